This is an optimization exercise on Yosys and OpenROAD, whose aim is small area, a short achievable clock period and few clock cycles per item, not a production implementation. Where RTL was checked, it was by simulation tests only, not by an equivalence proof against the original. The runs stand in the order in which they began. Some may have run side by side, so a run need not build on the results above it, and the first need not be the original design. The series may have gaps, and a smaller design here may also do less where the tests do not look. The RTL of runs 1, 4, 11 and 12 was laid out without a check of its function. No activity file was given, so power comes from the tool's default toggle rates.

==> flow/design.v <==
`timescale 1ns/1ps
package des_pkg;
  typedef enum logic [1:0] {IDLE, ROUND, DONE} ctrl_state_e;
  typedef enum logic {MODE_ENC, MODE_DEC} des_mode_e;
  typedef logic [1:64]  block_t;
  typedef logic [1:32]   half_t;
  typedef logic [1:48] subkey_t;
  typedef logic [5-1:0] round_t;
  localparam logic [511:0] IP_TAB_P = {
    256'h3a322a221a120a023c342c241c140c043e362e261e160e064038302820181008,
    256'h39312921191109013b332b231b130b033d352d251d150d053f372f271f170f07};
  function automatic int IP_AT(input int i);
    IP_AT = IP_TAB_P[(64 - i) * 8 +: 8];
  endfunction
  localparam logic [511:0] FP_TAB_P = {
    256'h280830103818402027072f0f37173f1f26062e0e36163e1e25052d0d35153d1d,
    256'h24042c0c34143c1c23032b0b33133b1b22022a0a32123a1a2101290931113919};
  function automatic int FP_AT(input int i);
    FP_AT = FP_TAB_P[(64 - i) * 8 +: 8];
  endfunction
  localparam logic [383:0] E_TAB_P = {
    256'h20010203040504050607080908090a0b0c0d0c0d0e0f10111011121314151415,
    128'h1617181918191a1b1c1d1c1d1e1f2001};
  function automatic int E_AT(input int i);
    E_AT = E_TAB_P[(48 - i) * 8 +: 8];
  endfunction
  localparam logic [255:0] P_TAB_P = {
    256'h100714151d0c1c11010f171a05121f0a0208180e201b0309130d1e06160b0419};
  function automatic int P_AT(input int i);
    P_AT = P_TAB_P[(32 - i) * 8 +: 8];
  endfunction
  localparam logic [447:0] PC1_TAB_P = {
    256'h39312921191109013a322a221a120a023b332b231b130b033c342c243f372f27,
    192'h1f170f073e362e261e160e063d352d251d150d051c140c04};
  function automatic int PC1_AT(input int i);
    PC1_AT = PC1_TAB_P[(56 - i) * 8 +: 8];
  endfunction
  localparam logic [383:0] PC2_TAB_P = {
    256'h0e110b180105031c0f06150a17130c041a0810071b140d0229341f252f371e28,
    128'h332d21302c31273822352e2a32241d20};
  function automatic int PC2_AT(input int i);
    PC2_AT = PC2_TAB_P[(48 - i) * 8 +: 8];
  endfunction
  localparam logic [2047:0] SBOX_TAB_P = {
    256'he4d12fb83a6c59070f74e2d1a6cb953841e8d62bfc973a50fc8249175b3ea06d,
    256'hf18e6b34972dc05a3d47f28ec01a69b50e7ba4d158c6932fd8a13f42b67c05e9,
    256'ha09e63f51dc7b428d709346a285ecbf1d6498f30b12c5ae71ad069874fe3b52c,
    256'h7de3069a1285bc4fd8b56f03472c1ae9a690cb7df13e52843f06a1d8945bc72e,
    256'h2c417ab6853fd0e9eb2c47d150fa3986421bad78f9c5630eb8c71e2d6f09a453,
    256'hc1af92680d34e75baf427c9561de0b389ef528c3704a1db6432c95fabe17608d,
    256'h4b2ef08d3c975a61d0b7491ae35c2f8614bdc37eaf6805926bd814a7950fe23c,
    256'hd2846fb1a93e50c71fd8a374c56b0e927b419ce206adf35821e74a8dfc90356b};
  function automatic logic [3:0] SBOX_AT(input int box, input logic [5:0] idx);
    SBOX_AT = SBOX_TAB_P[(511 - ((box - 1) * 64 + idx)) * 4 +: 4];
  endfunction
  localparam logic [31:0] SHIFT_TAB_P = 32'b01_01_10_10_10_10_10_10_01_10_10_10_10_10_10_01;
  function automatic logic [1:0] SHIFT_AT(input int i);
    SHIFT_AT = SHIFT_TAB_P[(16 - i) * 2 +: 2];
  endfunction
endpackage
`timescale 1ns/1ps
`timescale 1ns/1ps
`timescale 1ns/1ps
`timescale 1ns/1ps
`timescale 1ns/1ps
module des_core (
  input  logic            clk,
  input  logic            rst,
  input  logic            start,
  input  logic            decrypt,
  input  des_pkg::block_t block_in,
  input  des_pkg::block_t key_in,
  output logic            busy,
  output logic            done,
  output des_pkg::block_t block_out
);
  logic        busy_q;
  logic        done_q;
  logic [3:0]  cnt_q;
  logic        dec_q;
  logic [1:32] l_q, r_q;
  logic [1:28] c_q, d_q;
  always_ff @(posedge clk) begin
    if (rst) begin
      busy_q <= 1'b0;
      done_q <= 1'b0;
      cnt_q  <= 4'd0;
    end else begin
      done_q <= busy_q && (cnt_q == 4'd15);
      if (!busy_q) begin
        cnt_q <= 4'd0;
        if (start) busy_q <= 1'b1;
      end else begin
        cnt_q <= cnt_q + 4'd1;
        if (cnt_q == 4'd15) busy_q <= 1'b0;
      end
    end
  end
  always_ff @(posedge clk) begin
    if (!busy_q) dec_q <= decrypt;
  end
  assign busy = busy_q;
  assign done = done_q;
  logic [1:56] pc1_k;
  logic [1:28] c_src, d_src, c_nxt, d_nxt;
  logic        rot_left, rot_two;
  always_comb begin
    for (int i = 1; i <= 56; i++) pc1_k[i] = key_in[des_pkg::PC1_AT(i)];
  end
  assign c_src = busy_q ? c_q : {pc1_k[28], pc1_k[1:27]};
  assign d_src = busy_q ? d_q : {pc1_k[56], pc1_k[29:55]};
  assign rot_left = busy_q ? !dec_q : 1'b1;
  assign rot_two  = busy_q ? !(cnt_q == 4'd0 || cnt_q == 4'd7 || cnt_q == 4'd14) : !decrypt;
  always_comb begin
    if (rot_left) begin
      c_nxt = rot_two ? {c_src[3:28], c_src[1:2]} : {c_src[2:28], c_src[1]};
      d_nxt = rot_two ? {d_src[3:28], d_src[1:2]} : {d_src[2:28], d_src[1]};
    end else begin
      c_nxt = rot_two ? {c_src[27:28], c_src[1:26]} : {c_src[28], c_src[1:27]};
      d_nxt = rot_two ? {d_src[27:28], d_src[1:26]} : {d_src[28], d_src[1:27]};
    end
  end
  always_ff @(posedge clk) begin
    c_q <= c_nxt;
    d_q <= d_nxt;
  end
  logic [1:56] cd;
  logic [1:48] subkey, x_mix;
  logic [1:32] s_out, f_out;
  assign cd = {c_q, d_q};
  always_comb begin
    for (int i = 1; i <= 48; i++) begin
      subkey[i] = cd[des_pkg::PC2_AT(i)];
      x_mix[i]  = r_q[des_pkg::E_AT(i)] ^ subkey[i];
    end
  end
  always_comb begin : sbox_lookup
    logic [5:0] grp;
    for (int s = 0; s < 8; s++) begin
      grp = x_mix[6*s+1 +: 6];
      s_out[4*s+1 +: 4] = des_pkg::SBOX_AT(s+1, {grp[5], grp[0], grp[4:1]});
    end
  end
  always_comb begin
    for (int i = 1; i <= 32; i++) f_out[i] = s_out[des_pkg::P_AT(i)];
  end
  logic [1:64] ip_blk, pre_out;
  always_comb begin
    for (int i = 1; i <= 64; i++) ip_blk[i] = block_in[des_pkg::IP_AT(i)];
  end
  always_ff @(posedge clk) begin
    if (!busy_q) begin
      l_q <= ip_blk[1:32];
      r_q <= ip_blk[33:64];
    end else begin
      l_q <= r_q;
      r_q <= l_q ^ f_out;
    end
  end
  assign pre_out = {r_q, l_q};
  always_comb begin
    for (int i = 1; i <= 64; i++) block_out[i] = pre_out[des_pkg::FP_AT(i)];
  end
endmodule
==> flow/run.sh <==
#!/bin/bash
# synth_recipe.tcl (not shown) runs the flow's synth.tcl, then flattens the netlist and writes it again
# the make line also repeats each setting of config.mk as NAME=value (left out here)
make -C /OpenROAD-flow-scripts/flow DESIGN_CONFIG=/design/flow/config.mk WORK_HOME=/design/flow/orfs CLKGATE_MAP_FILE= SYNTH_SCRIPT=/design/flow/synth_recipe.tcl finish
==> flow/config.mk <==
export PLATFORM = sky130hd
export DESIGN_NAME = des_core
export DESIGN_NICKNAME = des_core
export VERILOG_FILES = /design/flow/design.v
export SDC_FILE = /design/flow/constraint.sdc
export NUM_CORES = 4
export LEC_CHECK = 0
export CAP_MARGIN = 20
export CORE_MARGIN = 2
export CORE_UTILIZATION = 40
export SLEW_MARGIN = 20
==> flow/constraint.sdc <==
create_clock -name core_clock -period 5.5 [get_ports {clk}]
set_input_delay 1.1000 -clock core_clock [delete_from_list [all_inputs] [get_ports {clk}]]
set_output_delay 1.1000 -clock core_clock [all_outputs]
set_load 0.01 [all_outputs]
==> metrics.md, run 1 <==
| Metric | Value |
|---|---|
| First-pass GRT wire length | 51500 um |
| Final TNS setup | 0 ps |
| Met3 Track Usage GR | 4.96% |
| GRT met2 Usage | 34.4% |
| Router iterations before antenna repair | 13 |
| Vias per std cell | 6.17 |
| Top-level I/O count | 198 |
| Tcrit/Tclk final | 64.2% |
| M1 GR Usage | 32.2% |
| Synth top area share | 23.1% |
| Crit-path max FO | 13 |
| Die Wd | 169 um |
| Pwr Total | 9.58 mW |
| Crit-path cells | xor2_1 > inv_1 > ha_1 > mux4_2 > nor2_1 > a311oi_1 > a31oi_1 > xnor2_1 > mux2_2 |
| Sequential area share after synthesis | 23.4% |
| Max cap viols | 0 |
| Root Buffer | clkbuf_16 |
| Die area | 0.0286 mm2 |
| CTS Buffer Depth | 2 |
| Setup crit start | r_q[24] |
| Slew margin rel. | 26.0% |
| DR WL/cell | 20.0 um |
| Max Slew Vio Count | 0 |
| # rows | 60 |
| Yosys warnings | 1 |
| Final hold vios | 0 |
| Initial antenna violation count | 1 |
| Vias in the first global route | 9359 |
| Fin cells | 1665 |
| RSZ-0062 raised after global routing | no |
| Slew @ Worst Pin | 1110 ps |
| H-tree depth | 4 |
| Max incr delay on CP | 810 ps |
| GPL Wtd Cong | 0.889 |
| IR drop worst, VDD | 0.000282 V |
| Sequential Area | 0.00256 mm2 |
| EDFF count, synth | 1 |
| Async SR Flop Fraction | 0% |
| Critical path data required time | 5820 ps |
| Remaining global-route overflow | 0 |
| HP Class | reg2reg |
| Cell Area, Placed | 0.0128 mm2 |
| Cells after Synth | 1202 |
| Die boundary height | 169 um |
| Share of cells above drive strength 1 | 11.4% |
| Largest net degree at the start of global routing | 115 |
| Worst clock skew | 13.0 ps |
| Fmax | 283 MHz |
| Syn Area/Cell | 9.07 um2 |
| Post-CTS Setup Bufs | 0 |
| Area growth from synthesis to layout | 23.4% |
| Ys flop type | dfxtp_1 |
| Largest cells by area after synthesis | dfxtp_1, a222oi_1, mux2i_1, ha_1, xnor2_1 |
| Post-synthesis net count | 1399 |
| Crit-path slowest cell | xor2_1 |
| Synth cell types | 68 |
| Busiest grt layer | met2 |
| # fillers | 2547 |
| Clock Latency Late Sink | 430 ps |
| IO buf count | 189 |
| Final setup viols | 0 |
| CP arrival | 3850 ps |
| Detailed-route DRC error count | 0 |
| Vias | 10.3k |
| Synthesized flop and latch total | 127 |
| Status | timing/DRC/antenna clean |
| Hold path depth | 1 |
| GRT Util Overall | 22.6% |
| R2R Path Start | r_q[24] |
| Initial Utilization | 40.6% |
| Top cells by count, synth | dfxtp_1, a222oi_1, mux2i_1 |
| # hold bufs at CTS | 0 |
| Syn Std Cell Area | 0.0109 mm2 |
| Final-stage net count | 1507 |
| Crit path kind | reg2reg |
| Pwr dens | 712 mW/mm2 |
| Placed cell count | 1631 |
| Footprint of the multi-input gates | 0.00766 mm2 |
| TritonCTS clock tree | built |
| Fin crit period | 3530 ps |
| PostCTS Resize Cnt | 0 |
| Type of origin of the critical path | flop |
| Clock transition at the registers of the reported paths | 60 ps |
| Core area | 0.0269 mm2 |
| Clk sink count | 127 |
| Reg2reg path depth | 9 |
| CTS buffer count | 17 |
| Leak Pwr | 5.04 nW |
| Most common cell in the netlist | dfxtp_1 |
| Hold path start | cnt_q[0] |
| Antenna Nets Post-Route | 0 |
| Initial drt markers | 1515 |
| Final Instance Area | 0.0134 mm2 |
| Largest area contributor in the netlist | dfxtp_1 |
| Worst Setup End Kind | flop |
| Detailed Place HPWL | 23800 um |
| WL final | 33300 um |
-- final timing paths --
check                                end  slack (ps)
worst min-delay path            cnt_q[0]         470
worst max register to register   r_q[19]        1970
worst min register to register  cnt_q[0]         470
worst max-delay path             r_q[19]        1970
-- registers in the layout, indices dropped and copies added (netlist names) --
signal,cells
d_q,28
dec_q,1
cnt_q,4
r_q,32
done_q,1
busy_q,1
l_q,32
c_q,28
-- routing by layer --
layer | share of wire (%) | vias to the layer above
li1 | - | 4865
met1 | 46 | 4933
met2 | 45 | 449
met3 | 7.9 | 29
met4 | 1.6 | 0
met5 | 0 | -
-- worst max-delay path, delay by kind of cell (launching register included) --
family                     cells  cell delay [ps]
AOI/OAI and AO/OA              2              430
xor gates and xnor gates       2              910
adders and majority gates      1              300
buffers and inverters          1              380
DFF                            1              570
muxes                          2              730
and+or+nand+nor                1              100
-- cells by family after synthesis --
| kind of cell | synth area share (%) |
|---|---|
| muxes | 18.0 |
| adders and majority gates | 7.46 |
| AOI/OAI and AO/OA | 24.5 |
| DFF | 23.4 |
| xor gates and xnor gates | 11.4 |
| buffers and inverters | 6.61 |
| and+or+nand+nor | 8.67 |
-- cell usage in the layout, fill, tap and decap left out, drive strengths merged, types with 39 or more instances in the layout --
master and instances:
inv 41, o21ai 39, nor2 80, a21oi 56, a222oi 107, clkdlybuf4s50 189
nand2 61, ha 65, xnor2 71, dfxtp 126, xor2 58, mux2 53
mux2i 83
-- area by class of cell --
class                   count  share of cell area, %
clock buffers              18                   3.27
inverters                  40                   1.14
well taps                 341                   3.17
clock inverters            14                   1.01
diodes                      1                 0.0186
repair buffers            211                   15.4
flip-flops and latches    127                   19.0
multi-input cells         913                   57.0
-- stage by stage --
step           hold slack [ps]  utilization (%)  setup WS (ps)
5_1_grt                    499             50.0           1760
4_1_cts                    471             49.9           1990
3_5_place_dp               456             47.8           2000
2_1_floorplan              430                -           2750
3_3_place_gp               446             47.8           1980
6_report                   465             50.0           1970
-- where the power goes --
part           leakage (nW)  internal (mW)  switching, mW
Sequential             1.07           1.18          0.497
Combinational          3.69           3.05           3.73
Clock                 0.279          0.641          0.479
Total                  5.04           4.88           4.70
## Run 2: large edit since run 1, in outline
flow/design.v: 164 -> 5464 lines; modules unchanged: 0
  des_sbox1: new, 630 lines, not shown
  des_sbox2: new, 676 lines, not shown
  des_sbox3: new, 612 lines
  des_sbox4: new, 630 lines, not shown
  des_sbox5: new, 750 lines, shown in part
  des_sbox6: new, 716 lines, not shown
  des_sbox7: new, 606 lines
  des_sbox8: new, 684 lines, not shown
  des_core: edited, 99 -> 95 lines
==> module des_sbox3 as of run 2 <==
module des_sbox3(x, y);
  input [5:0] x;
  wire [5:0] x;
  output [3:0] y;
  wire [3:0] y;
  wire _000_;
  wire _001_;
  wire _002_;
  wire _003_;
  wire _004_;
  wire _005_;
  wire _006_;
  wire _007_;
  wire _008_;
  wire _009_;
  wire _010_;
  wire _011_;
  wire _012_;
  wire _013_;
  wire _014_;
  wire _015_;
  wire _016_;
  wire _017_;
  wire _018_;
  wire _019_;
  wire _020_;
  wire _021_;
  wire _022_;
  wire _023_;
  wire _024_;
  wire _025_;
  wire _026_;
  wire _027_;
  wire _028_;
  wire _029_;
  wire _030_;
  wire _031_;
  wire _032_;
  wire _033_;
  wire _034_;
  wire _035_;
  wire _036_;
  wire _037_;
  wire _038_;
  wire _039_;
  wire _040_;
  wire _041_;
  wire _042_;
  wire _043_;
  wire _044_;
  wire _045_;
  wire _046_;
  wire _047_;
  wire _048_;
  wire _049_;
  wire _050_;
  wire _051_;
  wire _052_;
  wire _053_;
  wire _054_;
  wire _055_;
  wire _056_;
  wire _057_;
  wire _058_;
  wire _059_;
  wire _060_;
  wire _061_;
  wire _062_;
  wire _063_;
  wire _064_;
  wire _065_;
  wire _066_;
  wire _067_;
  wire _068_;
  wire _069_;
  wire _070_;
  wire _071_;
  wire _072_;
  wire _073_;
  wire _074_;
  wire _075_;
  wire _076_;
  wire _077_;
  wire _078_;
  wire _079_;
  wire _080_;
  wire _081_;
  wire _082_;
  wire _083_;
  wire _084_;
  wire _085_;
  wire _086_;
  wire _087_;
  wire _088_;
  wire _089_;
  wire _090_;
  wire _091_;
  wire _092_;
  wire _093_;
  wire _094_;
  wire _095_;
  wire _096_;
  wire _097_;
  wire _098_;
  wire _099_;
  wire _100_;
  wire _101_;
  wire _102_;
  wire _103_;
  wire _104_;
  wire _105_;
  wire _106_;
  wire _107_;
  wire _108_;
  wire _109_;
  wire _110_;
  wire _111_;
  wire _112_;
  wire _113_;
  wire _114_;
  wire _115_;
  wire _116_;
  wire _117_;
  wire _118_;
  wire _119_;
  wire _120_;
  wire _121_;
  wire _122_;
  wire _123_;
  wire _124_;
  wire _125_;
  wire _126_;
  wire _127_;
  wire _128_;
  wire _129_;
  wire _130_;
  wire _131_;
  wire _132_;
  wire _133_;
  wire _134_;
  wire _135_;
  wire _136_;
  wire _137_;
  wire _138_;
  wire _139_;
  wire _140_;
  wire _141_;
  wire _142_;
  wire _143_;
  wire _144_;
  wire _145_;
  wire _146_;
  wire _147_;
  wire _148_;
  wire _149_;
  wire _150_;
  wire _151_;
  wire _152_;
  wire _153_;
  wire _154_;
  wire _155_;
  wire _156_;
  wire _157_;
  wire _158_;
  wire _159_;
  wire _160_;
  wire _161_;
  wire _162_;
  wire _163_;
  wire _164_;
  wire _165_;
  wire _166_;
  wire _167_;
  wire _168_;
  wire _169_;
  wire _170_;
  wire _171_;
  wire _172_;
  wire _173_;
  wire _174_;
  wire _175_;
  wire _176_;
  wire _177_;
  wire _178_;
  wire _179_;
  wire _180_;
  wire _181_;
  wire _182_;
  wire _183_;
  wire _184_;
  wire _185_;
  wire _186_;
  wire _187_;
  wire _188_;
  wire _189_;
  wire _190_;
  wire _191_;
  wire _192_;
  wire _193_;
  wire _194_;
  wire _195_;
  wire _196_;
  wire _197_;
  wire _198_;
  wire _199_;
  wire _200_;
  wire _201_;
  wire _202_;
  wire _203_;
  wire _204_;
  wire _205_;
  wire _206_;
  wire _207_;
  wire _208_;
  wire _209_;
  wire _210_;
  wire _211_;
  wire _212_;
  wire _213_;
  wire _214_;
  wire _215_;
  wire _216_;
  wire _217_;
  wire _218_;
  wire _219_;
  wire _220_;
  wire _221_;
  wire _222_;
  wire _223_;
  wire _224_;
  wire _225_;
  wire _226_;
  wire _227_;
  wire _228_;
  wire _229_;
  wire _230_;
  wire _231_;
  wire _232_;
  wire _233_;
  wire _234_;
  wire _235_;
  wire _236_;
  wire _237_;
  wire _238_;
  wire _239_;
  wire _240_;
  wire _241_;
  wire _242_;
  wire _243_;
  wire _244_;
  wire _245_;
  wire _246_;
  wire _247_;
  wire _248_;
  wire _249_;
  wire _250_;
  wire _251_;
  wire _252_;
  wire _253_;
  wire _254_;
  wire _255_;
  wire _256_;
  wire _257_;
  wire _258_;
  wire _259_;
  wire _260_;
  wire _261_;
  wire _262_;
  wire _263_;
  wire _264_;
  wire _265_;
  wire _266_;
  wire _267_;
  wire _268_;
  wire _269_;
  wire _270_;
  wire _271_;
  wire _272_;
  wire _273_;
  wire _274_;
  wire _275_;
  wire _276_;
  wire _277_;
  wire _278_;
  wire _279_;
  wire _280_;
  wire _281_;
  wire _282_;
  wire _283_;
  wire _284_;
  wire _285_;
  wire _286_;
  wire _287_;
  wire _288_;
  wire _289_;
  wire _290_;
  wire _291_;
  wire _292_;
  wire _293_;
  wire _294_;
  wire _295_;
  wire _296_;
  wire _297_;
  wire _298_;
  wire _299_;
  wire _300_;
  assign _040_ = ~x[5];
  assign _005_ = ~x[4];
  assign _035_ = ~x[0];
  assign _031_ = _059_ & _060_;
  assign _059_ = ~x[1];
  assign _060_ = ~_035_;
  assign _033_ = ~x[1];
  assign _032_ = _061_ & _062_;
  assign _061_ = ~x[0];
  assign _062_ = ~_033_;
  assign _030_ = _063_ & _064_;
  assign _063_ = ~_031_;
  assign _064_ = ~_032_;
  assign _029_ = _065_ & _066_;
  assign _065_ = ~x[2];
  assign _066_ = ~_030_;
  assign _011_ = _067_ & _068_;
  assign _067_ = ~_031_;
  assign _068_ = ~_029_;
  assign _025_ = ~x[3];
  assign _027_ = ~x[2];
  assign _024_ = _069_ | _070_;
  assign _069_ = ~_027_;
  assign _070_ = ~_035_;
  assign _023_ = _071_ | _072_;
  assign _071_ = ~_024_;
  assign _072_ = ~_025_;
  assign _009_ = ~_023_;
  assign _022_ = ~_030_;
  assign _021_ = _073_ & _074_;
  assign _073_ = ~_027_;
  assign _074_ = ~_022_;
  assign _019_ = _075_ & _076_;
  assign _075_ = ~_029_;
  assign _076_ = ~_021_;
  assign _016_ = ~_019_;
  assign _014_ = _077_ & _078_;
  assign _077_ = ~_035_;
  assign _078_ = ~_016_;
  assign _013_ = _079_ & _080_;
  assign _079_ = ~_023_;
  assign _080_ = ~_014_;
  assign _010_ = ~_013_;
  assign _089_ = _081_ & _082_;
  assign _090_ = _083_ & _084_;
  assign _091_ = _085_ & _086_;
  assign _092_ = _087_ & _088_;
  assign _093_ = _089_ | _090_;
  assign _094_ = _093_ | _091_;
  assign _002_ = _094_ | _092_;
  assign _081_ = ~_029_;
  assign _082_ = ~_010_;
  assign _083_ = ~_029_;
  assign _084_ = ~_011_;
  assign _085_ = ~_009_;
  assign _086_ = ~_010_;
  assign _087_ = ~_009_;
  assign _088_ = ~_011_;
  assign _006_ = _095_ & _096_;
  assign _095_ = ~x[1];
  assign _096_ = ~x[0];
  assign _100_ = _097_ & _098_;
  assign _004_ = _100_ | _099_;
  assign _097_ = ~_006_;
  assign _098_ = ~_019_;
  assign _099_ = ~x[3];
  assign _000_ = _101_ | _102_;
  assign _101_ = ~_004_;
  assign _102_ = ~_005_;
  assign _003_ = _103_ & _104_;
  assign _103_ = ~x[1];
  assign _104_ = ~_027_;
  assign _108_ = _105_ & _106_;
  assign _001_ = _108_ & _107_;
  assign _105_ = ~_023_;
  assign _106_ = ~_003_;
  assign _107_ = ~_021_;
  assign _113_ = _109_ & _110_;
  assign _114_ = _111_ & _112_;
  assign _038_ = _113_ | _114_;
  assign _109_ = ~_005_;
  assign _110_ = ~_002_;
  assign _111_ = ~_000_;
  assign _112_ = ~_001_;
  assign _044_ = _115_ & _116_;
  assign _115_ = ~_003_;
  assign _116_ = ~_023_;
  assign _051_ = ~_021_;
  assign _125_ = _117_ & _118_;
  assign _126_ = _119_ & _120_;
  assign _127_ = _121_ & _122_;
  assign _128_ = _123_ & _124_;
  assign _129_ = _125_ | _126_;
  assign _130_ = _129_ | _127_;
  assign _043_ = _130_ | _128_;
  assign _117_ = ~x[3];
  assign _118_ = ~_051_;
  assign _119_ = ~x[3];
  assign _120_ = ~_009_;
  assign _121_ = ~_011_;
  assign _122_ = ~_051_;
  assign _123_ = ~_011_;
  assign _124_ = ~_009_;
  assign _131_ = _005_ & _044_;
  assign _132_ = _131_ & x[5];
  assign _133_ = _043_ & _044_;
  assign _134_ = _133_ & x[5];
  assign _135_ = _005_ & _000_;
  assign _136_ = _135_ & x[5];
  assign _137_ = _043_ & _000_;
  assign _138_ = _137_ & x[5];
  assign _139_ = _132_ | _134_;
  assign _140_ = _139_ | _136_;
  assign _041_ = _140_ | _138_;
  assign _145_ = _141_ & _142_;
  assign _146_ = _143_ & _144_;
  assign y[2] = _145_ | _146_;
  assign _141_ = ~_038_;
  assign _142_ = ~_041_;
  assign _143_ = ~_040_;
  assign _144_ = ~_041_;
  assign _153_ = _147_ & _148_;
  assign _154_ = _153_ & _149_;
  assign _155_ = _150_ & _151_;
  assign _156_ = _155_ & _152_;
  assign _015_ = _154_ | _156_;
  assign _147_ = ~_030_;
  assign _148_ = ~_005_;
  assign _149_ = ~_003_;
  assign _150_ = ~_025_;
  assign _151_ = ~_005_;
  assign _152_ = ~_003_;
  assign _160_ = _157_ & _158_;
  assign _007_ = _160_ | _159_;
  assign _157_ = ~_025_;
  assign _158_ = ~_030_;
  assign _159_ = ~_015_;
  assign _167_ = _161_ & _162_;
  assign _168_ = _163_ & _164_;
  assign _169_ = _165_ & _166_;
  assign _170_ = _167_ | _168_;
  assign _054_ = _170_ | _169_;
  assign _161_ = ~_027_;
  assign _162_ = ~x[4];
  assign _163_ = ~_025_;
  assign _164_ = ~x[4];
  assign _165_ = ~x[1];
  assign _166_ = ~x[4];
  assign _174_ = _171_ & _172_;
  assign _012_ = _174_ | _173_;
  assign _171_ = ~_025_;
  assign _172_ = ~_019_;
  assign _173_ = ~_054_;
  assign _179_ = _175_ & _176_;
  assign _180_ = _177_ & _178_;
  assign _017_ = _179_ | _180_;
  assign _175_ = ~_012_;
  assign _176_ = ~_040_;
  assign _177_ = ~_007_;
  assign _178_ = ~_040_;
  assign _050_ = _181_ | _182_;
  assign _181_ = ~_051_;
  assign _182_ = ~_011_;
  assign _187_ = _183_ & _184_;
  assign _188_ = _185_ & _186_;
  assign _055_ = _187_ | _188_;
  assign _183_ = ~_050_;
  assign _184_ = ~x[4];
  assign _185_ = ~_025_;
  assign _186_ = ~x[4];
  assign _192_ = _189_ & _190_;
  assign _018_ = _192_ | _191_;
  assign _189_ = ~_033_;
  assign _190_ = ~_004_;
  assign _191_ = ~_055_;
  assign _197_ = _193_ & _194_;
  assign _198_ = _195_ & _196_;
  assign _008_ = _197_ | _198_;
  assign _193_ = ~_006_;
  assign _194_ = ~_010_;
  assign _195_ = ~_032_;
  assign _196_ = ~_004_;
  assign _203_ = _199_ & _200_;
  assign _204_ = _201_ & _202_;
  assign _020_ = _203_ | _204_;
  assign _199_ = ~_008_;
  assign _200_ = ~x[5];
  assign _201_ = ~x[4];
  assign _202_ = ~x[5];
  assign _209_ = _205_ & _206_;
  assign _210_ = _207_ & _208_;
  assign y[1] = _209_ | _210_;
  assign _205_ = ~_020_;
  assign _206_ = ~_017_;
  assign _207_ = ~_018_;
  assign _208_ = ~_017_;
  assign _026_ = _211_ | _212_;
  assign _211_ = ~_027_;
  assign _212_ = ~x[1];
  assign _216_ = _213_ | _214_;
  assign _028_ = _216_ | _215_;
  assign _213_ = ~_051_;
  assign _214_ = ~_025_;
  assign _215_ = ~_026_;
  assign _034_ = ~_028_;
  assign _221_ = _217_ & _218_;
  assign _222_ = _219_ & _220_;
  assign _036_ = _221_ | _222_;
  assign _217_ = ~_051_;
  assign _218_ = ~_025_;
  assign _219_ = ~_026_;
  assign _220_ = ~_025_;
  assign _227_ = _223_ & _224_;
  assign _228_ = _225_ & _226_;
  assign _037_ = _227_ | _228_;
  assign _223_ = ~_050_;
  assign _224_ = ~_034_;
  assign _225_ = ~_036_;
  assign _226_ = ~_034_;
  assign _039_ = _229_ & _230_;
  assign _229_ = ~_006_;
  assign _230_ = ~_037_;
  assign _042_ = _231_ & _232_;
  assign _231_ = ~_003_;
  assign _232_ = ~_039_;
  assign _047_ = _233_ & _234_;
  assign _233_ = ~_005_;
  assign _234_ = ~_042_;
  assign _239_ = _235_ & _236_;
  assign _240_ = _239_ & _237_;
  assign _048_ = _240_ | _238_;
  assign _235_ = ~x[4];
  assign _236_ = ~_036_;
  assign _237_ = ~_034_;
  assign _238_ = ~x[5];
  assign _245_ = _241_ & _242_;
  assign _246_ = _243_ & _244_;
  assign _045_ = _245_ | _246_;
  assign _241_ = ~x[1];
  assign _242_ = ~_003_;
  assign _243_ = ~x[3];
  assign _244_ = ~_003_;
  assign _249_ = x[0] & _247_;
  assign _250_ = _248_ & x[4];
  assign _046_ = _249_ | _250_;
  assign _247_ = ~x[4];
  assign _248_ = ~x[0];
  assign _253_ = _046_ & _251_;
  assign _254_ = _252_ & _045_;
  assign _049_ = _253_ | _254_;
  assign _251_ = ~_045_;
  assign _252_ = ~_046_;
  assign _259_ = _255_ & _256_;
  assign _260_ = _257_ & _258_;
  assign y[0] = _259_ | _260_;
  assign _255_ = ~_048_;
  assign _256_ = ~_047_;
  assign _257_ = ~x[5];
  assign _258_ = ~_049_;
  assign _265_ = _261_ & _262_;
  assign _266_ = _265_ | _263_;
  assign _052_ = _266_ | _264_;
  assign _261_ = ~_003_;
  assign _262_ = ~_028_;
  assign _263_ = ~_005_;
  assign _264_ = ~_051_;
  assign _270_ = _267_ & _268_;
  assign _056_ = _270_ | _269_;
  assign _267_ = ~_005_;
  assign _268_ = ~_037_;
  assign _269_ = ~_052_;
  assign _053_ = _271_ | _272_;
  assign _271_ = ~_024_;
  assign _272_ = ~_005_;
  assign _278_ = _273_ & _274_;
  assign _279_ = _275_ & _276_;
  assign _280_ = _278_ | _279_;
  assign _058_ = _280_ | _277_;
  assign _273_ = ~_053_;
  assign _274_ = ~_014_;
  assign _275_ = ~_005_;
  assign _276_ = ~_016_;
  assign _277_ = ~x[3];
  assign _285_ = _281_ & _282_;
  assign _286_ = _283_ & _284_;
  assign _057_ = _285_ | _286_;
  assign _281_ = ~_019_;
  assign _282_ = ~_040_;
  assign _283_ = ~_025_;
  assign _284_ = ~_040_;
  assign _295_ = _287_ & _288_;
  assign _296_ = _289_ & _290_;
  assign _297_ = _291_ & _292_;
  assign _298_ = _293_ & _294_;
  assign _299_ = _295_ | _296_;
  assign _300_ = _299_ | _297_;
  assign y[3] = _300_ | _298_;
  assign _287_ = ~_058_;
  assign _288_ = ~_056_;
  assign _289_ = ~_058_;
  assign _290_ = ~_040_;
  assign _291_ = ~_057_;
  assign _292_ = ~_056_;
  assign _293_ = ~_057_;
  assign _294_ = ~_040_;
endmodule
==> module des_sbox5 as of run 2, first 127 of 750 lines <==
module des_sbox5(x, y);
  input [5:0] x;
  wire [5:0] x;
  output [3:0] y;
  wire [3:0] y;
  wire _000_;
  wire _001_;
  wire _002_;
  wire _003_;
  wire _004_;
  wire _005_;
  wire _006_;
  wire _007_;
  wire _008_;
  wire _009_;
  wire _010_;
  wire _011_;
  wire _012_;
  wire _013_;
  wire _014_;
  wire _015_;
  wire _016_;
  wire _017_;
  wire _018_;
  wire _019_;
  wire _020_;
  wire _021_;
  wire _022_;
  wire _023_;
  wire _024_;
  wire _025_;
  wire _026_;
  wire _027_;
  wire _028_;
  wire _029_;
  wire _030_;
  wire _031_;
  wire _032_;
  wire _033_;
  wire _034_;
  wire _035_;
  wire _036_;
  wire _037_;
  wire _038_;
  wire _039_;
  wire _040_;
  wire _041_;
  wire _042_;
  wire _043_;
  wire _044_;
  wire _045_;
  wire _046_;
  wire _047_;
  wire _048_;
  wire _049_;
  wire _050_;
  wire _051_;
  wire _052_;
  wire _053_;
  wire _054_;
  wire _055_;
  wire _056_;
  wire _057_;
  wire _058_;
  wire _059_;
  wire _060_;
  wire _061_;
  wire _062_;
  wire _063_;
  wire _064_;
  wire _065_;
  wire _066_;
  wire _067_;
  wire _068_;
  wire _069_;
  wire _070_;
  wire _071_;
  wire _072_;
  wire _073_;
  wire _074_;
  wire _075_;
  wire _076_;
  wire _077_;
  wire _078_;
  wire _079_;
  wire _080_;
  wire _081_;
  wire _082_;
  wire _083_;
  wire _084_;
  wire _085_;
  wire _086_;
  wire _087_;
  wire _088_;
  wire _089_;
  wire _090_;
  wire _091_;
  wire _092_;
  wire _093_;
  wire _094_;
  wire _095_;
  wire _096_;
  wire _097_;
  wire _098_;
  wire _099_;
  wire _100_;
  wire _101_;
  wire _102_;
  wire _103_;
  wire _104_;
  wire _105_;
  wire _106_;
  wire _107_;
  wire _108_;
  wire _109_;
  wire _110_;
  wire _111_;
  wire _112_;
  wire _113_;
  wire _114_;
  wire _115_;
  wire _116_;
  wire _117_;
  wire _118_;
  wire _119_;
  wire _120_;
  wire _121_;
==> module des_sbox7 as of run 2 <==
module des_sbox7(x, y);
  input [5:0] x;
  wire [5:0] x;
  output [3:0] y;
  wire [3:0] y;
  wire _000_;
  wire _001_;
  wire _002_;
  wire _003_;
  wire _004_;
  wire _005_;
  wire _006_;
  wire _007_;
  wire _008_;
  wire _009_;
  wire _010_;
  wire _011_;
  wire _012_;
  wire _013_;
  wire _014_;
  wire _015_;
  wire _016_;
  wire _017_;
  wire _018_;
  wire _019_;
  wire _020_;
  wire _021_;
  wire _022_;
  wire _023_;
  wire _024_;
  wire _025_;
  wire _026_;
  wire _027_;
  wire _028_;
  wire _029_;
  wire _030_;
  wire _031_;
  wire _032_;
  wire _033_;
  wire _034_;
  wire _035_;
  wire _036_;
  wire _037_;
  wire _038_;
  wire _039_;
  wire _040_;
  wire _041_;
  wire _042_;
  wire _043_;
  wire _044_;
  wire _045_;
  wire _046_;
  wire _047_;
  wire _048_;
  wire _049_;
  wire _050_;
  wire _051_;
  wire _052_;
  wire _053_;
  wire _054_;
  wire _055_;
  wire _056_;
  wire _057_;
  wire _058_;
  wire _059_;
  wire _060_;
  wire _061_;
  wire _062_;
  wire _063_;
  wire _064_;
  wire _065_;
  wire _066_;
  wire _067_;
  wire _068_;
  wire _069_;
  wire _070_;
  wire _071_;
  wire _072_;
  wire _073_;
  wire _074_;
  wire _075_;
  wire _076_;
  wire _077_;
  wire _078_;
  wire _079_;
  wire _080_;
  wire _081_;
  wire _082_;
  wire _083_;
  wire _084_;
  wire _085_;
  wire _086_;
  wire _087_;
  wire _088_;
  wire _089_;
  wire _090_;
  wire _091_;
  wire _092_;
  wire _093_;
  wire _094_;
  wire _095_;
  wire _096_;
  wire _097_;
  wire _098_;
  wire _099_;
  wire _100_;
  wire _101_;
  wire _102_;
  wire _103_;
  wire _104_;
  wire _105_;
  wire _106_;
  wire _107_;
  wire _108_;
  wire _109_;
  wire _110_;
  wire _111_;
  wire _112_;
  wire _113_;
  wire _114_;
  wire _115_;
  wire _116_;
  wire _117_;
  wire _118_;
  wire _119_;
  wire _120_;
  wire _121_;
  wire _122_;
  wire _123_;
  wire _124_;
  wire _125_;
  wire _126_;
  wire _127_;
  wire _128_;
  wire _129_;
  wire _130_;
  wire _131_;
  wire _132_;
  wire _133_;
  wire _134_;
  wire _135_;
  wire _136_;
  wire _137_;
  wire _138_;
  wire _139_;
  wire _140_;
  wire _141_;
  wire _142_;
  wire _143_;
  wire _144_;
  wire _145_;
  wire _146_;
  wire _147_;
  wire _148_;
  wire _149_;
  wire _150_;
  wire _151_;
  wire _152_;
  wire _153_;
  wire _154_;
  wire _155_;
  wire _156_;
  wire _157_;
  wire _158_;
  wire _159_;
  wire _160_;
  wire _161_;
  wire _162_;
  wire _163_;
  wire _164_;
  wire _165_;
  wire _166_;
  wire _167_;
  wire _168_;
  wire _169_;
  wire _170_;
  wire _171_;
  wire _172_;
  wire _173_;
  wire _174_;
  wire _175_;
  wire _176_;
  wire _177_;
  wire _178_;
  wire _179_;
  wire _180_;
  wire _181_;
  wire _182_;
  wire _183_;
  wire _184_;
  wire _185_;
  wire _186_;
  wire _187_;
  wire _188_;
  wire _189_;
  wire _190_;
  wire _191_;
  wire _192_;
  wire _193_;
  wire _194_;
  wire _195_;
  wire _196_;
  wire _197_;
  wire _198_;
  wire _199_;
  wire _200_;
  wire _201_;
  wire _202_;
  wire _203_;
  wire _204_;
  wire _205_;
  wire _206_;
  wire _207_;
  wire _208_;
  wire _209_;
  wire _210_;
  wire _211_;
  wire _212_;
  wire _213_;
  wire _214_;
  wire _215_;
  wire _216_;
  wire _217_;
  wire _218_;
  wire _219_;
  wire _220_;
  wire _221_;
  wire _222_;
  wire _223_;
  wire _224_;
  wire _225_;
  wire _226_;
  wire _227_;
  wire _228_;
  wire _229_;
  wire _230_;
  wire _231_;
  wire _232_;
  wire _233_;
  wire _234_;
  wire _235_;
  wire _236_;
  wire _237_;
  wire _238_;
  wire _239_;
  wire _240_;
  wire _241_;
  wire _242_;
  wire _243_;
  wire _244_;
  wire _245_;
  wire _246_;
  wire _247_;
  wire _248_;
  wire _249_;
  wire _250_;
  wire _251_;
  wire _252_;
  wire _253_;
  wire _254_;
  wire _255_;
  wire _256_;
  wire _257_;
  wire _258_;
  wire _259_;
  wire _260_;
  wire _261_;
  wire _262_;
  wire _263_;
  wire _264_;
  wire _265_;
  wire _266_;
  wire _267_;
  wire _268_;
  wire _269_;
  wire _270_;
  wire _271_;
  wire _272_;
  wire _273_;
  wire _274_;
  wire _275_;
  wire _276_;
  wire _277_;
  wire _278_;
  wire _279_;
  wire _280_;
  wire _281_;
  wire _282_;
  wire _283_;
  wire _284_;
  wire _285_;
  wire _286_;
  wire _287_;
  wire _288_;
  wire _289_;
  wire _290_;
  wire _291_;
  wire _292_;
  wire _293_;
  wire _294_;
  wire _295_;
  wire _296_;
  wire _297_;
  assign _033_ = ~x[1];
  assign _034_ = ~x[0];
  assign _031_ = _066_ & _067_;
  assign _066_ = ~_033_;
  assign _067_ = ~_034_;
  assign _023_ = ~_031_;
  assign _029_ = ~x[2];
  assign _024_ = _068_ & _069_;
  assign _068_ = ~x[1];
  assign _069_ = ~_029_;
  assign _027_ = _070_ & _071_;
  assign _070_ = ~x[2];
  assign _071_ = ~x[0];
  assign _026_ = ~_027_;
  assign _025_ = _072_ & _073_;
  assign _072_ = ~_033_;
  assign _073_ = ~_026_;
  assign _022_ = _074_ & _075_;
  assign _074_ = ~_024_;
  assign _075_ = ~_025_;
  assign _020_ = _076_ | _077_;
  assign _076_ = ~_022_;
  assign _077_ = ~_023_;
  assign _004_ = ~_020_;
  assign _019_ = ~x[4];
  assign _082_ = _078_ & _079_;
  assign _083_ = _082_ & _080_;
  assign _005_ = _083_ | _081_;
  assign _078_ = ~x[3];
  assign _079_ = ~_033_;
  assign _080_ = ~_029_;
  assign _081_ = ~_019_;
  assign _010_ = ~x[3];
  assign _012_ = _084_ & _085_;
  assign _084_ = ~x[1];
  assign _085_ = ~x[0];
  assign _011_ = _086_ & _087_;
  assign _086_ = ~_012_;
  assign _087_ = ~_031_;
  assign _090_ = _010_ & _088_;
  assign _091_ = _089_ & _011_;
  assign _009_ = _090_ | _091_;
  assign _088_ = ~_011_;
  assign _089_ = ~_010_;
  assign _097_ = _092_ & _093_;
  assign _098_ = _097_ & _094_;
  assign _099_ = _098_ | _095_;
  assign _006_ = _099_ | _096_;
  assign _092_ = ~_033_;
  assign _093_ = ~_029_;
  assign _094_ = ~x[3];
  assign _095_ = ~x[4];
  assign _096_ = ~_009_;
  assign _103_ = _100_ & _101_;
  assign _035_ = _103_ | _102_;
  assign _100_ = ~_004_;
  assign _101_ = ~_005_;
  assign _102_ = ~_006_;
  assign _002_ = _104_ & _105_;
  assign _104_ = ~x[0];
  assign _105_ = ~_024_;
  assign _112_ = _106_ & _107_;
  assign _113_ = _112_ & _108_;
  assign _114_ = _109_ & _110_;
  assign _115_ = _114_ & _111_;
  assign _001_ = _113_ | _115_;
  assign _106_ = ~x[2];
  assign _107_ = ~x[3];
  assign _108_ = ~_002_;
  assign _109_ = ~x[0];
  assign _110_ = ~x[3];
  assign _111_ = ~_002_;
  assign _055_ = ~_001_;
  assign _119_ = _116_ & _117_;
  assign _060_ = _119_ & _118_;
  assign _116_ = ~x[2];
  assign _117_ = ~_012_;
  assign _118_ = ~_031_;
  assign _062_ = _120_ & _121_;
  assign _120_ = ~_029_;
  assign _121_ = ~_011_;
  assign _058_ = _122_ & _123_;
  assign _122_ = ~_060_;
  assign _123_ = ~_062_;
  assign _049_ = _124_ & _125_;
  assign _124_ = ~_012_;
  assign _125_ = ~_058_;
  assign _129_ = _126_ & _127_;
  assign _052_ = _129_ | _128_;
  assign _126_ = ~_060_;
  assign _127_ = ~_055_;
  assign _128_ = ~x[4];
  assign _134_ = _130_ & _131_;
  assign _135_ = _132_ & _133_;
  assign _038_ = _134_ | _135_;
  assign _130_ = ~_049_;
  assign _131_ = ~_052_;
  assign _132_ = ~_055_;
  assign _133_ = ~_052_;
  assign _141_ = _136_ & _137_;
  assign _142_ = _141_ & _138_;
  assign _143_ = _142_ | _139_;
  assign _042_ = _143_ | _140_;
  assign _136_ = ~_033_;
  assign _137_ = ~_029_;
  assign _138_ = ~x[0];
  assign _139_ = ~_019_;
  assign _140_ = ~_009_;
  assign _036_ = _144_ | _145_;
  assign _144_ = ~_042_;
  assign _145_ = ~x[5];
  assign _150_ = _146_ & _147_;
  assign _151_ = _148_ & _149_;
  assign y[2] = _150_ | _151_;
  assign _146_ = ~_036_;
  assign _147_ = ~_038_;
  assign _148_ = ~x[5];
  assign _149_ = ~_035_;
  assign _016_ = ~x[5];
  assign _160_ = _152_ & _153_;
  assign _161_ = _154_ & _155_;
  assign _162_ = _156_ & _157_;
  assign _163_ = _158_ & _159_;
  assign _164_ = _160_ | _161_;
  assign _165_ = _164_ | _162_;
  assign _013_ = _165_ | _163_;
  assign _152_ = ~_034_;
  assign _153_ = ~_019_;
  assign _154_ = ~_010_;
  assign _155_ = ~_019_;
  assign _156_ = ~x[1];
  assign _157_ = ~_019_;
  assign _158_ = ~x[2];
  assign _159_ = ~_019_;
  assign _059_ = _166_ & _167_;
  assign _166_ = ~x[2];
  assign _167_ = ~_025_;
  assign _018_ = _168_ | _169_;
  assign _168_ = ~_059_;
  assign _169_ = ~_010_;
  assign _030_ = ~_058_;
  assign _173_ = _170_ & _171_;
  assign _032_ = _173_ | _172_;
  assign _170_ = ~_031_;
  assign _171_ = ~_030_;
  assign _172_ = ~x[3];
  assign _177_ = _174_ | _175_;
  assign _050_ = _177_ | _176_;
  assign _174_ = ~_032_;
  assign _175_ = ~_013_;
  assign _176_ = ~_018_;
  assign _000_ = ~_062_;
  assign _181_ = _178_ | _179_;
  assign _017_ = _181_ | _180_;
  assign _178_ = ~_000_;
  assign _179_ = ~x[3];
  assign _180_ = ~_026_;
  assign _186_ = _182_ & _183_;
  assign _187_ = _186_ | _184_;
  assign _044_ = _187_ | _185_;
  assign _182_ = ~_010_;
  assign _183_ = ~_022_;
  assign _184_ = ~_018_;
  assign _185_ = ~_017_;
  assign _192_ = _188_ & _189_;
  assign _193_ = _190_ & _191_;
  assign _053_ = _192_ | _193_;
  assign _188_ = ~_044_;
  assign _189_ = ~x[5];
  assign _190_ = ~_019_;
  assign _191_ = ~x[5];
  assign _014_ = _194_ | _195_;
  assign _194_ = ~_053_;
  assign _195_ = ~_050_;
  assign _199_ = _196_ & _197_;
  assign _008_ = _199_ | _198_;
  assign _196_ = ~_010_;
  assign _197_ = ~_059_;
  assign _198_ = ~_055_;
  assign _203_ = _200_ & _201_;
  assign _003_ = _203_ | _202_;
  assign _200_ = ~_027_;
  assign _201_ = ~_062_;
  assign _202_ = ~_010_;
  assign _207_ = _204_ | _205_;
  assign _007_ = _207_ | _206_;
  assign _204_ = ~_017_;
  assign _205_ = ~x[4];
  assign _206_ = ~_003_;
  assign _211_ = _208_ & _209_;
  assign _015_ = _211_ | _210_;
  assign _208_ = ~x[4];
  assign _209_ = ~_008_;
  assign _210_ = ~_007_;
  assign _215_ = _212_ & _213_;
  assign y[1] = _215_ | _214_;
  assign _212_ = ~_016_;
  assign _213_ = ~_015_;
  assign _214_ = ~_014_;
  assign _021_ = _216_ & _217_;
  assign _216_ = ~_010_;
  assign _217_ = ~_022_;
  assign _221_ = _218_ & _219_;
  assign _037_ = _221_ | _220_;
  assign _218_ = ~_021_;
  assign _219_ = ~_049_;
  assign _220_ = ~x[4];
  assign _028_ = _222_ | _223_;
  assign _222_ = ~_049_;
  assign _223_ = ~_010_;
  assign _227_ = _224_ & _225_;
  assign _039_ = _227_ | _226_;
  assign _224_ = ~_010_;
  assign _225_ = ~_030_;
  assign _226_ = ~_028_;
  assign _231_ = _228_ & _229_;
  assign _040_ = _231_ & _230_;
  assign _228_ = ~x[1];
  assign _229_ = ~_029_;
  assign _230_ = ~_034_;
  assign _237_ = _232_ & _233_;
  assign _238_ = _237_ & _234_;
  assign _239_ = _238_ | _235_;
  assign _046_ = _239_ | _236_;
  assign _232_ = ~x[4];
  assign _233_ = ~_040_;
  assign _234_ = ~_039_;
  assign _235_ = ~_016_;
  assign _236_ = ~_037_;
  assign _041_ = ~_039_;
  assign _047_ = _240_ & _241_;
  assign _240_ = ~x[4];
  assign _241_ = ~_041_;
  assign _043_ = _242_ & _243_;
  assign _242_ = ~_031_;
  assign _243_ = ~_060_;
  assign _045_ = _244_ & _245_;
  assign _244_ = ~x[3];
  assign _245_ = ~_043_;
  assign _250_ = _246_ & _247_;
  assign _251_ = _250_ & _248_;
  assign _048_ = _251_ | _249_;
  assign _246_ = ~_019_;
  assign _247_ = ~_021_;
  assign _248_ = ~_045_;
  assign _249_ = ~x[5];
  assign _255_ = _252_ & _253_;
  assign y[0] = _255_ | _254_;
  assign _252_ = ~_048_;
  assign _253_ = ~_047_;
  assign _254_ = ~_046_;
  assign _260_ = _256_ & _257_;
  assign _261_ = _258_ & _259_;
  assign _051_ = _260_ | _261_;
  assign _256_ = ~_004_;
  assign _257_ = ~_049_;
  assign _258_ = ~x[0];
  assign _259_ = ~_010_;
  assign _266_ = _262_ & _263_;
  assign _267_ = _264_ & _265_;
  assign _065_ = _266_ | _267_;
  assign _262_ = ~_051_;
  assign _263_ = ~_005_;
  assign _264_ = ~_032_;
  assign _265_ = ~_005_;
  assign _271_ = _268_ & _269_;
  assign _054_ = _271_ | _270_;
  assign _268_ = ~_019_;
  assign _269_ = ~_021_;
  assign _270_ = ~_006_;
  assign _056_ = _272_ | _273_;
  assign _272_ = ~_054_;
  assign _273_ = ~_051_;
  assign _064_ = _274_ | _275_;
  assign _274_ = ~_056_;
  assign _275_ = ~x[5];
  assign _282_ = _276_ & _277_;
  assign _283_ = _278_ & _279_;
  assign _284_ = _280_ & _281_;
  assign _285_ = _282_ | _283_;
  assign _057_ = _285_ | _284_;
  assign _276_ = ~_000_;
  assign _277_ = ~_019_;
  assign _278_ = ~_020_;
  assign _279_ = ~_019_;
  assign _280_ = ~x[3];
  assign _281_ = ~_019_;
  assign _289_ = _286_ & _287_;
  assign _061_ = _289_ | _288_;
  assign _286_ = ~x[3];
  assign _287_ = ~_058_;
  assign _288_ = ~_057_;
  assign _293_ = _290_ | _291_;
  assign _063_ = _293_ | _292_;
  assign _290_ = ~_061_;
  assign _291_ = ~_016_;
  assign _292_ = ~_042_;
  assign _297_ = _294_ & _295_;
  assign y[3] = _297_ | _296_;
  assign _294_ = ~_065_;
  assign _295_ = ~_064_;
  assign _296_ = ~_063_;
endmodule
==> module des_core, changes in run 2 <==
@@ -71,9 +71,10 @@
   end
-  always_comb begin : sbox_lookup
-    logic [5:0] grp;
-    for (int s = 0; s < 8; s++) begin
-      grp = x_mix[6*s+1 +: 6];
-      s_out[4*s+1 +: 4] = des_pkg::SBOX_AT(s+1, {grp[5], grp[0], grp[4:1]});
-    end
-  end
+  des_sbox1 u_s1 (.x(x_mix[ 1: 6]), .y(s_out[ 1: 4]));
+  des_sbox2 u_s2 (.x(x_mix[ 7:12]), .y(s_out[ 5: 8]));
+  des_sbox3 u_s3 (.x(x_mix[13:18]), .y(s_out[ 9:12]));
+  des_sbox4 u_s4 (.x(x_mix[19:24]), .y(s_out[13:16]));
+  des_sbox5 u_s5 (.x(x_mix[25:30]), .y(s_out[17:20]));
+  des_sbox6 u_s6 (.x(x_mix[31:36]), .y(s_out[21:24]));
+  des_sbox7 u_s7 (.x(x_mix[37:42]), .y(s_out[25:28]));
+  des_sbox8 u_s8 (.x(x_mix[43:48]), .y(s_out[29:32]));
   always_comb begin
@@ -86,9 +87,4 @@
   always_ff @(posedge clk) begin
-    if (!busy_q) begin
-      l_q <= ip_blk[1:32];
-      r_q <= ip_blk[33:64];
-    end else begin
-      l_q <= r_q;
-      r_q <= l_q ^ f_out;
-    end
+    l_q <= busy_q ? r_q : ip_blk[1:32];
+    r_q <= (busy_q ? l_q : ip_blk[33:64]) ^ (f_out & {32{busy_q}});
   end
removed: flow/run.sh
==> flow/flow/run.sh (new file) <==
#!/bin/bash
# Own flow: the standard layout (standard.sh) with three changes.
#  - Synthesis: ABC maps for area (area.abc: strash; dch -f; map -a) in place of
#    ORFS's speed script, which sizes every gate up for a 5.5 ps target (the
#    SDC period in ns read as ps). repair_timing sizes the real critical paths
#    after placement instead.
#  - Synthesis: Yosys's adder extraction is skipped, so the XORs stay with ABC.
#  - Placement: the port buffers are buf_1 instead of the resizer's own pick.
# Registers, their names and cells are those of the standard synthesis.
# Each tool's full output is in orfs/logs/; make's own output in flow_make.log.
set -euo pipefail
W=$(pwd)
F=$W/flow
cat > "$W/own_synth.tcl" <<EOT
proc abc {args} {
  set i [lsearch \$args -script]
  if {\$i >= 0} { lset args [expr {\$i + 1}] $F/area.abc }
  yosys abc {*}\$args
}
proc extract_fa {args} { puts "own flow: adder extraction skipped" }
source $W/synth_recipe.tcl
EOT
bash "$W/standard.sh" SYNTH_SCRIPT="$W/own_synth.tcl" \
  "BUFFER_PORTS_ARGS=-buffer_cell sky130_fd_sc_hd__buf_1" finish > "$W/flow_make.log" 2>&1
==> flow/flow/area.abc (new file) <==
strash
dch -f
map -a
==> flow/standard.sh (new file) <==
#!/bin/bash
# synth_recipe.tcl (not shown) runs the flow's synth.tcl, then flattens the netlist and writes it again
# the make line also repeats each setting of config.mk as NAME=value (left out here)
make -C /OpenROAD-flow-scripts/flow DESIGN_CONFIG=/design/flow/config.mk WORK_HOME=/design/flow/orfs CLKGATE_MAP_FILE= SYNTH_SCRIPT=/design/flow/synth_recipe.tcl "${@:-finish}"
--- a/flow/config.mk
+++ b/flow/config.mk
@@ -9,3 +9,5 @@
 export CORE_MARGIN = 2
-export CORE_UTILIZATION = 40
+export CORE_UTILIZATION = 55
+export CTS_BUF_LIST = sky130_fd_sc_hd__clkbuf_4 sky130_fd_sc_hd__clkbuf_8
+export SETUP_SLACK_MARGIN = 3.1
 export SLEW_MARGIN = 20
==> metrics.md, run 2 <==
| Metric | Value |
|---|---|
| Status | timing/DRC/antenna clean |
| GRT Util Overall | 33.1% |
| Crit-path max FO | 5 |
| Die area | 0.0170 mm2 |
| Fmax | 406 MHz |
| Core area | 0.0158 mm2 |
| Sequential area share after synthesis | 29.0% |
| Worst Setup End Kind | flop |
| Die boundary height | 130 um |
| Vias in the first global route | 9318 |
| Slew @ Worst Pin | 908 ps |
| EDFF count, synth | 1 |
| Clock Latency Late Sink | 470 ps |
| Syn Area/Cell | 6.17 um2 |
| Area growth from synthesis to layout | 33.4% |
| H-tree depth | 4 |
| Placed cell count | 1837 |
| Top-level I/O count | 198 |
| Tcrit/Tclk final | 44.8% |
| Final hold vios | 0 |
| Capture point of the worst reg-to-reg path | r_q[4] |
| IR drop worst, VDD | 0.000348 V |
| WHS Endpoint | l_q[31] |
| R2R Path Start | d_q[2] |
| Async SR Flop Fraction | 0% |
| GPL Wtd Cong | 0.968 |
| CTS buffer count | 17 |
| FF-to-FF setup slack | 3030 ps |
| Antenna cells | 0 |
| Sequential Area | 0.00262 mm2 |
| Hold path depth | 2 |
| Crit path kind | reg2reg |
| Synthesized flop and latch total | 127 |
| Max Slew Vio Count | 0 |
| Die Wd | 130 um |
| Antenna Nets Post-Route | 0 |
| Most frequent cells in the layout | nor2_1, o21ai_0, buf_1 |
| WL final | 30600 um |
| Post-synthesis net count | 1557 |
| Root Buffer | clkbuf_8 |
| Hold path start | r_q[31] |
| Router iterations before antenna repair | 7 |
| Slew margin rel. | 39.2% |
| CP arrival | 2810 ps |
| Worst clock skew | 17.1 ps |
| Initial antenna violation count | 0 |
| First-pass GRT wire length | 44400 um |
| Pwr Total | 7.80 mW |
| Max cap viols | 0 |
| Synth top area share | 28.7% |
| Setup crit start | d_q[2] |
| Yosys warnings | 1 |
| Final setup viols | 0 |
| Detailed Place HPWL | 20700 um |
| Share of cells above drive strength 1 | 18.5% |
| Fin cells | 1920 |
| RSZ-0062 raised after global routing | yes |
| Final Core Density | 74.4% |
| Remaining global-route overflow | 0 |
| Synth cell types | 35 |
| Initial drt markers | 943 |
| Largest cells by area after synthesis | dfxtp_1, nor2_1, o21ai_0, nand2_1, clkinv_1 |
| Reg2reg path depth | 11 |
| Top Registers | l_q (32), r_q (32) |
| Leak Pwr | 4.54 nW |
| Vias per std cell | 5.77 |
| Most common cell after layout, fill and taps aside | nor2_1 |
| Final TNS setup | 0 ps |
| Detailed-route DRC error count | 0 |
| # hold bufs at CTS | 0 |
| CTS Buffer Depth | 2 |
| Largest area contributor in the netlist | dfxtp_1 |
| # rows | 46 |
| Final-stage net count | 1823 |
| Initial Utilization | 55.8% |
| DR WL/cell | 15.9 um |
| Clock transition at the registers of the reported paths | 80 ps |
| Clk sink count | 127 |
| Pwr dens | 664 mW/mm2 |
| IO buf count | 189 |
| Fin crit period | 2470 ps |
| Syn Std Cell Area | 0.00879 mm2 |
| Most common cell in the netlist | nor2_1 |
| Cells after Synth | 1425 |
| Ys flop type | dfxtp_1 |
| HP Class | reg2reg |
| Critical path data required time | 5840 ps |
| Vias | 11.1k |
| TritonCTS clock tree | built |
| # fillers | 1297 |
| Largest net degree at the start of global routing | 81 |
| Footprint of the multi-input gates | 0.00650 mm2 |
| Type of origin of the critical path | flop |
| Top cells by count, synth | nor2_1, nand2_1, o21ai_0 |
## run 2: how the worst max path moves through the flow
stage                   end  slack [ps]  cells past startpoint
floorplan           c_q[10]       -1780                      8
global placement     r_q[4]        2290                     13
detailed placement   r_q[4]        2300                     13
CTS                 r_q[21]        3010                     16
global route        r_q[21]        2860                     14
finish               r_q[4]        3030                     11
## run 2: area by class of cell
class,count,area share (%)
inverter,160,5.68
timing repair buffer,246,10.7
tap,216,2.30
multi-input combinational,1139,55.4
sequential,127,22.3
clock buffer,22,2.37
clock inverter,10,1.16
## run 2: critical path, stage by stage, from the launching register on
cell	delay, ps
dfxtp_1	380
xnor2_4	310
nand2_2	120
nand2_1	120
nor3_1	100
a22oi_1	200
o2111ai_1	160
a221oi_2	230
nand2_1	130
a211oi_2	280
o31ai_4	160
xor2_1	160
## run 2: routing by layer
metal | share of wire (%) | wire length [um] | track usage (%) | vias up
li1 | - | - | - | 5349
met1 | 40 | 12100 | 39.6 | 5073
met2 | 49 | 14900 | 58.3 | 560
met3 | 7.3 | 2230 | 5.86 | 97
met4 | 4.2 | 1290 | 14.8 | 0
met5 | 0 | 0 | 0 | -
## run 2: power by group
group | total [mW] | leakage (nW) | switching (mW) | internal (mW)
Sequential | 1.50 | 1.08 | 0.286 | 1.21
Combinational | 5.43 | 3.26 | 3.46 | 1.97
Clock | 0.867 | 0.207 | 0.389 | 0.479
## run 2: logic make-up after synthesis
logic type | share of synthesized area, %
flops | 29.0
simple gates | 27.8
xor+xnor | 5.48
mux | 5.58
compound gates | 25.3
buf+inv | 6.83
## run 2: timing repair
| item | in CTS | in global routing |
|---|---|---|
| endpoints found under the setup margin | 85 | 51 |
| setup buffers | 25 | 23 |
| resized for setup | 142 | 182 |
| pin swaps | 25 | 57 |
| cloned | 2 | 1 |
| endpoints found under the hold margin | 0 | 0 |
## run 2: through the flow
step                      hold WS, ps  setup WS, ps  area, um2
after floorplan                   427         -1780       8810
after global placement            447          2290       9860
after detailed placement          465          2300       9860
after CTS                         480          3010      11000
after global routing              502          2860      11700
final                             480          3030      11700
Testbench counts for the RTL of run 2, summed over its fixed seeds: cycles 34,824, blocks 2,048.
==> inputs of run 3 (changes only) <==
--- a/flow/config.mk
+++ b/flow/config.mk
@@ -11,3 +11,3 @@
 export CTS_BUF_LIST = sky130_fd_sc_hd__clkbuf_4 sky130_fd_sc_hd__clkbuf_8
-export SETUP_SLACK_MARGIN = 3.1
+export SETUP_SLACK_MARGIN = 3.5
 export SLEW_MARGIN = 20
==> metrics.md, run 3 <==
| Metric | Value |
|---|---|
| Placed cell count | 1837 |
| WEP type | sequential cell input |
| Top cells by count, synth | nor2_1, nand2_1, o21ai_0 |
| Yosys warnings | 1 |
| Async SR Flop Fraction | 0% |
| Detailed Place HPWL | 21200 um |
| Ys flop type | dfxtp_1 |
| Most common cell in the netlist | nor2_1 |
| Stopped at | global routing |
| Clk sink count | 127 |
| Die boundary height | 130 um |
| First Err | [ERROR GRT-0232] Routing congestion too high. Check the congestion heatmap in the GUI. |
| EDFF count, synth | 1 |
| Dpl ws | 2220 ps |
| Syn Std Cell Area | 0.00879 mm2 |
| # rows | 46 |
| CTS buffer count | 17 |
| Post-synthesis net count | 1557 |
| Initial Utilization | 55.8% |
| Largest net degree at the start of global routing | 113 |
| GRT Util Overall | 80.9% |
| Die Wd | 130 um |
| GR repair worst EP | r_q[9]$_DFF_P_/D |
| Sequential area share after synthesis | 29.0% |
| Remaining global-route overflow | 177 |
| Syn Area/Cell | 6.17 um2 |
| IO buf count | 189 |
| GPL Wtd Cong | 0.959 |
| Largest cells by area after synthesis | dfxtp_1, nor2_1, o21ai_0, nand2_1, clkinv_1 |
| Top-level I/O count | 198 |
| H-tree depth | 4 |
| CTS Buffer Depth | 2 |
| Synth cell types | 35 |
| Synthesized flop and latch total | 127 |
| Synth top area share | 28.7% |
| Root Buffer | clkbuf_8 |
| Largest area contributor in the netlist | dfxtp_1 |
| Status | stopped before the end |
| Cells after Synth | 1425 |
-- run 3: cell counts after synthesis --
Identical to the previous run, type by type.
-- run 3: metrics by stage --
step / area, um2 / setup TNS [ps] / hold WS (ps)
3_3_place_gp: 10200 / 0 / 439
2_1_floorplan: 9160 / -99460 / 427
3_5_place_dp: 10200 / 0 / 452
4_1_cts: 13700 / 0 / 471
-- run 3: how the worst max path moves through the flow --
stage                     cells after the start  slack, ps  startpoint      end
after CTS                                    16       3190      r_q[5]  r_q[31]
after detailed placement                      6       2220      busy_q  c_q[28]
after global placement                        6       2250      busy_q  c_q[28]
after floorplan                               8      -1780      busy_q  c_q[10]
-- run 3: repair_timing --
item,in CTS
resized for setup,579
setup buffers,124
hold buffers,0
setup endpoints to repair,169
gates cloned,7
pin swaps,141
-- run 3: metal layers --
metal / GRT overflow / track usage (%)
met1: 2 / 76.6
met2: 99 / 99.5
met3: 1 / 65.4
met4: 75 / 89.5
met5: 0 / 25.3
-- run 3: power groups by stage --
stage / clock [mW] / sequential [mW] / combinational [mW]
4_1_cts: 1.01 / 1.58 / 6.34
3_3_place_gp: 0 / 1.49 / 4.23
2_1_floorplan: 0 / 1.50 / 3.17
3_5_place_dp: 0 / 1.49 / 4.25
-- run 3: cell families after synthesis --
family                 count (synthesis)  share of synthesized area, %
multiplexers                          49                          5.58
buffers and inverters                160                          6.83
AO/OA/AOI/OAI                        402                          25.3
AND/OR/NAND/NOR                      632                          27.8
XOR/XNOR                              55                          5.48
flip-flops                           127                          29.0
==> inputs of run 4 (changes only) <==
==> flow/design.v (replaced) <==
`timescale 1ns/1ps
package des_pkg;
  typedef enum logic [1:0] {IDLE, ROUND, DONE} ctrl_state_e;
  typedef enum logic {MODE_ENC, MODE_DEC} des_mode_e;
  typedef logic [1:64]  block_t;
  typedef logic [1:32]   half_t;
  typedef logic [1:48] subkey_t;
  typedef logic [5-1:0] round_t;
  localparam logic [511:0] IP_TAB_P = {
    256'h3a322a221a120a023c342c241c140c043e362e261e160e064038302820181008,
    256'h39312921191109013b332b231b130b033d352d251d150d053f372f271f170f07};
  function automatic int IP_AT(input int i);
    IP_AT = IP_TAB_P[(64 - i) * 8 +: 8];
  endfunction
  localparam logic [511:0] FP_TAB_P = {
    256'h280830103818402027072f0f37173f1f26062e0e36163e1e25052d0d35153d1d,
    256'h24042c0c34143c1c23032b0b33133b1b22022a0a32123a1a2101290931113919};
  function automatic int FP_AT(input int i);
    FP_AT = FP_TAB_P[(64 - i) * 8 +: 8];
  endfunction
  localparam logic [383:0] E_TAB_P = {
    256'h20010203040504050607080908090a0b0c0d0c0d0e0f10111011121314151415,
    128'h1617181918191a1b1c1d1c1d1e1f2001};
  function automatic int E_AT(input int i);
    E_AT = E_TAB_P[(48 - i) * 8 +: 8];
  endfunction
  localparam logic [255:0] P_TAB_P = {
    256'h100714151d0c1c11010f171a05121f0a0208180e201b0309130d1e06160b0419};
  function automatic int P_AT(input int i);
    P_AT = P_TAB_P[(32 - i) * 8 +: 8];
  endfunction
  localparam logic [447:0] PC1_TAB_P = {
    256'h39312921191109013a322a221a120a023b332b231b130b033c342c243f372f27,
    192'h1f170f073e362e261e160e063d352d251d150d051c140c04};
  function automatic int PC1_AT(input int i);
    PC1_AT = PC1_TAB_P[(56 - i) * 8 +: 8];
  endfunction
  localparam logic [383:0] PC2_TAB_P = {
    256'h0e110b180105031c0f06150a17130c041a0810071b140d0229341f252f371e28,
    128'h332d21302c31273822352e2a32241d20};
  function automatic int PC2_AT(input int i);
    PC2_AT = PC2_TAB_P[(48 - i) * 8 +: 8];
  endfunction
  localparam logic [2047:0] SBOX_TAB_P = {
    256'he4d12fb83a6c59070f74e2d1a6cb953841e8d62bfc973a50fc8249175b3ea06d,
    256'hf18e6b34972dc05a3d47f28ec01a69b50e7ba4d158c6932fd8a13f42b67c05e9,
    256'ha09e63f51dc7b428d709346a285ecbf1d6498f30b12c5ae71ad069874fe3b52c,
    256'h7de3069a1285bc4fd8b56f03472c1ae9a690cb7df13e52843f06a1d8945bc72e,
    256'h2c417ab6853fd0e9eb2c47d150fa3986421bad78f9c5630eb8c71e2d6f09a453,
    256'hc1af92680d34e75baf427c9561de0b389ef528c3704a1db6432c95fabe17608d,
    256'h4b2ef08d3c975a61d0b7491ae35c2f8614bdc37eaf6805926bd814a7950fe23c,
    256'hd2846fb1a93e50c71fd8a374c56b0e927b419ce206adf35821e74a8dfc90356b};
  function automatic logic [3:0] SBOX_AT(input int box, input logic [5:0] idx);
    SBOX_AT = SBOX_TAB_P[(511 - ((box - 1) * 64 + idx)) * 4 +: 4];
  endfunction
  localparam logic [31:0] SHIFT_TAB_P = 32'b01_01_10_10_10_10_10_10_01_10_10_10_10_10_10_01;
  function automatic logic [1:0] SHIFT_AT(input int i);
    SHIFT_AT = SHIFT_TAB_P[(16 - i) * 2 +: 2];
  endfunction
endpackage
`timescale 1ns/1ps
`timescale 1ns/1ps
`timescale 1ns/1ps
`timescale 1ns/1ps
`timescale 1ns/1ps
module des_core (
  input  logic            clk,
  input  logic            rst,
  input  logic            start,
  input  logic            decrypt,
  input  des_pkg::block_t block_in,
  input  des_pkg::block_t key_in,
  output logic            busy,
  output logic            done,
  output des_pkg::block_t block_out
);
  logic        busy_q;
  logic        done_q;
  logic [3:0]  cnt_q;
  logic        dec_q;
  logic [1:32] l_q, r_q;
  logic [1:28] c_q, d_q;
  always_ff @(posedge clk) begin
    if (rst) begin
      busy_q <= 1'b0;
      done_q <= 1'b0;
      cnt_q  <= 4'd0;
    end else begin
      done_q <= busy_q && (cnt_q == 4'd15);
      if (!busy_q) begin
        cnt_q <= 4'd0;
        if (start) busy_q <= 1'b1;
      end else begin
        cnt_q <= cnt_q + 4'd1;
        if (cnt_q == 4'd15) busy_q <= 1'b0;
      end
    end
  end
  always_ff @(posedge clk) begin
    if (!busy_q) dec_q <= decrypt;
  end
  assign busy = busy_q;
  assign done = done_q;
  logic [1:56] pc1_k;
  logic [1:28] c_nxt, d_nxt;
  logic        ld_e, ld_d, sh_l1, sh_l2, sh_r1, sh_r2, sh_one;
  always_comb begin
    for (int i = 1; i <= 56; i++) pc1_k[i] = key_in[des_pkg::PC1_AT(i)];
  end
  assign sh_one = (cnt_q == 4'd0) || (cnt_q == 4'd7) || (cnt_q == 4'd14);
  assign ld_e   = !busy_q && !decrypt;
  assign ld_d   = !busy_q &&  decrypt;
  assign sh_l1  = busy_q && !dec_q &&  sh_one;
  assign sh_l2  = busy_q && !dec_q && !sh_one;
  assign sh_r1  = busy_q &&  dec_q &&  sh_one;
  assign sh_r2  = busy_q &&  dec_q && !sh_one;
  function automatic logic [1:28] next_half(input logic [1:28] q, input logic [1:28] k);
    logic [1:28] y;
    y = ({28{ld_e }} & {k[2:28], k[1]})
      | ({28{ld_d }} & k)
      | ({28{sh_l1}} & {q[2:28], q[1]})
      | ({28{sh_l2}} & {q[3:28], q[1:2]})
      | ({28{sh_r1}} & {q[28], q[1:27]})
      | ({28{sh_r2}} & {q[27:28], q[1:26]});
    next_half = y;
  endfunction
  assign c_nxt = next_half(c_q, pc1_k[1:28]);
  assign d_nxt = next_half(d_q, pc1_k[29:56]);
  always_ff @(posedge clk) begin
    c_q <= c_nxt;
    d_q <= d_nxt;
  end
  logic [1:56] cd;
  logic [1:48] subkey, x_mix;
  logic [1:32] s_out, f_out;
  assign cd = {c_q, d_q};
  always_comb begin
    for (int i = 1; i <= 48; i++) begin
      subkey[i] = cd[des_pkg::PC2_AT(i)];
      x_mix[i]  = r_q[des_pkg::E_AT(i)] ^ subkey[i];
    end
  end
  always_comb begin : sbox_lookup
    logic [5:0] grp;
    for (int s = 0; s < 8; s++) begin
      grp = x_mix[6*s+1 +: 6];
      s_out[4*s+1 +: 4] = des_pkg::SBOX_AT(s+1, {grp[5], grp[0], grp[4:1]});
    end
  end
  always_comb begin
    for (int i = 1; i <= 32; i++) f_out[i] = s_out[des_pkg::P_AT(i)];
  end
  logic [1:64] ip_blk, pre_out;
  always_comb begin
    for (int i = 1; i <= 64; i++) ip_blk[i] = block_in[des_pkg::IP_AT(i)];
  end
  always_ff @(posedge clk) begin
    l_q <= busy_q ? r_q : ip_blk[1:32];
    r_q <= (busy_q ? l_q : ip_blk[33:64]) ^ (f_out & {32{busy_q}});
  end
  assign pre_out = {r_q, l_q};
  always_comb begin
    for (int i = 1; i <= 64; i++) block_out[i] = pre_out[des_pkg::FP_AT(i)];
  end
endmodule
--- a/flow/config.mk
+++ b/flow/config.mk
@@ -11,3 +11,3 @@
 export CTS_BUF_LIST = sky130_fd_sc_hd__clkbuf_4 sky130_fd_sc_hd__clkbuf_8
-export SETUP_SLACK_MARGIN = 3.5
+export SETUP_SLACK_MARGIN = 3.3
 export SLEW_MARGIN = 20
==> metrics.md, run 4 <==
| Metric | Value |
|---|---|
| Simple-gate share of the synthesized area | 23.4% |
| Core area | 0.0158 mm2 |
| Yosys warnings | 1 |
| WL final | 32400 um |
| Sequential area share after synthesis | 29.0% |
| GPL Wtd Cong | 1.02 |
| Fmax | 457 MHz |
| Die Wd | 130 um |
| Final-stage net count | 1706 |
| Crit path kind | reg2reg |
| Synth cell types | 33 |
| Status | timing/DRC/antenna clean |
| Hold_ws | 476 ps |
| Syn Area/Cell | 6.68 um2 |
| Final Core Density | 73.1% |
| Top cells by count, synth | nand2_1, nor2_1, clkinv_1 |
| Final hold vios | 0 |
| Clock Latency Late Sink | 480 ps |
| CTS Buffer Depth | 2 |
| Post-synthesis net count | 1448 |
| Type of origin of the critical path | flop |
| EDFF count, synth | 1 |
| CTS buffer count | 17 |
| Root Buffer | clkbuf_8 |
| IO buf count | 189 |
| Remaining global-route overflow | 0 |
| Pwr dens | 616 mW/mm2 |
| Initial drt markers | 1314 |
| Post-synthesis xor/xnor area fraction | 5.78% |
| Crit-path max FO | 8 |
| Die boundary height | 130 um |
| Adder and majority gate portion of the synthesized area | 0% |
| Worst Setup End Kind | flop |
| Largest family of logic cells by synthesized area | compound AO/OA/AOI/OAI gates |
| Top Registers | l_q (32), r_q (32) |
| HP Class | reg2reg |
| Footprint of the multi-input gates | 0.00633 mm2 |
| Initial Utilization | 55.8% |
| Initial antenna violation count | 0 |
| Sequential Area | 0.00266 mm2 |
| Area growth from synthesis to layout | 31.1% |
| Synthesized flop and latch total | 127 |
| Antenna Nets Post-Route | 0 |
| Vias | 11.1k |
| Max Slew Vio Count | 0 |
| IR drop worst, VDD | 0.000361 V |
| Most common cell in the netlist | nand2_1 |
| Largest net degree at the start of global routing | 69 |
| Compound-cell area share of the yosys netlist | 31.3% |
| Fin crit period | 2190 ps |
| Syn Std Cell Area | 0.00879 mm2 |
| Slew margin rel. | 38.6% |
| TritonCTS clock tree | built |
| Clock transition at the registers of the reported paths | 80 ps |
| Largest cells by area after synthesis | dfxtp_1, nand2_1, a22oi_1, nor2_1, clkinv_1 |
| Most common cell after layout, fill and taps aside | nand2_1 |
| Slew @ Worst Pin | 915 ps |
| # fillers | 1330 |
| Post-synthesis mux area share | 3.64% |
| H-tree depth | 4 |
| # hold bufs at CTS | 0 |
| Leak Pwr | 4.23 nW |
| Max cap viols | 0 |
| Detailed-route DRC error count | 0 |
| RSZ-0062 raised after global routing | yes |
| First-pass GRT wire length | 48400 um |
| Detailed Place HPWL | 21400 um |
| Tcrit/Tclk final | 39.8% |
| CP arrival | 2600 ps |
| Vias in the first global route | 9654 |
| Synth top area share | 28.7% |
| Largest area contributor in the netlist | dfxtp_1 |
| GRT Util Overall | 36.1% |
| DR WL/cell | 17.9 um |
| Worst clock skew | 11.5 ps |
| Final setup viols | 0 |
| Critical path data required time | 5910 ps |
| Share of cells above drive strength 1 | 18.7% |
| Router iterations before antenna repair | 7 |
| Cells after Synth | 1316 |
| Clk sink count | 127 |
| Top-level I/O count | 198 |
| Die area | 0.0170 mm2 |
| Ys flop type | dfxtp_1 |
| # rows | 46 |
| Async SR Flop Fraction | 0% |
| Most frequent cells in the layout | nand2_1, buf_1, nor2_1 |
| Vias per std cell | 6.15 |
| Final TNS setup | 0 ps |
run 4: final timing paths:
check / end / slack (ps) / startpoint / cells after the start
max: r_q[24] / 3310 / c_q[12] / 12
min: cnt_q[0] / 480 / cnt_q[0] / 1
max reg2reg: r_q[24] / 3310 / c_q[12] / 12
min reg2reg: cnt_q[0] / 480 / cnt_q[0] / 1
run 4: through the flow:
step                power [mW]  instance area (um2)  setup WS (ps)  cells
floorplan                 4.17                 8890           2630   1316
global placement          5.14                 9920           2520   1728
detailed placement        5.15                 9920           2440   1728
CTS                       6.44                10900           3180   1778
global route              7.63                11500           3160   1803
finish                    7.11                11500           3310   1804
run 4: final cells by class:
cell class / count / share of cell area, %
Clock inverter: 13 / 1.62
Tap cell: 216 / 2.34
Multi-Input combinational cell: 1029 / 54.9
Antenna cell: 1 / 0.0217
Sequential cell: 127 / 23.1
Inverter: 161 / 5.94
Timing Repair Buffer: 238 / 9.83
Clock buffer: 19 / 2.27
run 4: power breakdown:
part	total [mW]	switching [mW]	internal [mW]	leakage, nW
registers	1.57	0.360	1.21	1.08
logic	4.60	2.94	1.66	2.94
clock network	0.938	0.420	0.518	0.214
total	7.11	3.72	3.39	4.23
run 4: metal layers:
metal  global-route usage (%)  wire (um)  part of all wire, %  vias up
met5                        0          0                    0        -
met4                     16.7       1230                  3.8        0
met3                     8.35       3230                   10       86
met2                     56.7      15000                   46      677
met1                     47.3      12900                   40     5080
li1                         -          -                    -     5243
run 4: kinds of logic after synthesis:
group | after synthesis
and+or+nand+nor | 511
AOI/OAI and AO/OA | 427
buffers and inverters | 161
DFF | 127
xor gates and xnor gates | 58
muxes | 32
run 4: repair_timing:
item,in CTS,in global routing
endpoints found under the setup margin,102,94
setup buffers,17,25
cloned,1,0
gates resized for setup,127,169
pin swaps,16,39
run 4: worst max-delay path, cell delays in order, from the launching register on:
cell and delay, ps:
dfxtp_2 380, clkinv_1 100, nand2_1 80, nand2_2 150
inv_4 140, nor2_4 60, clkinv_2 60, nand2_1 110
or3_2 420, a21oi_1 160, o31ai_1 80, o211ai_1 200
xor2_1 170
==> inputs of run 5 (changes only) <==
--- a/flow/design.v
+++ b/flow/design.v
@@ -104,4 +104,4 @@
   logic [1:56] pc1_k;
-  logic [1:28] c_nxt, d_nxt;
-  logic        ld_e, ld_d, sh_l1, sh_l2, sh_r1, sh_r2, sh_one;
+  logic [1:28] c_src, d_src, c_nxt, d_nxt;
+  logic        rot_left, rot_two;
   always_comb begin
@@ -109,21 +109,15 @@
   end
-  assign sh_one = (cnt_q == 4'd0) || (cnt_q == 4'd7) || (cnt_q == 4'd14);
-  assign ld_e   = !busy_q && !decrypt;
-  assign ld_d   = !busy_q &&  decrypt;
-  assign sh_l1  = busy_q && !dec_q &&  sh_one;
-  assign sh_l2  = busy_q && !dec_q && !sh_one;
-  assign sh_r1  = busy_q &&  dec_q &&  sh_one;
-  assign sh_r2  = busy_q &&  dec_q && !sh_one;
-  function automatic logic [1:28] next_half(input logic [1:28] q, input logic [1:28] k);
-    logic [1:28] y;
-    y = ({28{ld_e }} & {k[2:28], k[1]})
-      | ({28{ld_d }} & k)
-      | ({28{sh_l1}} & {q[2:28], q[1]})
-      | ({28{sh_l2}} & {q[3:28], q[1:2]})
-      | ({28{sh_r1}} & {q[28], q[1:27]})
-      | ({28{sh_r2}} & {q[27:28], q[1:26]});
-    next_half = y;
-  endfunction
-  assign c_nxt = next_half(c_q, pc1_k[1:28]);
-  assign d_nxt = next_half(d_q, pc1_k[29:56]);
+  assign c_src = busy_q ? c_q : {pc1_k[28], pc1_k[1:27]};
+  assign d_src = busy_q ? d_q : {pc1_k[56], pc1_k[29:55]};
+  assign rot_left = busy_q ? !dec_q : 1'b1;
+  assign rot_two  = busy_q ? !(cnt_q == 4'd0 || cnt_q == 4'd7 || cnt_q == 4'd14) : !decrypt;
+  always_comb begin
+    if (rot_left) begin
+      c_nxt = rot_two ? {c_src[3:28], c_src[1:2]} : {c_src[2:28], c_src[1]};
+      d_nxt = rot_two ? {d_src[3:28], d_src[1:2]} : {d_src[2:28], d_src[1]};
+    end else begin
+      c_nxt = rot_two ? {c_src[27:28], c_src[1:26]} : {c_src[28], c_src[1:27]};
+      d_nxt = rot_two ? {d_src[27:28], d_src[1:26]} : {d_src[28], d_src[1:27]};
+    end
+  end
   always_ff @(posedge clk) begin
==> metrics.md, run 5 <==
| Metric | Value |
|---|---|
| WL final | 31500 um |
| CP arrival | 1080 ps |
| GRT Util Overall | 33.9% |
| Detailed-route DRC error count | 0 |
| Slew margin rel. | 41.4% |
| Die Wd | 131 um |
| Final Instance Area | 0.0115 mm2 |
| Tcrit/Tclk final | 39.7% |
| Core area | 0.0159 mm2 |
| Net Switching | 3.98 mW |
| EDFF count, synth | 1 |
| Status | timing/DRC/antenna clean |
| Syn Std Cell Area | 0.00894 mm2 |
| Ys flop type | dfxtp_1 |
| Final TNS setup | 0 ps |
| Synth top area share | 28.2% |
| Cells after Synth | 1483 |
| Largest net degree at the start of global routing | 91 |
| Most frequent cells in the layout | nand2_1, nor2_1, buf_1 |
| Clock Latency Late Sink | 450 ps |
| Leak Pwr | 4.81 nW |
| Top Registers | l_q (32), r_q (32) |
| Max Slew Vio Count | 0 |
| Most common cell after layout, fill and taps aside | nand2_1 |
| Sequential Area | 0.00261 mm2 |
| Vias | 11.3k |
| H-tree depth | 4 |
| Synth cell types | 31 |
| Delay-heaviest family, CP | flip-flops |
| Detailed Place HPWL | 21200 um |
| First-pass GRT wire length | 47700 um |
| Dpl ws | 2200 ps |
| Max incr delay on CP | 450 ps |
| DR WL/cell | 16.1 um |
| Async SR Flop Fraction | 0% |
| Slew @ Worst Pin | 872 ps |
| Worst setup margin | 3320 ps |
| Top cells by count, synth | nand2_1, nor2_1, clkinv_1 |
| CP Buf/Inv Count | 1 |
| Clk sink count | 127 |
| Worst Setup End Kind | output port |
| Type of origin of the critical path | flop |
| Flop pwr share | 21.0% |
| Crit-path slowest cell | dfxtp_2 |
| Initial drt markers | 1261 |
| Antenna cells | 0 |
| Crit-path cells | buf_1 |
| Initial antenna violation count | 0 |
| Max cap viols | 0 |
| Syn Area/Cell | 6.03 um2 |
| Fmax | 458 MHz |
| Clock Power Share | 10.9% |
| Die area | 0.0173 mm2 |
| Critical path data required time | 4400 ps |
| Router iterations before antenna repair | 6 |
| Crit-path max FO | 4 |
| IO buf count | 189 |
| Worst clock skew | 12.1 ps |
| CTS Buffer Depth | 2 |
| Most common cell in the netlist | nand2_1 |
| CTS buffer count | 17 |
| Vias in the first global route | 9574 |
| Initial Utilization | 56.3% |
| Crit path kind | reg2out |
| # fillers | 1438 |
| Largest cells by area after synthesis | dfxtp_1, nand2_1, nor2_1, a21oi_1, clkinv_1 |
| RSZ-0062 raised after global routing | yes |
| Root Buffer | clkbuf_8 |
| IR drop worst, VDD | 0.000343 V |
| Pwr dens | 639 mW/mm2 |
| Final-stage net count | 1863 |
| HP Class | reg2reg |
| Post-synthesis net count | 1615 |
| Cell Area, Placed | 0.0100 mm2 |
| GPL Wtd Cong | 0.983 |
| Share of cells above drive strength 1 | 14.0% |
| Die boundary height | 131 um |
| Sequential area share after synthesis | 28.6% |
| Share of total power in combinational logic | 68.1% |
| Area growth from synthesis to layout | 28.6% |
| Hold_ws | 453 ps |
| TritonCTS clock tree | built |
| Remaining global-route overflow | 0 |
| Final hold vios | 0 |
| Synthesized flop and latch total | 127 |
| Sw Ratio | 54.2% |
| Antenna Nets Post-Route | 0 |
| Yosys warnings | 1 |
| Internal | 3.36 mW |
| Final setup viols | 0 |
| Top-level I/O count | 198 |
| Fin crit period | 2180 ps |
| Footprint of the multi-input gates | 0.00648 mm2 |
| Pwr Total | 7.35 mW |
| Clock transition at the registers of the reported paths | 80 ps |
| Vias per std cell | 5.74 |
| Largest area contributor in the netlist | dfxtp_1 |
| # rows | 46 |
[run 5: cell types whose count changed after synthesis, sizes merged, moves of 13 or more]
cell | previous run | this run
a21oi | 118 | 131
a22oi | 117 | 5
o2111ai | 23 | 2
nor2 | 167 | 266
nand2 | 251 | 439
a31oi | 14 | 64
[run 5: metrics by stage]
stage	util, %	cells
finish	72.4	1960
global route	72.4	1960
CTS	69.0	1942
detailed placement	62.9	1894
global placement	62.9	1894
floorplan	-	1483
[run 5: what timing repair did]
action | 4_1_cts | 5_1_grt
resized for setup | 112 | 127
setup endpoints to repair | 98 | 93
cloned | 4 | 2
setup buffers | 12 | 16
pin swaps | 10 | 26
hold buffers | 0 | 0
[run 5: final cells by class]
| cell class | instances | area share [%] |
|---|---|---|
| multi-input combinational | 1208 | 56.3 |
| sequential | 127 | 22.7 |
| timing repair buffer | 226 | 9.69 |
| inverter | 150 | 5.54 |
| tap | 216 | 2.35 |
| clock buffer | 20 | 2.23 |
| clock inverter | 12 | 1.04 |
| timing repair inverter | 1 | 0.0979 |
[run 5: power by group through the flow]
stage	Clock, mW	Combinational, mW	Sequential, mW
after floorplan	0	3.04	1.49
after global routing	0.842	5.49	1.58
final	0.798	5.00	1.55
after CTS	0.807	4.46	1.50
after global placement	0	4.13	1.47
after detailed placement	0	4.11	1.48
[run 5: kinds of logic (layout without fill, tap and decap cells)]
kind of cell           after synthesis  in the layout  synth area share, %
multiplexers                        32             32                 3.58
XOR/XNOR                            60             60                 5.88
flip-flops                         127            127                 28.6
AO/OA/AOI/OAI                      340            340                 22.2
AND/OR/NAND/NOR                    774            776                 33.5
buffers and inverters              150            409                 6.30
[run 5: path summary, 6_finish.rpt]
kind,slack [ps],cells after the start,start,to
setup reg to reg,3370,11,r_q[28],r_q[12]
hold reg to reg,450,1,cnt_q[0],cnt_q[0]
setup / recovery,3320,1,r_q[25],block_out[64]
hold / removal,450,1,cnt_q[0],cnt_q[0]
[run 5: layer usage]
metal	vias to the layer above	share of wire [%]	GRT usage, %
li1	5503	-	-
met1	4956	42	47.9
met2	715	44	51.9
met3	82	11	7.18
met4	0	2.6	10.3
met5	-	0	0
Testbench counts for the RTL of run 5, summed over its fixed seeds: cycles 34,824, blocks 2,048.
==> inputs of run 6 (changes only) <==
--- a/flow/config.mk
+++ b/flow/config.mk
@@ -11,3 +11,3 @@
 export CTS_BUF_LIST = sky130_fd_sc_hd__clkbuf_4 sky130_fd_sc_hd__clkbuf_8
-export SETUP_SLACK_MARGIN = 3.3
+export SETUP_SLACK_MARGIN = 3.4
 export SLEW_MARGIN = 20
==> metrics.md, run 6 <==
| Metric | Value |
|---|---|
| Max Slew Vio Count | 0 |
| Fmax | 469 MHz |
| Share of total power in combinational logic | 69.7% |
| TritonCTS clock tree | built |
| EDFF count, synth | 1 |
| IO buf count | 189 |
| Core area | 0.0159 mm2 |
| Critical path data required time | 5840 ps |
| Yosys warnings | 1 |
| Initial Utilization | 56.3% |
| # fillers | 1286 |
| CTS buffer count | 17 |
| WL met1 | 12900 um |
| Pwr dens | 658 mW/mm2 |
| DR WL/cell | 16.1 um |
| Die Wd | 131 um |
| Pwr Total | 7.93 mW |
| Async SR Flop Fraction | 0% |
| GRT Util Overall | 33.6% |
| Vias per std cell | 5.85 |
| Fin cells | 1982 |
| Slew margin rel. | 50.1% |
| Top-level I/O count | 198 |
| Flop pwr share | 19.5% |
| Ys flop type | dfxtp_1 |
| Most common cell in the netlist | nand2_1 |
| Slew @ Worst Pin | 743 ps |
| Type of origin of the critical path | flop |
| IR drop worst, VDD | 0.000373 V |
| Placed cell count | 1893 |
| Sw Ratio | 52.9% |
| Largest area contributor in the netlist | dfxtp_1 |
| GPL Wtd Cong | 0.971 |
| HP Class | reg2reg |
| Post-synthesis net count | 1615 |
| Most frequent cells in the layout | nand2_1, nor2_1, buf_1 |
| Detailed-route DRC error count | 0 |
| Worst Setup End Kind | flop |
| Clock Latency Late Sink | 470 ps |
| Antenna cells | 0 |
| WL final | 31900 um |
| Clock Power Share | 10.9% |
| Detailed Place HPWL | 20700 um |
| Net Switching | 4.19 mW |
| Largest cells by area after synthesis | dfxtp_1, nand2_1, nor2_1, a21oi_1, clkinv_1 |
| Max cap viols | 0 |
| Initial antenna violation count | 0 |
| # rows | 46 |
| Remaining global-route overflow | 0 |
| Final Instance Area | 0.0120 mm2 |
| Top Registers | l_q (32), r_q (32) |
| Worst clock skew | 14.7 ps |
| Share of cells above drive strength 1 | 20.6% |
| Final TNS setup | 0 ps |
| Status | timing/DRC/antenna clean |
| First-pass GRT wire length | 47400 um |
| Syn Std Cell Area | 0.00894 mm2 |
| Antenna Nets Post-Route | 0 |
| Internal | 3.74 mW |
| Initial drt markers | 1179 |
| Largest net degree at the start of global routing | 113 |
| Vias | 11.6k |
| Area growth from synthesis to layout | 34.8% |
| Most common cell after layout, fill and taps aside | nand2_1 |
| Crit-path max FO | 4 |
| Routed length on met2 | 14300 um |
| Syn Area/Cell | 6.03 um2 |
| RSZ-0062 raised after global routing | yes |
| Final hold vios | 0 |
| Die area | 0.0173 mm2 |
| Leak Pwr | 5.15 nW |
| Vias in the first global route | 9612 |
| Synth cell types | 31 |
| Sequential area share after synthesis | 28.6% |
| Highest metal used | met4 |
| Clk sink count | 127 |
| Cell Area, Placed | 0.0100 mm2 |
| Final-stage net count | 1886 |
| CTS Buffer Depth | 2 |
| Root Buffer | clkbuf_8 |
| Tcrit/Tclk final | 38.7% |
| Crit path kind | reg2reg |
| Die boundary height | 131 um |
| Router iterations before antenna repair | 8 |
| # hold bufs at CTS | 0 |
| Synth top area share | 28.2% |
| Cells after Synth | 1483 |
| Clock transition at the registers of the reported paths | 80 ps |
| H-tree depth | 4 |
| Final setup viols | 0 |
| Synthesized flop and latch total | 127 |
| CP arrival | 2470 ps |
| Met3 WL | 3750 um |
| Top cells by count, synth | nand2_1, nor2_1, clkinv_1 |
| Fin crit period | 2130 ps |
[run 6: cell counts after synthesis]
No cell type changed its count.
[run 6: final cells by class]
class	instances	area [um2]	share of cell area, %
inverters	150	667	5.54
clock inverters	13	166	1.38
repair buffers	251	1430	11.9
repair inverters	1	11.3	0.0935
flip-flops and latches	127	2650	22.0
clock buffers	18	241	2.00
multi-input cells	1206	6610	54.9
well taps	216	270	2.24
[run 6: worst paths after layout]
path / start / endpoint / slack (ps) / cells past startpoint
worst max-delay path: r_q[4] / r_q[23] / 3370 / 12
worst min register to register: cnt_q[0] / cnt_q[0] / 430 / 1
worst max register to register: r_q[4] / r_q[23] / 3370 / 12
worst min-delay path: cnt_q[0] / cnt_q[0] / 430 / 1
[run 6: repair_timing]
item / CTS / global route
setup buffers: 20 / 35
endpoints found under the setup margin: 120 / 121
cloned: 2 / 1
gates resized for setup: 198 / 182
hold endpoints to repair: 0 / 0
pin swaps: 21 / 47
[run 6: critical path, stage by stage (launching register included)]
cell	delay [ps]
dfxtp_4	380
clkinv_1	110
nand2_1	120
nand2_4	90
clkinv_2	100
nor2_4	60
nor2_4	170
nor2_1	70
nor2_1	190
o21ai_0	140
o211ai_1	250
nand3_1	180
xor2_1	170
[run 6: cells by family (layout without fill, tap and decap cells)]
logic type / Yosys count / in the layout / synth area share [%]
mux: 32 / 32 / 3.58
buf+inv: 150 / 433 / 6.30
compound gates: 340 / 340 / 22.2
flops: 127 / 127 / 28.6
xor+xnor: 60 / 60 / 5.88
simple gates: 774 / 774 / 33.5
[run 6: power by group through the flow]
| stage | Clock [mW] | Combinational [mW] | Sequential (mW) |
|---|---|---|---|
| 2_1_floorplan | 0 | 3.05 | 1.50 |
| 3_3_place_gp | 0 | 4.11 | 1.48 |
| 3_5_place_dp | 0 | 4.09 | 1.48 |
| 4_1_cts | 0.868 | 4.61 | 1.51 |
| 5_1_grt | 0.906 | 6.02 | 1.57 |
| 6_report | 0.862 | 5.52 | 1.54 |
[run 6: routing by layer]
metal / global-route usage (%) / vias up
li1: - / 5564
met1: 46.6 / 5164
met2: 51.8 / 757
met3: 7.45 / 107
met4: 11.1 / 0
met5: 0 / -
[run 6: metrics by stage]
| step | hold WS (ps) | utilization, % | setup WS, ps |
|---|---|---|---|
| after floorplan | 417 | - | 935 |
| after global placement | 429 | 63.0 | 2150 |
| after detailed placement | 436 | 63.0 | 2130 |
| after CTS | 453 | 70.7 | 3350 |
| after global routing | 438 | 75.8 | 3290 |
| final | 427 | 75.8 | 3370 |
==> inputs of run 7 (changes only) <==
--- a/flow/config.mk
+++ b/flow/config.mk
@@ -9,5 +9,5 @@
 export CORE_MARGIN = 2
-export CORE_UTILIZATION = 55
+export CORE_UTILIZATION = 62
 export CTS_BUF_LIST = sky130_fd_sc_hd__clkbuf_4 sky130_fd_sc_hd__clkbuf_8
-export SETUP_SLACK_MARGIN = 3.4
+export SETUP_SLACK_MARGIN = 3.3
 export SLEW_MARGIN = 20
==> metrics.md, run 7 <==
| Metric | Value |
|---|---|
| Final setup viols | 0 |
| Max incr delay on CP | 370 ps |
| TritonCTS clock tree | built |
| Initial Utilization | 63.9% |
| Most frequent CP cell | clkinv_1 |
| Hold_ws | 452 ps |
| Vias per std cell | 6.13 |
| RSZ-0062 raised after global routing | yes |
| FF-to-FF setup slack | 3260 ps |
| First-pass GRT wire length | 48400 um |
| Detailed Place HPWL | 20500 um |
| Most frequent cells in the layout | nand2_1, nor2_1, buf_1 |
| # rows | 43 |
| Most common cell after layout, fill and taps aside | nand2_1 |
| Top cells by count, synth | nand2_1, nor2_1, clkinv_1 |
| Crit-path max FO | 7 |
| HP Class | reg2reg |
| WL final | 33400 um |
| CTS Buffer Depth | 2 |
| Antenna Nets Post-Route | 0 |
| Slew @ Worst Pin | 770 ps |
| H-tree depth | 4 |
| Largest area contributor in the netlist | dfxtp_1 |
| Fmax | 447 MHz |
| Async SR Flop Fraction | 0% |
| Antenna cells | 0 |
| Final hold vios | 0 |
| Slew margin rel. | 48.3% |
| IO buf count | 189 |
| Clock Latency Late Sink | 490 ps |
| Initial antenna violation count | 0 |
| Area growth from synthesis to layout | 29.3% |
| Delay-heaviest family, CP | simple AND/OR/NAND/NOR gates |
| Yosys warnings | 1 |
| Router iterations before antenna repair | 9 |
| Share of cells above drive strength 1 | 14.4% |
| Max Slew Vio Count | 0 |
| Worst clock skew | 14.0 ps |
| Max cap viols | 0 |
| Adder and majority gate portion of the synthesized area | 0% |
| Synth top area share | 28.2% |
| Top-level I/O count | 198 |
| Critical path data required time | 5890 ps |
| Compound-cell area share of the yosys netlist | 22.2% |
| EDFF count, synth | 1 |
| Tcrit/Tclk final | 40.7% |
| Post-synthesis mux area share | 3.58% |
| Post-synthesis net count | 1615 |
| Crit-path cells | inv_2 > nand2_1 > nand2_2 > inv_4 > nor2_2 > clkinv_1 > nand2_2 > clkinv_1 > nor2_2 > clkinv_1 > nand2_1 > a21oi_1 > o221ai_2 > xor2_1 |
| Worst Setup End Kind | flop |
| Die boundary height | 124 um |
| Vias in the first global route | 10.0k |
| Largest net degree at the start of global routing | 102 |
| GRT Util Overall | 40.7% |
| Largest family of logic cells by synthesized area | simple AND/OR/NAND/NOR gates |
| Detailed-route DRC error count | 0 |
| Synthesized flop and latch total | 127 |
| Die area | 0.0154 mm2 |
| CP arrival | 2630 ps |
| Synth cell types | 31 |
| Post-synthesis xor/xnor area fraction | 5.88% |
| Core area | 0.0140 mm2 |
| Crit path kind | reg2reg |
| Vias | 11.8k |
| IR drop worst, VDD | 0.000407 V |
| Largest cells by area after synthesis | dfxtp_1, nand2_1, nor2_1, a21oi_1, clkinv_1 |
| Type of origin of the critical path | flop |
| Fin crit period | 2240 ps |
| Remaining global-route overflow | 0 |
| Syn Std Cell Area | 0.00894 mm2 |
| DR WL/cell | 17.3 um |
| Top Registers | l_q (32), r_q (32) |
| Leak Pwr | 4.89 nW |
| Status | timing/DRC/antenna clean |
| Pwr dens | 651 mW/mm2 |
| Initial drt markers | 1696 |
| Die Wd | 124 um |
| CP Buf/Inv Count | 5 |
| Most common cell in the netlist | nand2_1 |
| Final TNS setup | 0 ps |
| CTS buffer count | 17 |
| Syn Area/Cell | 6.03 um2 |
| Final-stage net count | 1867 |
| Sequential area share after synthesis | 28.6% |
| Simple-gate share of the synthesized area | 33.5% |
| GPL Wtd Cong | 0.960 |
| Root Buffer | clkbuf_8 |
| Crit-path slowest cell | dfxtp_1 |
| # hold bufs at CTS | 0 |
| Cells after Synth | 1483 |
| Clk sink count | 127 |
| Ys flop type | dfxtp_1 |
| Clock transition at the registers of the reported paths | 90 ps |
[run 7: kinds of logic (layout without fill, tap and decap cells)]
logic type	after synthesis	after routing
mux	32	32
xor+xnor	60	60
compound gates	340	340
simple gates	774	776
buf+inv	150	413
flops	127	127
[run 7: cell type report]
cell class              count  area, um2
inverters                 150        643
well taps                 180        225
clock buffers              18        248
flip-flops and latches    127       2610
multi-input cells        1208       6450
repair buffers            231       1220
clock inverters            14        168
fillers                   970       2430
[run 7: timing repair]
action / 4_1_cts / 5_1_grt
gates cloned: 8 / 0
pin swaps: 11 / 17
endpoints found under the setup margin: 98 / 97
resized for setup: 99 / 137
setup buffers: 7 / 24
[run 7: power by group]
group | switching, mW | internal, mW
logic | 3.36 | 1.76
clock network | 0.410 | 0.458
registers | 0.313 | 1.22
total | 4.09 | 3.44
[run 7: metal layers]
layer / GRT usage (%) / share of wire [%] / wire length [um]
met1: 53.1 / 38 / 12800
met3: 8.52 / 13 / 4470
met2: 64.2 / 44 / 14600
met4: 19.5 / 4.7 / 1560
met5: 0 / 0 / 0
[run 7: through the flow]
step / utilization (%) / cell area (um2) / power (mW) / instances / worst slack [ps]
4_1_cts: 78.5 / 11000 / 6.73 / 1904 / 3250
3_3_place_gp: 71.2 / 9960 / 5.52 / 1857 / 2210
5_1_grt: 82.7 / 11600 / 8.06 / 1928 / 3180
3_5_place_dp: 71.2 / 9960 / 5.55 / 1857 / 2190
2_1_floorplan: - / 8970 / 4.53 / 1483 / 935
6_report: 82.7 / 11600 / 7.53 / 1928 / 3260
[run 7: final timing paths]
kind | startpoint | to | depth (start not counted)
worst min register to register | cnt_q[0] | cnt_q[0] | 1
worst max-delay path | r_q[7] | r_q[28] | 14
worst max register to register | r_q[7] | r_q[28] | 14
worst min-delay path | cnt_q[0] | cnt_q[0] | 1
[run 7: worst reg2reg max path: stages (launching register included)]
cell and delay [ps]:
dfxtp_1 370, inv_2 130, nand2_1 80, nand2_2 130, inv_4 80, nor2_2 100, clkinv_1 100, nand2_2 100
clkinv_1 100, nor2_2 140, clkinv_1 120, nand2_1 90, a21oi_1 80, o221ai_2 270, xor2_1 260
==> inputs of run 8 (changes only) <==
--- a/flow/flow/run.sh
+++ b/flow/flow/run.sh
@@ -2,3 +2,3 @@
 # Own flow: the standard layout (standard.sh) with three changes.
-#  - Synthesis: ABC maps for area (area.abc: strash; dch -f; map -a) in place of
+#  - Synthesis: ABC maps for area (area.abc: strash; dch -f; map -a, twice) in place of
 #    ORFS's speed script, which sizes every gate up for a 5.5 ps target (the
==> flow/flow/area.abc (replaced) <==
strash
dch -f
map -a
strash
dch -f
map -a
--- a/flow/config.mk
+++ b/flow/config.mk
@@ -9,3 +9,3 @@
 export CORE_MARGIN = 2
-export CORE_UTILIZATION = 62
+export CORE_UTILIZATION = 55
 export CTS_BUF_LIST = sky130_fd_sc_hd__clkbuf_4 sky130_fd_sc_hd__clkbuf_8
==> metrics.md, run 8 <==
| Metric | Value |
|---|---|
| Status | timing/DRC/antenna clean |
| M1 GR Usage | 45.3% |
| Type of origin of the critical path | flop |
| GPL Wtd Cong | 0.980 |
| Leak Pwr | 4.40 nW |
| Pwr Total | 6.98 mW |
| Vias per std cell | 5.83 |
| Sw Ratio | 53.0% |
| Cells after Synth | 1405 |
| Core area | 0.0158 mm2 |
| Crit-path cells | buf_1 |
| Vias | 11.0k |
| GRT Util Overall | 32.9% |
| Remaining global-route overflow | 0 |
| IO buf count | 189 |
| Crit path kind | reg2out |
| CTS Buffer Depth | 2 |
| Detailed-route DRC error count | 0 |
| Initial drt markers | 1017 |
| Clk sink count | 127 |
| Fin cells | 1881 |
| # rows | 46 |
| DR WL/cell | 16.0 um |
| Largest net degree at the start of global routing | 78 |
| Initial antenna violation count | 0 |
| Synthesized flop and latch total | 127 |
| CTS buffer count | 17 |
| Largest cells by area after synthesis | dfxtp_1, nand2_1, a21oi_1, nor2_1, clkinv_1 |
| Crit-path slowest cell | dfxtp_2 |
| Post-synthesis net count | 1537 |
| TritonCTS clock tree | built |
| Most frequent cells in the layout | nand2_1, buf_1, a21oi_1 |
| Flop pwr share | 21.8% |
| Crit-path max FO | 4 |
| Die boundary height | 131 um |
| Met3 Track Usage GR | 6.07% |
| Pwr dens | 624 mW/mm2 |
| Worst Setup End Kind | output port |
| EDFF count, synth | 1 |
| Max cap viols | 0 |
| CP Buf/Inv Count | 1 |
| Die area | 0.0171 mm2 |
| Clock transition at the registers of the reported paths | 70 ps |
| Top-level I/O count | 198 |
| Detailed Place HPWL | 21100 um |
| Max incr delay on CP | 470 ps |
| Initial Utilization | 56.0% |
| Placed cell count | 1819 |
| Worst clock skew | 14.0 ps |
| Async SR Flop Fraction | 0% |
| Vias in the first global route | 9106 |
| Top cells by count, synth | nand2_1, nor2_1, a21oi_1 |
| GRT met2 Usage | 52.0% |
| Synth cell types | 28 |
| Synth top area share | 28.6% |
| Net Switching | 3.70 mW |
| Max Slew Vio Count | 0 |
| Share of total power in combinational logic | 66.0% |
| Critical path data required time | 4400 ps |
| Fin crit period | 2200 ps |
| Dpl ws | 2490 ps |
| H-tree depth | 4 |
| Most common cell after layout, fill and taps aside | nand2_1 |
| CP arrival | 1100 ps |
| Worst setup margin | 3300 ps |
| Most common cell in the netlist | nand2_1 |
| Yosys warnings | 1 |
| Sequential area share after synthesis | 28.9% |
| Share of cells above drive strength 1 | 13.2% |
| Top Registers | l_q (32), r_q (32) |
| Final-stage net count | 1785 |
| First-pass GRT wire length | 44200 um |
| Final hold vios | 0 |
| FF-to-FF setup slack | 3400 ps |
| WL final | 30100 um |
| Largest area contributor in the netlist | dfxtp_1 |
| Root Buffer | clkbuf_8 |
| Syn Area/Cell | 6.28 um2 |
| Router iterations before antenna repair | 6 |
| Tcrit/Tclk final | 40.0% |
| Final setup viols | 0 |
| Ys flop type | dfxtp_1 |
| Fmax | 454 MHz |
| RSZ-0062 raised after global routing | yes |
| Internal | 3.28 mW |
| HP Class | reg2reg |
| Slew margin rel. | 50.1% |
| Antenna cells | 0 |
| IR drop worst, VDD | 0.000309 V |
| Area growth from synthesis to layout | 26.7% |
| Slew @ Worst Pin | 743 ps |
| Clock Latency Late Sink | 460 ps |
| Delay-heaviest family, CP | flip-flops |
| Antenna Nets Post-Route | 0 |
| Clock Power Share | 12.2% |
| Die Wd | 131 um |
| Syn Std Cell Area | 0.00883 mm2 |
| Busiest grt layer | met2 |
==> run 8: cell types whose count changed after synthesis, moves of 4 or more <==
cell / previous run / this run
nand3_1: 47 / 41
a31oi_1: 64 / 15
nor3_1: 18 / 14
a21oi_1: 131 / 187
o21ai_0: 79 / 86
xor2_1: 35 / 31
o22ai_1: 6 / 2
o211ai_1: 17 / 24
nor2_1: 266 / 199
a32oi_1: 1 / 59
o311ai_0: 11 / 6
nand2_1: 439 / 376
==> run 8: layout make-up <==
| type | instances | area (um2) |
|---|---|---|
| multi-input cells | 1128 | 6210 |
| fillers | 1424 | 4580 |
| flip-flops and latches | 127 | 2600 |
| repair buffers | 228 | 1070 |
| inverters | 150 | 624 |
| well taps | 216 | 270 |
| clock buffers | 20 | 263 |
| clock inverters | 11 | 141 |
| repair inverters | 1 | 8.76 |
==> run 8: what timing repair did <==
action	4_1_cts	5_1_grt
cloned	0	1
pin swaps	7	15
hold buffers	0	0
resized for setup	59	132
hold endpoints to repair	0	0
setup endpoints to repair	99	94
setup buffers	8	21
==> run 8: path summary, 6_finish.rpt <==
kind	from	end	cells after the start
hold reg to reg	r_q[19]	l_q[19]	2
setup / recovery	r_q[17]	block_out[62]	1
setup reg to reg	r_q[22]	r_q[11]	10
hold / removal	r_q[19]	l_q[19]	2
==> run 8: per-stage QoR <==
step | hold WS, ps | utilization, % | area (um2) | TNS, ps
global placement | 443 | 63.1 | 9960 | 0
global route | 495 | 70.9 | 11200 | 0
floorplan | 426 | - | 8890 | -141670
CTS | 473 | 67.4 | 10600 | 0
detailed placement | 455 | 63.1 | 9960 | 0
finish | 480 | 70.9 | 11200 | 0
==> run 8: power groups by stage <==
stage / Sequential, mW / Clock (mW) / Combinational [mW]
2_1_floorplan: 1.48 / 0 / 2.89
6_report: 1.52 / 0.850 / 4.61
5_1_grt: 1.55 / 0.894 / 5.07
4_1_cts: 1.48 / 0.853 / 4.07
3_5_place_dp: 1.48 / 0 / 3.90
3_3_place_gp: 1.48 / 0 / 3.91
==> run 8: cells by family (layout without fill, tap and decap cells) <==
kind of cell	Yosys count	count (layout)	synth area share, %
buffers and inverters	150	410	6.38
flip-flops	127	127	28.9
XOR/XNOR	58	58	5.75
AO/OA/AOI/OAI	407	407	27.7
AND/OR/NAND/NOR	632	632	27.7
multiplexers	31	31	3.51
==> run 8: routing by layer <==
layer  routed length [um]  vias to the layer above
li1                     -                     5382
met1                12900                     4908
met2                13500                      597
met3                 2710                       77
met4                  974                        0
met5                    0                        -
==> inputs of run 9 (changes only) <==
--- a/flow/config.mk
+++ b/flow/config.mk
@@ -9,3 +9,3 @@
 export CORE_MARGIN = 2
-export CORE_UTILIZATION = 55
+export CORE_UTILIZATION = 50
 export CTS_BUF_LIST = sky130_fd_sc_hd__clkbuf_4 sky130_fd_sc_hd__clkbuf_8
==> metrics.md, run 9 <==
| Metric | Value |
|---|---|
| Crit path kind | reg2out |
| Async SR Flop Fraction | 0% |
| Remaining global-route overflow | 0 |
| First-pass GRT wire length | 46200 um |
| Crit-path max FO | 4 |
| GRT Util Overall | 31.5% |
| Worst clock skew | 18.4 ps |
| Clock Latency Late Sink | 460 ps |
| WHS Endpoint | l_q[2] |
| CTS Buffer Depth | 2 |
| Crit-path cells | buf_1 |
| Clk sink count | 127 |
| Share of cells above drive strength 1 | 13.8% |
| Tcrit/Tclk final | 39.7% |
| GPL Wtd Cong | 0.991 |
| Final TNS setup | 0 ps |
| RSZ-0062 raised after global routing | yes |
| HP Class | reg2reg |
| Largest area contributor in the netlist | dfxtp_1 |
| Post-synthesis net count | 1537 |
| Crit-path slowest cell | dfxtp_2 |
| Largest net degree at the start of global routing | 84 |
| R2R Path Start | r_q[27] |
| Clock transition at the registers of the reported paths | 80 ps |
| CP arrival | 1090 ps |
| H-tree depth | 4 |
| Fin crit period | 2190 ps |
| Synth cell types | 28 |
| Initial antenna violation count | 0 |
| Yosys warnings | 1 |
| Fmax | 457 MHz |
| # hold bufs at CTS | 0 |
| Top Registers | l_q (32), r_q (32) |
| Detailed-route DRC error count | 0 |
| Delay-heaviest family, CP | flip-flops |
| Die Wd | 137 um |
| Placed cell count | 1828 |
| Hold path start | r_q[2] |
| Root Buffer | clkbuf_8 |
| Sequential area share after synthesis | 28.9% |
| Syn Std Cell Area | 0.00883 mm2 |
| Core area | 0.0173 mm2 |
| Max incr delay on CP | 450 ps |
| Capture point of the worst reg-to-reg path | r_q[32] |
| Syn Area/Cell | 6.28 um2 |
| Vias in the first global route | 9236 |
| DR WL/cell | 16.8 um |
| Vias per std cell | 5.82 |
| Most frequent cells in the layout | nand2_1, buf_1, a21oi_1 |
| IO buf count | 189 |
| Leak Pwr | 4.40 nW |
| Ys flop type | dfxtp_1 |
| Initial Utilization | 51.0% |
| Cells after Synth | 1405 |
| Die area | 0.0187 mm2 |
| Worst Setup End Kind | output port |
| TritonCTS clock tree | built |
| Slew margin rel. | 23.0% |
| Most common cell in the netlist | nand2_1 |
| Reg2reg path depth | 12 |
| Largest cells by area after synthesis | dfxtp_1, nand2_1, a21oi_1, nor2_1, clkinv_1 |
| # rows | 48 |
| EDFF count, synth | 1 |
| Final setup viols | 0 |
| Slew @ Worst Pin | 1150 ps |
| Critical path data required time | 4400 ps |
| Status | timing/DRC/antenna clean |
| FF-to-FF setup slack | 3340 ps |
| Top-level I/O count | 198 |
| Final hold vios | 0 |
| Type of origin of the critical path | flop |
| Max Slew Vio Count | 0 |
| Die boundary height | 137 um |
| Final-stage net count | 1789 |
| Most common cell after layout, fill and taps aside | nand2_1 |
| CTS buffer count | 17 |
| Max cap viols | 0 |
| Antenna cells | 0 |
| Pwr dens | 631 mW/mm2 |
| Vias | 11.0k |
| Hold path depth | 2 |
| Router iterations before antenna repair | 6 |
| Area growth from synthesis to layout | 27.8% |
| WL final | 31800 um |
| Fin cells | 1895 |
| Synthesized flop and latch total | 127 |
| Detailed Place HPWL | 21500 um |
| Initial drt markers | 1122 |
| IR drop worst, VDD | 0.000273 V |
| Antenna Nets Post-Route | 0 |
| CP Buf/Inv Count | 1 |
| Synth top area share | 28.6% |
| Top cells by count, synth | nand2_1, nor2_1, a21oi_1 |
==> run 9: worst max path at each step <==
| stage | from | endpoint | cells after the start |
|---|---|---|---|
| 6_report | r_q[9] | block_out[60] | 1 |
| 5_1_grt | r_q[27] | r_q[32] | 12 |
| 4_1_cts | r_q[29] | block_out[32] | 1 |
| 3_5_place_dp | decrypt | d_q[3] | 7 |
| 3_3_place_gp | decrypt | d_q[3] | 7 |
| 2_1_floorplan | decrypt | c_q[10] | 4 |
==> run 9: power by group <==
part	switching (mW)	internal, mW	leakage, nW
Clock	0.435	0.462	0.209
Sequential	0.311	1.22	1.08
Combinational	3.07	1.62	3.12
==> run 9: cells by family after synthesis <==
kind of cell	synth area share, %
XOR/XNOR	5.75
AO/OA/AOI/OAI	27.7
AND/OR/NAND/NOR	27.7
multiplexers	3.51
buffers and inverters	6.38
flip-flops	28.9
==> run 9: routing by layer <==
metal,track usage (%),vias to the layer above,routed length (um)
met3,7.22,70,3240
met2,48.6,598,14200
li1,-,5399,-
met5,3.61,-,0
met1,43.0,4971,13500
met4,10.8,0,807
==> run 9: what timing repair did <==
item                       in CTS  in global routing
setup buffers                   9                 22
hold endpoints to repair        0                  0
gates cloned                    2                  2
resized for setup              63                142
pin swaps                       8                 21
setup endpoints to repair      98                 86
==> run 9: stage by stage <==
step | total power [mW] | utilization (%) | hold WS (ps) | area [um2] | setup WS [ps]
final | 7.12 | 65.2 | 484 | 11300 | 3310
after global routing | 7.66 | 65.2 | 501 | 11300 | 3200
after CTS | 6.50 | 61.9 | 475 | 10700 | 3220
after detailed placement | 5.40 | 57.7 | 454 | 9970 | 2410
after global placement | 5.41 | 57.6 | 446 | 9970 | 2070
after floorplan | 4.37 | - | 426 | 8890 | -2540
==> run 9: final cells by class <==
type                    count  area, um2
clock inverters            14        181
repair inverters            1       8.76
flip-flops and latches    127       2620
well taps                 225        282
multi-input cells        1130       6240
clock buffers              18        241
inverters                 150        629
repair buffers            230       1080
fillers                  1604       6010
==> run 9: worst min-delay path: cells and delay by family (launching register included) <==
family                 cells  cell delay (ps)
flip-flops                 1              330
buffers and inverters      1               60
AO/OA/AOI/OAI              1               50
==> inputs of run 10 (changes only) <==
--- a/flow/config.mk
+++ b/flow/config.mk
@@ -9,5 +9,5 @@
 export CORE_MARGIN = 2
-export CORE_UTILIZATION = 50
+export CORE_UTILIZATION = 55
 export CTS_BUF_LIST = sky130_fd_sc_hd__clkbuf_4 sky130_fd_sc_hd__clkbuf_8
-export SETUP_SLACK_MARGIN = 3.3
+export SETUP_SLACK_MARGIN = 3.25
 export SLEW_MARGIN = 20
==> metrics.md, run 10 <==
| Metric | Value |
|---|---|
| Top Registers | l_q (32), r_q (32) |
| Share of cells above drive strength 1 | 11.5% |
| Clock Power Share | 12.5% |
| Most common cell after layout, fill and taps aside | nand2_1 |
| Met3 WL | 2760 um |
| H-tree depth | 4 |
| Max cap viols | 0 |
| Remaining global-route overflow | 0 |
| Internal | 3.20 mW |
| Slew margin rel. | 46.5% |
| Type of origin of the critical path | flop |
| WL met1 | 12900 um |
| Worst setup margin | 3250 ps |
| Critical path data required time | 5890 ps |
| Fmax | 445 MHz |
| RSZ-0062 raised after global routing | yes |
| Die boundary height | 131 um |
| Slew @ Worst Pin | 796 ps |
| Most common cell in the netlist | nand2_1 |
| Cells after Synth | 1405 |
| Crit-path max FO | 12 |
| # hold bufs at CTS | 0 |
| Largest area contributor in the netlist | dfxtp_1 |
| Root Buffer | clkbuf_8 |
| Ys flop type | dfxtp_1 |
| Crit path kind | reg2reg |
| TritonCTS clock tree | built |
| Net Switching | 3.63 mW |
| Routed length on met2 | 13400 um |
| Antenna Nets Post-Route | 0 |
| Synthesized flop and latch total | 127 |
| Initial antenna violation count | 0 |
| Sequential area share after synthesis | 28.9% |
| Fin crit period | 2250 ps |
| Vias per std cell | 5.82 |
| Tcrit/Tclk final | 40.9% |
| Core area | 0.0158 mm2 |
| Final setup viols | 0 |
| Crit-path slowest cell | a311oi_2 |
| Initial drt markers | 1221 |
| Async SR Flop Fraction | 0% |
| Setup crit start | d_q[21] |
| Clk sink count | 127 |
| Clock transition at the registers of the reported paths | 80 ps |
| Final hold vios | 0 |
| Highest metal used | met4 |
| Worst Setup End Kind | flop |
| GRT Util Overall | 33.2% |
| # rows | 46 |
| CP arrival | 2640 ps |
| Max incr delay on CP | 390 ps |
| Status | timing/DRC/antenna clean |
| Initial Utilization | 56.0% |
| WL final | 29900 um |
| Most frequent cells in the layout | nand2_1, buf_1, a21oi_1 |
| Flop pwr share | 22.2% |
| Yosys warnings | 1 |
| Top-level I/O count | 198 |
| Router iterations before antenna repair | 7 |
| First-pass GRT wire length | 44400 um |
| Sw Ratio | 53.2% |
| Most frequent CP cell | a21oi_1 |
| Die area | 0.0171 mm2 |
| IO buf count | 189 |
| Largest net degree at the start of global routing | 78 |
| DR WL/cell | 15.9 um |
| Hold path start | cnt_q[0] |
| Syn Std Cell Area | 0.00883 mm2 |
| CTS Buffer Depth | 2 |
| Max Slew Vio Count | 0 |
| Detailed Place HPWL | 21100 um |
| Antenna cells | 0 |
| Dpl ws | 2490 ps |
| Top cells by count, synth | nand2_1, nor2_1, a21oi_1 |
| Synth cell types | 28 |
| Post-synthesis net count | 1537 |
| Pwr dens | 620 mW/mm2 |
| Clock Latency Late Sink | 460 ps |
| EDFF count, synth | 1 |
| CTS buffer count | 17 |
| Share of total power in combinational logic | 65.3% |
| Vias in the first global route | 9151 |
| Leak Pwr | 4.31 nW |
| Detailed-route DRC error count | 0 |
| Largest cells by area after synthesis | dfxtp_1, nand2_1, a21oi_1, nor2_1, clkinv_1 |
| GPL Wtd Cong | 0.980 |
| R2R Path Start | d_q[21] |
| HP Class | reg2reg |
| Area growth from synthesis to layout | 24.8% |
| Vias | 10.9k |
| Syn Area/Cell | 6.28 um2 |
| IR drop worst, VDD | 0.000282 V |
| Final-stage net count | 1779 |
| Final Core Density | 69.9% |
| Crit-path cells | xnor2_4 > clkinv_2 > a21oi_1 > clkinv_1 > o211ai_1 > a21oi_1 > a311oi_2 > xnor2_1 |
| Synth top area share | 28.6% |
| Worst clock skew | 14.9 ps |
| Die Wd | 131 um |
## run 10: cell counts after synthesis
No cell type changed its count.
## run 10: what timing repair did
item	4_1_cts	5_1_grt
endpoints found under the hold margin	0	0
gates cloned	1	1
setup buffers	3	20
setup endpoints to repair	89	87
pin swaps	7	10
resized for setup	43	105
## run 10: final timing paths
kind | end | slack (ps) | cells past startpoint
worst max-delay path | r_q[22] | 3250 | 8
worst min-delay path | cnt_q[0] | 470 | 1
worst max register to register | r_q[22] | 3250 | 8
worst min register to register | cnt_q[0] | 470 | 1
## run 10: critical path, delay by kind of cell, from the launching register on
kind / cells / cell delay [ps]
AO/OA/AOI/OAI: 4 / 950
XOR/XNOR: 2 / 480
flip-flops: 1 / 380
buffers and inverters: 2 / 370
## run 10: power groups by stage
| stage | sequential (mW) | combinational [mW] | clock (mW) |
|---|---|---|---|
| after floorplan | 1.48 | 2.89 | 0 |
| after global placement | 1.48 | 3.91 | 0 |
| after detailed placement | 1.48 | 3.90 | 0 |
| after CTS | 1.48 | 4.04 | 0.853 |
| after global routing | 1.54 | 4.93 | 0.895 |
| final | 1.51 | 4.46 | 0.854 |
## run 10: metrics by stage
| step | power [mW] | setup TNS (ps) | hold slack, ps | cells | area, um2 |
|---|---|---|---|---|---|
| after detailed placement | 5.38 | 0 | 455 | 1819 | 9960 |
| after CTS | 6.37 | 0 | 473 | 1854 | 10600 |
| final | 6.83 | 0 | 475 | 1875 | 11000 |
| after global routing | 7.37 | 0 | 493 | 1875 | 11000 |
| after floorplan | 4.37 | -141670 | 426 | 1405 | 8890 |
| after global placement | 5.38 | 0 | 443 | 1819 | 9960 |
## run 10: kinds of logic (layout without fill, tap and decap cells)
group | Yosys count | in the layout | synth area share, %
xor+xnor | 58 | 58 | 5.75
flops | 127 | 127 | 28.9
buf+inv | 150 | 403 | 6.38
compound gates | 407 | 407 | 27.7
simple gates | 632 | 633 | 27.7
mux | 31 | 31 | 3.51
## run 10: metal layers
metal / GRT usage (%) / vias up
li1: - / 5359
met1: 45.1 / 4940
met2: 52.2 / 566
met3: 6.96 / 53
met4: 12.2 / 0
met5: 0 / -
## run 10: cell type report
class / count / area [um2]
clock inverters: 11 / 141
clock buffers: 20 / 263
flip-flops and latches: 127 / 2590
inverters: 150 / 623
well taps: 216 / 270
multi-input cells: 1129 / 6150
repair inverters: 1 / 8.76
fillers: 1451 / 4750
repair buffers: 221 / 981
==> inputs of run 11 (changes only) <==
--- a/flow/design.v
+++ b/flow/design.v
@@ -104,4 +104,4 @@
   logic [1:56] pc1_k;
-  logic [1:28] c_src, d_src, c_nxt, d_nxt;
-  logic        rot_left, rot_two;
+  logic [1:28] c_nxt, d_nxt;
+  logic        ld_e, ld_d, sh_l1, sh_l2, sh_r1, sh_r2, sh_one;
   always_comb begin
@@ -109,15 +109,21 @@
   end
-  assign c_src = busy_q ? c_q : {pc1_k[28], pc1_k[1:27]};
-  assign d_src = busy_q ? d_q : {pc1_k[56], pc1_k[29:55]};
-  assign rot_left = busy_q ? !dec_q : 1'b1;
-  assign rot_two  = busy_q ? !(cnt_q == 4'd0 || cnt_q == 4'd7 || cnt_q == 4'd14) : !decrypt;
-  always_comb begin
-    if (rot_left) begin
-      c_nxt = rot_two ? {c_src[3:28], c_src[1:2]} : {c_src[2:28], c_src[1]};
-      d_nxt = rot_two ? {d_src[3:28], d_src[1:2]} : {d_src[2:28], d_src[1]};
-    end else begin
-      c_nxt = rot_two ? {c_src[27:28], c_src[1:26]} : {c_src[28], c_src[1:27]};
-      d_nxt = rot_two ? {d_src[27:28], d_src[1:26]} : {d_src[28], d_src[1:27]};
-    end
-  end
+  assign sh_one = (cnt_q == 4'd0) || (cnt_q == 4'd7) || (cnt_q == 4'd14);
+  assign ld_e   = !busy_q && !decrypt;
+  assign ld_d   = !busy_q &&  decrypt;
+  assign sh_l1  = busy_q && !dec_q &&  sh_one;
+  assign sh_l2  = busy_q && !dec_q && !sh_one;
+  assign sh_r1  = busy_q &&  dec_q &&  sh_one;
+  assign sh_r2  = busy_q &&  dec_q && !sh_one;
+  function automatic logic [1:28] next_half(input logic [1:28] q, input logic [1:28] k);
+    logic [1:28] y;
+    y = ({28{ld_e }} & {k[2:28], k[1]})
+      | ({28{ld_d }} & k)
+      | ({28{sh_l1}} & {q[2:28], q[1]})
+      | ({28{sh_l2}} & {q[3:28], q[1:2]})
+      | ({28{sh_r1}} & {q[28], q[1:27]})
+      | ({28{sh_r2}} & {q[27:28], q[1:26]});
+    next_half = y;
+  endfunction
+  assign c_nxt = next_half(c_q, pc1_k[1:28]);
+  assign d_nxt = next_half(d_q, pc1_k[29:56]);
   always_ff @(posedge clk) begin
--- a/flow/config.mk
+++ b/flow/config.mk
@@ -11,3 +11,3 @@
 export CTS_BUF_LIST = sky130_fd_sc_hd__clkbuf_4 sky130_fd_sc_hd__clkbuf_8
-export SETUP_SLACK_MARGIN = 3.25
+export SETUP_SLACK_MARGIN = 3.3
 export SLEW_MARGIN = 20
==> metrics.md, run 11 <==
| Metric | Value |
|---|---|
| GRT Util Overall | 37.0% |
| Top Registers | l_q (32), r_q (32) |
| Crit path kind | reg2reg |
| H-tree depth | 4 |
| Slew margin rel. | 48.3% |
| Remaining global-route overflow | 0 |
| Router iterations before antenna repair | 7 |
| Most common cell after layout, fill and taps aside | buf_1 |
| Initial drt markers | 1363 |
| Final setup viols | 0 |
| Max cap viols | 0 |
| Critical path data required time | 5850 ps |
| # rows | 46 |
| Antenna Nets Post-Route | 0 |
| Crit-path max FO | 6 |
| Post-synthesis net count | 1444 |
| Setup crit start | r_q[31] |
| Syn Area/Cell | 6.67 um2 |
| Most frequent cells in the layout | buf_1, nor2_1, nand2_1 |
| Yosys warnings | 1 |
| # fillers | 1329 |
| Worst clock skew | 19.2 ps |
| Clock Latency Late Sink | 480 ps |
| Placed cell count | 1724 |
| Synth top area share | 28.8% |
| Final Core Density | 74.1% |
| Initial antenna violation count | 0 |
| Most common cell in the netlist | nor2_1 |
| CP arrival | 2590 ps |
| Core area | 0.0157 mm2 |
| Footprint of the multi-input gates | 0.00625 mm2 |
| Fmax | 446 MHz |
| Crit path to | r_q[21] |
| Fin cells | 1805 |
| Final hold vios | 0 |
| GPL Wtd Cong | 0.960 |
| TritonCTS clock tree | built |
| HP Class | reg2reg |
| Pwr dens | 613 mW/mm2 |
| Syn Std Cell Area | 0.00875 mm2 |
| Final-stage net count | 1708 |
| Type of origin of the critical path | flop |
| Vias | 11.2k |
| Tcrit/Tclk final | 40.8% |
| Die Wd | 130 um |
| IO buf count | 189 |
| Clock transition at the registers of the reported paths | 90 ps |
| Synthesized flop and latch total | 127 |
| Share of cells above drive strength 1 | 19.4% |
| Top-level I/O count | 198 |
| Reg2reg path depth | 14 |
| Max Slew Vio Count | 0 |
| Root Buffer | clkbuf_8 |
| Capture point of the worst reg-to-reg path | r_q[21] |
| Status | timing/DRC/antenna clean |
| Detailed-route DRC error count | 0 |
| Die area | 0.0169 mm2 |
| DR WL/cell | 18.7 um |
| Sequential Area | 0.00264 mm2 |
| Area growth from synthesis to layout | 33.0% |
| FF-to-FF setup slack | 3260 ps |
| Antenna cells | 0 |
| RSZ-0062 raised after global routing | yes |
| IR drop worst, VDD | 0.000345 V |
| Slew @ Worst Pin | 776 ps |
| Final TNS setup | 0 ps |
| Largest net degree at the start of global routing | 63 |
| Synth cell types | 31 |
| Largest cells by area after synthesis | dfxtp_1, nor2_1, a22oi_1, nand2_1, clkinv_1 |
| EDFF count, synth | 1 |
| First-pass GRT wire length | 48900 um |
| Worst Setup End Kind | flop |
| Largest area contributor in the netlist | dfxtp_1 |
| WL final | 33800 um |
| Ys flop type | dfxtp_1 |
| R2R Path Start | r_q[31] |
| Async SR Flop Fraction | 0% |
| CTS buffer count | 17 |
| Initial Utilization | 55.7% |
| Fin crit period | 2240 ps |
| # hold bufs at CTS | 0 |
| Die boundary height | 130 um |
| Detailed Place HPWL | 22300 um |
| Top cells by count, synth | nor2_1, nand2_1, clkinv_1 |
| Vias in the first global route | 9616 |
| CTS Buffer Depth | 2 |
| Vias per std cell | 6.19 |
| Clk sink count | 127 |
| Sequential area share after synthesis | 29.2% |
| Leak Pwr | 4.22 nW |
| Hold_ws | 493 ps |
| Cells after Synth | 1312 |
-- run 11: cell types whose count changed after synthesis, moves of 26 or more --
cell	before	now
nand2_1	376	178
a22oi_1	4	101
a21oi_1	187	116
a32oi_1	59	2
o2111ai_1	0	28
clkinv_1	150	176
-- run 11: logic make-up (layout without fill, tap and decap cells) --
kind of cell | after synthesis | count (layout) | share of synthesized area (%)
multiplexers | 32 | 32 | 3.66
AO/OA/AOI/OAI | 447 | 447 | 32.7
flip-flops | 127 | 127 | 29.2
AND/OR/NAND/NOR | 479 | 480 | 21.8
XOR/XNOR | 51 | 51 | 5.10
buffers and inverters | 176 | 452 | 7.55
-- run 11: metal layers --
layer / vias up / GRT usage [%] / wire, um
met5: - / 0 / 0
met4: 0 / 13.5 / 1130
met3: 112 / 10.3 / 3960
met2: 786 / 59.4 / 15400
met1: 5025 / 47.7 / 13300
li1: 5253 / - / -
-- run 11: cell type report --
cell class	count	share of cell area [%]
clock buffer	19	2.25
clock inverter	13	1.81
inverter	176	6.66
multi-input combinational	1010	53.7
sequential	127	22.6
tap	216	2.32
timing repair buffer	244	10.6
-- run 11: worst min-delay path by stage --
stage	to	slack, ps	depth (start not counted)	from
3_5_place_dp	cnt_q[0]	460	1	cnt_q[0]
4_1_cts	done_q	480	2	cnt_q[3]
5_1_grt	l_q[19]	520	2	r_q[19]
2_1_floorplan	cnt_q[0]	430	1	cnt_q[0]
6_report	l_q[20]	490	2	r_q[20]
3_3_place_gp	cnt_q[0]	450	1	cnt_q[0]
-- run 11: where the power goes --
part / switching, mW / internal (mW)
combinational: 2.97 / 1.64
clock: 0.415 / 0.564
sequential: 0.336 / 1.20
-- run 11: repair_timing --
action / 4_1_cts / 5_1_grt
resized for setup: 130 / 170
endpoints found under the setup margin: 96 / 62
setup buffers: 21 / 26
cloned: 1 / 1
pin swaps: 19 / 33
-- run 11: critical path, cell delays in order, from the launching register on --
cell and delay [ps]:
dfxtp_2 370, clkinv_1 90, nand2_1 70, nand2_1 150, inv_2 120, nor2_2 50, nor2_1 200, inv_2 90
nor2_1 170, clkinv_1 170, a32oi_2 230, nand2_1 70, o211ai_1 90, nand2_1 100, xor2_1 150
-- run 11: metrics by stage --
stage	setup WS [ps]	total power, mW	area (um2)
finish	3260	7.14	11600
global route	3170	7.60	11600
CTS	3300	6.43	11000
detailed placement	2490	5.08	9890
global placement	2540	5.09	9890
floorplan	2710	4.09	8850
==> inputs of run 12 (changes only) <==
--- a/flow/design.v
+++ b/flow/design.v
@@ -104,4 +104,4 @@
   logic [1:56] pc1_k;
-  logic [1:28] c_nxt, d_nxt;
-  logic        ld_e, ld_d, sh_l1, sh_l2, sh_r1, sh_r2, sh_one;
+  logic [1:28] c_src, d_src, c_nxt, d_nxt;
+  logic        rot_left, rot_two;
   always_comb begin
@@ -109,21 +109,15 @@
   end
-  assign sh_one = (cnt_q == 4'd0) || (cnt_q == 4'd7) || (cnt_q == 4'd14);
-  assign ld_e   = !busy_q && !decrypt;
-  assign ld_d   = !busy_q &&  decrypt;
-  assign sh_l1  = busy_q && !dec_q &&  sh_one;
-  assign sh_l2  = busy_q && !dec_q && !sh_one;
-  assign sh_r1  = busy_q &&  dec_q &&  sh_one;
-  assign sh_r2  = busy_q &&  dec_q && !sh_one;
-  function automatic logic [1:28] next_half(input logic [1:28] q, input logic [1:28] k);
-    logic [1:28] y;
-    y = ({28{ld_e }} & {k[2:28], k[1]})
-      | ({28{ld_d }} & k)
-      | ({28{sh_l1}} & {q[2:28], q[1]})
-      | ({28{sh_l2}} & {q[3:28], q[1:2]})
-      | ({28{sh_r1}} & {q[28], q[1:27]})
-      | ({28{sh_r2}} & {q[27:28], q[1:26]});
-    next_half = y;
-  endfunction
-  assign c_nxt = next_half(c_q, pc1_k[1:28]);
-  assign d_nxt = next_half(d_q, pc1_k[29:56]);
+  assign c_src = busy_q ? c_q : {pc1_k[28], pc1_k[1:27]};
+  assign d_src = busy_q ? d_q : {pc1_k[56], pc1_k[29:55]};
+  assign rot_left = busy_q ? !dec_q : 1'b1;
+  assign rot_two  = busy_q ? !(cnt_q == 4'd0 || cnt_q == 4'd7 || cnt_q == 4'd14) : !decrypt;
+  always_comb begin
+    if (rot_left) begin
+      c_nxt = rot_two ? {c_src[3:28], c_src[1:2]} : {c_src[2:28], c_src[1]};
+      d_nxt = rot_two ? {d_src[3:28], d_src[1:2]} : {d_src[2:28], d_src[1]};
+    end else begin
+      c_nxt = rot_two ? {c_src[27:28], c_src[1:26]} : {c_src[28], c_src[1:27]};
+      d_nxt = rot_two ? {d_src[27:28], d_src[1:26]} : {d_src[28], d_src[1:27]};
+    end
+  end
   always_ff @(posedge clk) begin
@@ -144,5 +138,7 @@
     logic [5:0] grp;
+    logic [3:0] row [0:3];
     for (int s = 0; s < 8; s++) begin
       grp = x_mix[6*s+1 +: 6];
-      s_out[4*s+1 +: 4] = des_pkg::SBOX_AT(s+1, {grp[5], grp[0], grp[4:1]});
+      for (int r = 0; r < 4; r++) row[r] = des_pkg::SBOX_AT(s+1, {r[1:0], grp[4:1]});
+      s_out[4*s+1 +: 4] = row[{grp[5], grp[0]}];
     end
==> metrics.md, run 12 <==
| Metric | Value |
|---|---|
| IO buf count | 189 |
| Setup crit start | r_q[12] |
| Max cap viols | 0 |
| Fin crit period | 2220 ps |
| Worst clock skew | 14.1 ps |
| CTS Buffer Depth | 2 |
| Final TNS setup | 0 ps |
| Initial Utilization | 56.2% |
| Largest area contributor in the netlist | dfxtp_1 |
| Syn Std Cell Area | 0.00890 mm2 |
| Detailed Place HPWL | 20400 um |
| Max Slew Vio Count | 0 |
| Leak Pwr | 4.79 nW |
| Vias | 11.1k |
| Clock Latency Late Sink | 460 ps |
| HP Class | reg2reg |
| EDFF count, synth | 1 |
| Die boundary height | 131 um |
| Pwr dens | 682 mW/mm2 |
| Status | timing/DRC/antenna clean |
| Slew margin rel. | 46.0% |
| Post-synthesis net count | 1614 |
| Clock transition at the registers of the reported paths | 70 ps |
| Clk sink count | 127 |
| Dpl ws | 2130 ps |
| Router iterations before antenna repair | 6 |
| Largest net degree at the start of global routing | 113 |
| Die Wd | 131 um |
| # rows | 46 |
| Remaining global-route overflow | 0 |
| WL final | 31400 um |
| IR drop worst, VDD | 0.000389 V |
| CTS buffer count | 17 |
| Crit-path slowest cell | dfxtp_4 |
| Top-level I/O count | 198 |
| Die area | 0.0172 mm2 |
| DR WL/cell | 16.0 um |
| Initial drt markers | 1114 |
| RSZ-0062 raised after global routing | yes |
| Tcrit/Tclk final | 40.4% |
| Vias in the first global route | 10.2k |
| Final hold vios | 0 |
| Initial antenna violation count | 0 |
| Most common cell in the netlist | nand2_1 |
| Crit path kind | reg2out |
| Antenna cells | 0 |
| Most common cell after layout, fill and taps aside | nand2_1 |
| Worst setup margin | 3280 ps |
| H-tree depth | 4 |
| Detailed-route DRC error count | 0 |
| Area growth from synthesis to layout | 29.5% |
| Synthesized flop and latch total | 127 |
| Hold path start | cnt_q[0] |
| Crit-path cells | buf_4 > buf_1 |
| Yosys warnings | 2 |
| Top Registers | l_q (32), r_q (32) |
| Most frequent cells in the layout | nand2_1, nor2_1, buf_1 |
| Slew @ Worst Pin | 807 ps |
| First-pass GRT wire length | 47900 um |
| Crit-path max FO | 3 |
| Ys flop type | dfxtp_1 |
| TritonCTS clock tree | built |
| Top cells by count, synth | nand2_1, nor2_1, clkinv_1 |
| Syn Area/Cell | 6.00 um2 |
| R2R Path Start | d_q[24] |
| Final-stage net count | 1863 |
| Root Buffer | clkbuf_8 |
| Cells after Synth | 1482 |
| # hold bufs at CTS | 0 |
| Type of origin of the critical path | flop |
| Sequential area share after synthesis | 28.7% |
| Antenna Nets Post-Route | 0 |
| Worst Setup End Kind | output port |
| Synth cell types | 32 |
| Final Instance Area | 0.0115 mm2 |
| GRT Util Overall | 33.9% |
| Final setup viols | 0 |
| # fillers | 1395 |
| Max incr delay on CP | 380 ps |
| Fmax | 450 MHz |
| Synth top area share | 28.4% |
| Core area | 0.0158 mm2 |
| Largest cells by area after synthesis | dfxtp_1, nand2_1, nor2_1, a21oi_1, clkinv_1 |
| Vias per std cell | 5.69 |
| Async SR Flop Fraction | 0% |
| Share of cells above drive strength 1 | 14.6% |
| Cell Area, Placed | 0.00995 mm2 |
| Critical path data required time | 4400 ps |
| GPL Wtd Cong | 0.945 |
| CP arrival | 1120 ps |
[run 12: report_power, final]
group | switching (mW) | internal (mW)
registers | 0.305 | 1.25
logic | 3.60 | 1.89
clock network | 0.390 | 0.425
[run 12: final cells by class]
| type | instances | area [um2] | area share, % |
|---|---|---|---|
| Clock inverter | 10 | 114 | 0.988 |
| Clock buffer | 21 | 270 | 2.35 |
| Multi-Input combinational cell | 1190 | 6390 | 55.4 |
| Inverter | 165 | 679 | 5.90 |
| Sequential cell | 127 | 2600 | 22.5 |
| Tap cell | 216 | 270 | 2.35 |
| Timing Repair Buffer | 230 | 1200 | 10.5 |
[run 12: final timing paths]
path              endpoint  cells past startpoint  slack (ps)
max          block_out[36]                      2        3280
min               cnt_q[0]                      1         480
max reg2reg         r_q[3]                      9        3340
min reg2reg       cnt_q[0]                      1         480
[run 12: logic make-up (layout without fill, tap and decap cells)]
group,count (synthesis),count (layout),share of synthesized area [%]
XOR/XNOR,54,54,5.32
AO/OA/AOI/OAI,340,340,22.3
buffers and inverters,165,426,6.96
multiplexers,32,32,3.60
flip-flops,127,127,28.7
AND/OR/NAND/NOR,764,764,33.2
[run 12: critical path, delay by kind of cell (launching register included)]
family,cells,cell delay [ps]
buffers and inverters,2,290
DFF,1,380
[run 12: stage by stage]
| step | utilization [%] | power [mW] | instances | hold slack, ps |
|---|---|---|---|---|
| CTS | 68.3 | 7.00 | 1935 | 477 |
| detailed placement | 62.8 | 5.88 | 1891 | 460 |
| global placement | 62.8 | 5.89 | 1891 | 445 |
| floorplan | - | 4.78 | 1482 | 430 |
| finish | 72.8 | 7.86 | 1959 | 476 |
| global route | 72.8 | 8.48 | 1959 | 499 |
[run 12: routing by layer]
| layer | GRT usage, % | up-vias | part of all wire (%) |
|---|---|---|---|
| met2 | 57.9 | 591 | 48 |
| li1 | - | 5463 | - |
| met1 | 41.9 | 4988 | 40 |
| met3 | 5.59 | 100 | 7.9 |
| met4 | 15.6 | 0 | 4.1 |
| met5 | 0 | - | 0 |
[run 12: repair_timing]
action	CTS	global route
resized for setup	82	164
gates cloned	4	2
setup endpoints to repair	96	94
setup buffers	9	22
pin swaps	5	24

[what the ideal ports hide]
The results above use ideal ports. As a check the final layouts listed here were re-extracted and re-timed, cells and wires unchanged. Step 1 (the two cells are an assumption about what drives the block):
set clk [get_ports {clk}]
set_driving_cell -lib_cell sky130_fd_sc_hd__clkbuf_16 $clk
set_driving_cell -lib_cell sky130_fd_sc_hd__buf_2 [delete_from_list [all_inputs] $clk]
Step 2 also shifts input and output timing later by t, the mid clock arrival at the registers, as if the neighbouring blocks saw the same clock. a / b / c = ideal / step 1 / step 2; a / b = the first two.
| run | shift t [ns] | slack for setup (ns) | hold slack, ns | worst setup path after step 2 |
|---|---|---|---|---|
| run 1 | 0.473 | 1.968 / 1.968 / 1.968 | 0.465 / 0.465 / 0.465 | register to register |
| run 2 | 0.504 | 3.034 / 3.034 / 2.961 | 0.480 / 0.480 / 0.480 | input to register |
| run 4 | 0.517 | 3.310 / 3.284 / 2.938 | 0.476 / 0.476 / 0.476 | input to register |
| run 5 | 0.485 | 3.317 / 3.278 / 3.076 | 0.453 / 0.453 / 0.453 | input to register |
| run 6 | 0.502 | 3.370 / 3.348 / 3.129 | 0.427 / 0.427 / 0.427 | input to register |
| run 7 | 0.522 | 3.262 / 3.244 / 3.102 | 0.452 / 0.452 / 0.452 | input to register |
| run 8 | 0.492 | 3.299 / 3.258 / 2.928 | 0.480 / 0.480 / 0.480 | input to register |
| run 9 | 0.496 | 3.314 / 3.270 / 2.981 | 0.484 / 0.484 / 0.484 | input to register |
| run 10 | 0.495 | 3.250 / 3.250 / 2.911 | 0.475 / 0.475 / 0.475 | input to register |
| run 11 | 0.505 | 3.255 / 3.255 / 3.022 | 0.493 / 0.493 / 0.493 | input to register |
| run 12 | 0.499 | 3.280 / 3.235 / 3.199 | 0.476 / 0.476 / 0.476 | input to register |
After both steps setup and hold are still met in every run listed. For run 4, which loses most, drivers alone change the setup slack by -0.026 ns; drivers and shift together by -0.372 ns.
